Background: an optimization exercise with open tools, aiming at small area. Do not read the settings as production practice.
At most, simulation tests tie the RTL to the original design; equivalence was not proved.
Runs are listed by start time; runs that overlapped did not see each other's results, and the first one shown may already differ from the original design.
The series may have gaps, and a smaller design here may also do less where the tests do not look.
Function not checked in runs 1 and 2: the RTL went through the layout flow alone.
Power is estimated from default activity; no workload was simulated.

## design.v

```verilog
module sector_timer_bank #(
  parameter int unsigned N_SECT      = 24,
  parameter int unsigned AW          = 5,
  parameter int unsigned TW          = 16,
  parameter int unsigned PW          = 16,
  parameter int unsigned STALL_TICKS = 5000
) (
  input  logic          i_clk,
  input  logic          i_rst,
  input  logic          i_tick_1us,
  input  logic          i_sct1,
  input  logic          i_sct2,
  input  logic          i_sct_id_ready,
  input  logic [AW-1:0] i_sct_id_mcu,
  input  logic          i_ram_change,
  input  logic          i_rd_en,
  input  logic [AW-1:0] i_rd_addr,
  output logic [TW-1:0] o_rd_data,
  output logic          o_rd_valid,
  output logic [AW-1:0] o_cur_sector,
  output logic [PW-1:0] o_period_out,
  output logic          o_not_rotate
);
  localparam int unsigned SW = $clog2(STALL_TICKS + 1);
  logic [2:0]    r_s1, r_s2;
  logic          r_e1, r_e2;
  logic [AW-1:0] r_cur;
  logic [PW-1:0] r_period_live;
  logic [PW-1:0] r_period_out;
  logic [SW-1:0] r_stall_cnt;
  logic          r_not_rotate;
  logic [TW-1:0] r_acc    [N_SECT];
  logic [TW-1:0] r_shadow [N_SECT];
  logic [TW-1:0] r_rd_data;
  logic          r_rd_valid;
  logic [AW-1:0]     w_cur_nxt;
  logic              w_id_ok;
  logic [N_SECT-1:0] w_inc;
  logic [TW-1:0]     w_rd_mux;
  always_ff @(posedge i_clk) begin
    if (i_rst) begin
      r_s1 <= '0;
      r_s2 <= '0;
      r_e1 <= 1'b0;
      r_e2 <= 1'b0;
    end else begin
      r_s1 <= {r_s1[1:0], i_sct1};
      r_s2 <= {r_s2[1:0], i_sct2};
      r_e1 <= r_s1[1] & ~r_s1[2];
      r_e2 <= r_s2[1] & ~r_s2[2];
    end
  end
  always_comb begin
    w_id_ok   = 32'(i_sct_id_mcu) < N_SECT;
    w_cur_nxt = r_cur;
    if (r_e1) begin
      w_cur_nxt = '0;
    end else if (i_sct_id_ready && w_id_ok) begin
      w_cur_nxt = i_sct_id_mcu;
    end else if (r_e2) begin
      w_cur_nxt = (r_cur == AW'(N_SECT - 1)) ? '0 : r_cur + AW'(1);
    end
  end
  always_comb begin
    w_inc    = '0;
    w_rd_mux = '0;
    for (int unsigned i = 0; i < N_SECT; i++) begin
      w_inc[i] = i_tick_1us && !r_not_rotate && (r_cur == AW'(i));
      if (i_rd_addr == AW'(i)) w_rd_mux = r_shadow[i];
    end
  end
  always_ff @(posedge i_clk) begin
    if (i_rst) begin
      r_cur         <= '0;
      r_period_live <= '0;
      r_period_out  <= '0;
      r_stall_cnt   <= '0;
      r_not_rotate  <= 1'b0;
      r_rd_data     <= '0;
      r_rd_valid    <= 1'b0;
    end else begin
      r_cur      <= w_cur_nxt;
      r_rd_valid <= i_rd_en;
      if (i_rd_en) r_rd_data <= w_rd_mux;
      if (i_ram_change) begin
        r_period_out  <= r_period_live;
        r_period_live <= r_e1 ? PW'(1) : '0;
      end else if (r_e1 && (r_period_live != '1)) begin
        r_period_live <= r_period_live + PW'(1);
      end
      if (r_e1 || r_e2) begin
        r_stall_cnt  <= '0;
        r_not_rotate <= 1'b0;
      end else if (i_tick_1us && (r_stall_cnt != SW'(STALL_TICKS))) begin
        r_stall_cnt <= r_stall_cnt + SW'(1);
        if (r_stall_cnt == SW'(STALL_TICKS - 1)) r_not_rotate <= 1'b1;
      end
    end
  end
  always_ff @(posedge i_clk) begin
    for (int unsigned i = 0; i < N_SECT; i++) begin
      if (i_rst) begin
        r_acc[i]    <= '0;
        r_shadow[i] <= '0;
      end else if (i_ram_change) begin
        r_shadow[i] <= r_acc[i];
        r_acc[i]    <= w_inc[i] ? TW'(1) : '0;
      end else if (w_inc[i] && (r_acc[i] != '1)) begin
        r_acc[i] <= r_acc[i] + TW'(1);
      end
    end
  end
  assign o_rd_data    = r_rd_data;
  assign o_rd_valid   = r_rd_valid;
  assign o_cur_sector = r_cur;
  assign o_period_out = r_period_out;
  assign o_not_rotate = r_not_rotate;
endmodule
```

## run.sh

```bash
#!/bin/bash
# synth_recipe.tcl (not shown) runs the flow's synth.tcl, then flattens the netlist and writes it again
# the make line also repeats each setting of config.mk as NAME=value (left out here)
make -C /OpenROAD-flow-scripts/flow DESIGN_CONFIG=/design/flow/config.mk WORK_HOME=/design/flow/orfs CLKGATE_MAP_FILE= SYNTH_SCRIPT=/design/flow/synth_recipe.tcl finish
```

## config.mk

```make
export PLATFORM = sky130hd
export DESIGN_NAME = sector_timer_bank
export DESIGN_NICKNAME = sector_timer_bank
export VERILOG_FILES = /design/flow/design.v
export SDC_FILE = /design/flow/constraint.sdc
export NUM_CORES = 4
export LEC_CHECK = 0
export CAP_MARGIN = 20
export CORE_MARGIN = 2
export CORE_UTILIZATION = 40
export SLEW_MARGIN = 20
```

## constraint.sdc

```tcl
create_clock -name core_clock -period 5.0 [get_ports {i_clk}]
set_input_delay 1.0000 -clock core_clock [delete_from_list [all_inputs] [get_ports {i_clk}]]
set_output_delay 1.0000 -clock core_clock [all_outputs]
set_load 0.01 [all_outputs]
```

==> results of run 1 <==
[state kept, by name, summed over array words and instances (netlist names)]
name / flops
r_e2: 1
r_s1: 3
r_stall_cnt: 13
r_e1: 1
r_shadow: 384
r_not_rotate: 1
r_period_live: 16
r_cur: 5
r_acc: 384
r_rd_valid: 1
r_s2: 3
r_period_out: 16
r_rd_data: 16
[worst paths after layout]
| check | from | to | slack, ns | cells past startpoint |
|---|---|---|---|---|
| max | i_rd_addr[4] | r_rd_data[0]$_SDFFE_PP0P_ | 1.63 | 8 |
| min reg2reg | r_s2[2]$_SDFF_PP0_ | r_e2$_SDFF_PP0_ | 0.38 | 1 |
| max reg2reg | r_cur[2]$_SDFFE_PP0P_ | r_acc[5][10]$_SDFFE_PP0P_ | 1.96 | 6 |
| min | r_s2[2]$_SDFF_PP0_ | r_e2$_SDFF_PP0_ | 0.38 | 1 |
[power by group through the flow]
stage | Combinational (W) | Clock (W) | Sequential (W)
after global placement | 0.000790 | 0 | 0.00693
final | 0.000792 | 0.00689 | 0.00678
after floorplan | 0.000533 | 0 | 0.00691
after detailed placement | 0.000785 | 0 | 0.00693
after CTS | 0.000788 | 0.00704 | 0.00678
after global routing | 0.000838 | 0.00732 | 0.00678
[layout make-up]
class	instances	share of cell area (%)
tap	1287	3.66
clock inverter	29	0.942
antenna	1	0.00569
sequential	844	38.4
inverter	52	0.444
timing repair buffer	109	2.51
clock buffer	133	6.07
multi-input combinational	3247	47.9
[Yosys cell counts (9+ instances only)]
library cell  count
a211oi_1         25
o21ai_0         111
a22oi_1          10
inv_1            48
buf_4            21
nor2_1          851
mux2_2           20
nand2b_1         14
nor4_1           31
o31ai_1          10
buf_2            89
or3_1            44
and4_1           45
nand3b_1          9
ha_1             32
a21oi_1         169
o22ai_1          16
nand4_1         131
xor2_1          179
a31oi_1          27
and2_1           30
clkbuf_1        147
dfxtp_1         844
mux2i_1         463
xnor2_1         138
nand2_1         206
o21ai_1          34
o211ai_1         21
and3_1           66
nand3_1         155
nor3_1           97
o21a_1           12
o2111ai_1        31
nor2b_1          39
nor3b_1          10
o221ai_1         18
[per-stage QoR]
| stage | utilization [%] | worst slack [ns] | hold WS, ns | cells | total power (W) |
|---|---|---|---|---|---|
| 2_1_floorplan | - | 2.38 | 0.367 | 4411 | 0.00744 |
| 3_3_place_gp | 41.7 | 1.06 | 0.373 | 5539 | 0.00772 |
| 3_5_place_dp | 41.7 | 0.965 | 0.374 | 5539 | 0.00771 |
| 4_1_cts | 44.8 | 1.68 | 0.382 | 5701 | 0.0146 |
| 5_1_grt | 44.9 | 1.49 | 0.394 | 5701 | 0.0149 |
| 6_report | 44.9 | 1.63 | 0.381 | 5702 | 0.0145 |
[kinds of logic (layout without fill, tap and decap cells)]
family	after synthesis	after routing	share of synthesized area [%]
buffers and inverters	320	323	3.59
AO/OA/AOI/OAI	600	600	10.2
adder cells (fa/ha/maj)	32	32	1.02
other	0	1	0
AND/OR/NAND/NOR	1803	1803	22.3
XOR/XNOR	317	317	7.05
flip-flops	844	844	42.9
multiplexers	495	495	12.9
[worst max-delay path, delay by kind of cell]
family          cells  cell delay [ns]
compound gates      4             0.53
simple gates        2             1.13
buf+inv             2             1.25
[routing by layer]
metal,GRT usage [%],wire (um)
met2,33.5,49500
met1,33.2,56400
met4,7.21,3610
met3,3.54,7640
met5,0,0
==> out/metrics.yaml, run 1 <==
final_common_cell: "nor2_1"
fin_crit_ns: 3.37
antenna_found_initial: 3
cp_max_fo: 23
cp_slowest_stage_delay_ns: 0.84
synthTopCellsByArea: "dfxtp_1, mux2i_1, nor2_1"
design.die.area_mm2: 0.101
clkSinkCount: 844
post_cts_buffers: 0
max_freq_mhz: 297
port_buffers: 56
max_cap_viol_count: 0
synth_ff_type: "dfxtp_1"
internal-power_w: 0.0110
vias_per_cell: 5.60
setup_tns_ns: 0
cts_resized: 0
grt_pass1_vias: 29200
syn_to_final_growth_pct: 11.7
yosysSeqAreaShare_pct: 42.9
switching_share_pct: 23.8
pin_count: 57
finalSetupViolations: 0
fin_area_mm2: 0.0440
regArea_mm2: 0.0169
cts_hold_buffers: 0
cp-end-kind: "register"
wl_um: 117000
fillers: 9519
worstPathCellList: "clkdlybuf4s50_1, buf_4, nor4b_4, a21oi_1, o21ai_1, a21oi_1, nor4_1, o31ai_1"
fp.dieH_um: 318
holdCritPathClass: "reg -> reg"
grt-ovfl-total: 0
routedWlPerCell_um: 20.5
fin_crit_sh_pct: 67.3
powerDensity_mw_per_mm2: 329
synthCells: 4411
rows: 115
drt_iter0_markers: 2886
tightest_slew_ns: 1.01
synth.cell_area_mm2: 0.0394
power_frac_seq_pct: 46.9
gp_congestion: 0.963
htree_levels: 3
ys_ff_latch: 844
p_switching_w: 0.00345
yosysWarnings: 3
crit_type: "in -> reg"
status: "finished clean"
max-vdd-ir-drop_mv: 0.258
cts_buffers: 91
worstPathRequired_ns: 5.55
synth_fp_nets: 4461
layout-drive-gt1-share_pct: 6.55
grt_start_max_net_pins: 114
place_area_mm2: 0.0409
cts_tree: "built"
yosys.area.top_type: "dfxtp_1"
netlist.area_leader.share_pct: 42.9
vias: 31900
syn_area_per_cell_um2: 8.93
clock_power_share_pct: 47.7
synth_cell_types: 107
drc: 0
maxSlewHeadroom_pct: 32.8
initial_core_util_pct: 40.2
dr.pass1.iters: 6
ys_async_sr_fraction_pct: 0
hold_viol: 0
mostFrequentLayoutCells: "nor2_1, dfxtp_1, mux2i_1"
grt_usage_pct: 22.6
arrival_ns: 3.92
cp-start-kind: "input port"
drv_slew: 0
synth_edf_count: 0
dp_hpwl_um: 83200
critPathSlowestCell: "clkdlybuf4s50_1"
combPwrFrac_pct: 5.5
multi_input_area_mm2: 0.0211
rsz0062_at_grt: "false"
core_area_mm2: 0.0980
clkLatencyLatePin_ns: 0.69
fin_skew_ns: 0.0667
crit_top_cell: "a21oi_1"
power.leakage_nw: 15.9
nets: 4395
clk_pin_slew_ns: 0.06
cts-root-buf: "clkbuf_16"
die_x_um: 318
ant_nets: 0
cts.path.max_buffers: 3
grt_pass1_wl_um: 180000
==> run 2: changes to the inputs <==
--- a/design.v
+++ b/design.v
@@ -1 +1,10 @@
+module stb_andor #(
+  parameter int unsigned N = 24
+) (
+  input  logic [N-1:0] i_sel,
+  input  logic [N-1:0] i_d,
+  output logic         o_y
+);
+  assign o_y = |(i_sel & i_d);
+endmodule
 module sector_timer_bank #(
@@ -33,2 +42,3 @@
   logic [TW-1:0] r_shadow [N_SECT];
+  logic          r_sh_valid;    
   logic [TW-1:0] r_rd_data;
@@ -37,4 +47,10 @@
   logic              w_id_ok;
-  logic [N_SECT-1:0] w_inc;
+  logic [N_SECT-1:0] w_dec_cur;   
+  logic [N_SECT-1:0] w_dec_rd;    
+  logic [TW-1:0]     w_cur_val;   
   logic [TW-1:0]     w_rd_mux;
+  logic              w_tick_ok;
+  logic              w_clr;
+  logic              w_sat;
+  logic [TW-1:0]     w_bus;       
   always_ff @(posedge i_clk) begin
@@ -64,8 +80,15 @@
   always_comb begin
-    w_inc    = '0;
-    w_rd_mux = '0;
     for (int unsigned i = 0; i < N_SECT; i++) begin
-      w_inc[i] = i_tick_1us && !r_not_rotate && (r_cur == AW'(i));
-      if (i_rd_addr == AW'(i)) w_rd_mux = r_shadow[i];
+      w_dec_cur[i] = (r_cur == AW'(i));
+      w_dec_rd[i]  = r_sh_valid && (i_rd_addr == AW'(i));
     end
+  end
+  for (genvar b = 0; b < TW; b++) begin : g_mux
+    logic [N_SECT-1:0] w_acc_col, w_sh_col;
+    for (genvar i = 0; i < N_SECT; i++) begin : g_col
+      assign w_acc_col[i] = r_acc[i][b];
+      assign w_sh_col[i]  = r_shadow[i][b];
+    end
+    stb_andor #(.N(N_SECT)) u_cur (.i_sel(w_dec_cur), .i_d(w_acc_col), .o_y(w_cur_val[b]));
+    stb_andor #(.N(N_SECT)) u_rd  (.i_sel(w_dec_rd),  .i_d(w_sh_col),  .o_y(w_rd_mux[b]));
   end
@@ -80,2 +103,3 @@
       r_rd_valid    <= 1'b0;
+      r_sh_valid    <= 1'b0;
     end else begin
@@ -84,2 +108,3 @@
       if (i_rd_en) r_rd_data <= w_rd_mux;
+      if (i_ram_change) r_sh_valid <= 1'b1;
       if (i_ram_change) begin
@@ -99,13 +124,15 @@
   end
-  always_ff @(posedge i_clk) begin
-    for (int unsigned i = 0; i < N_SECT; i++) begin
-      if (i_rst) begin
-        r_acc[i]    <= '0;
-        r_shadow[i] <= '0;
-      end else if (i_ram_change) begin
-        r_shadow[i] <= r_acc[i];
-        r_acc[i]    <= w_inc[i] ? TW'(1) : '0;
-      end else if (w_inc[i] && (r_acc[i] != '1)) begin
-        r_acc[i] <= r_acc[i] + TW'(1);
-      end
+  assign w_tick_ok = i_tick_1us & ~r_not_rotate;
+  assign w_clr     = i_rst | i_ram_change;
+  assign w_sat     = &w_cur_val;
+  always_comb begin
+    if (w_clr) w_bus = {{(TW-1){1'b0}}, w_tick_ok & ~i_rst};
+    else       w_bus = w_cur_val + TW'(1);
+  end
+  for (genvar i = 0; i < N_SECT; i++) begin : g_sect
+    logic w_en;
+    assign w_en = w_clr | (w_tick_ok & w_dec_cur[i] & ~w_sat);
+    always_ff @(posedge i_clk) begin
+      if (w_en) r_acc[i] <= {w_bus[TW-1:1], w_bus[0] & w_dec_cur[i]};
+      if (i_ram_change) r_shadow[i] <= r_acc[i];
     end
--- a/config.mk
+++ b/config.mk
@@ -11 +11,3 @@
 export SLEW_MARGIN = 20
+export SYNTH_HIERARCHICAL = 1
+export SYNTH_MINIMUM_KEEP_SIZE = 0
==> run 2 against run 1 <==
Hold slack improved by 0.0062 ns. Sequential power rose by 28%. Synthesized area is 21% lower. Global-route usage shrank 0.41 points. Non-clock buffer count grew 61. Utilization grew 2.9 points. Sequential share of layout area is 28 points higher. Cell count is 44% lower. Sequential cell count grew 1. Total power rose by 11%.
==> out/metrics.yaml, run 2 <==
cp-end-kind: "register"
synth_mux_area_share_pct: 1.06
cts_buffers: 84
finalSetupViolations: 0
synth_compound_gate_area_share_pct: 11.5
yosysWarnings: 9
crit_cells: 15
antenna_found_initial: 11
routedWlPerCell_um: 28.5
hold_viol: 0
htree_levels: 3
worstPathRequired_ns: 5.32
dp_hpwl_um: 59500
synth_cell_types: 53
cts_resized: 0
crit_top_cell: "buf_4"
grt_pass1_vias: 18600
cp-start-kind: "register"
max-vdd-ir-drop_mv: 0.277
synth_fa_ha_area_share_pct: 0.360
synthTopCellsByArea: "edfxtp_1, a22oi_1, dfxtp_1"
crit_type: "reg -> reg"
synth-xor-area-share_pct: 0.476
cp_slowest_stage_delay_ns: 0.60
cts-root-buf: "clkbuf_16"
post_cts_buffers: 0
maxSlewHeadroom_pct: 23.1
cts_tree: "built"
max_freq_mhz: 208
holdCritPathClass: "reg -> reg"
pin_count: 57
clkSinkCount: 845
worstSetupEndpoint: "r_acc[4][7]$_DFFE_PP_"
drc: 0
synthCells: 1859
netlist.area_leader.share_pct: 73.7
syn_to_final_growth_pct: 18.3
setup_tns_ns: 0
cts_hold_buffers: 0
mostFrequentLayoutCells: "edfxtp_1, a22oi_1, nand4_1, buf_4, nor2_1"
reg_top3: "r_acc x384, r_shadow x384"
power.leakage_nw: 13.0
tightest_slew_ns: 1.15
cts.path.max_buffers: 3
worstPathCellList: "inv_1, ha_1, nand2b_1, buf_4, nor3_2, buf_4, a22oi_2, nand4_1, or3_1, and2_1, nand3_1, nor4_4, buf_4, nor2_1, buf_4"
critPathSlowestCell: "nor2_1"
setup.worst_path.start: "r_cur[0]$_SDFFE_PP0P_"
synth.cell_area_mm2: 0.0313
dr.pass1.iters: 5
grt_pass1_wl_um: 129000
rows: 102
reg2regPathDepth: 15
fillers: 6524
yosys.area.top_type: "edfxtp_1"
syn_area_per_cell_um2: 16.8
clkLatencyLatePin_ns: 0.66
synth-simple-area-share_pct: 7.21
vias_per_cell: 6.00
ant_nets: 0
status: "finished clean"
drv_slew: 0
cp_max_fo: 16
fp.dieH_um: 284
arrival_ns: 5.12
r2r_setup_slack_ns: 0.19
wl_um: 91000
rsz0062_at_grt: "false"
final_util_pct: 47.8
core_area_mm2: 0.0775
hold_start: "r_s2[2]$_SDFF_PP0_"
fin_crit_sh_pct: 96.1
fin_skew_ns: 0.0345
rr_startpoint: "r_cur[0]$_SDFFE_PP0P_"
yosysSeqAreaShare_pct: 78.6
worst_r2r_endpoint: "r_acc[4][7]$_DFFE_PP_"
port_buffers: 56
cp_top_family: "simple AND/OR/NAND/NOR gates"
grt_start_max_net_pins: 182
synth_fp_nets: 1886
synthTopCellsByCount: "edfxtp_1, a22oi_1, nor2_1, nand4_1, dfxtp_1"
final_common_cell: "edfxtp_1"
cp.buffers_inverters: 5
vias: 19100
grt_usage_pct: 22.2
ys_ff_latch: 845
ys_async_sr_fraction_pct: 0
nets: 2103
die_x_um: 284
drt_iter0_markers: 2719
grt-ovfl-total: 0
max_cap_viol_count: 0
fin_crit_ns: 4.81
gp_congestion: 0.909
initial_core_util_pct: 40.4
design.die.area_mm2: 0.0805
synth.most_common_cell: "edfxtp_1"
synth_ff_type: "edfxtp_1"
clk_pin_slew_ns: 0.06
synth_edf_count: 768
powerDensity_mw_per_mm2: 433
layout-drive-gt1-share_pct: 14.9
synth_comb_area_leader: "compound AO/OA/AOI/OAI gates"
run 2: worst min-delay path by stage:
stage,endpoint,slack (ns),cells after the start
final,r_e2$_SDFF_PP0_,0.39,1
after global routing,r_e1$_SDFF_PP0_,0.41,1
after CTS,r_e2$_SDFF_PP0_,0.39,1
after detailed placement,r_e1$_SDFF_PP0_,0.37,1
after global placement,r_e1$_SDFF_PP0_,0.38,1
after floorplan,r_e1$_SDFF_PP0_,0.37,1
run 2: cell type report:
| type | instances | area (um2) | area share, % |
|---|---|---|---|
| sequential | 845 | 24600 | 66.5 |
| multi-input combinational | 953 | 6620 | 17.9 |
| clock buffer | 104 | 2270 | 6.13 |
| timing repair buffer | 170 | 1490 | 4.03 |
| tap | 1040 | 1300 | 3.52 |
| clock inverter | 50 | 632 | 1.71 |
| inverter | 22 | 82.6 | 0.223 |
| antenna | 4 | 10.0 | 0.0270 |
run 2: cell families (layout without fill, tap and decap cells):
family / after synthesis / after routing
xor+xnor: 17 / 17
other cells: 0 / 4
flops: 845 / 845
buf+inv: 61 / 346
compound gates: 473 / 473
mux: 33 / 33
simple gates: 421 / 421
fa+ha+maj: 9 / 9
run 2: stage by stage:
step	area (um2)	std cells	setup WS (ns)	power [W]	hold WS [ns]
2_1_floorplan	31300	1859	0.00317	0.00901	0.367
3_3_place_gp	34000	3030	0.325	0.00949	0.376
3_5_place_dp	34100	3030	0.301	0.00953	0.373
4_1_cts	37000	3184	0.267	0.0161	0.387
5_1_grt	37000	3186	0.0431	0.0165	0.408
6_report	37000	3188	0.193	0.0160	0.387
run 2: layer usage:
layer  global-route usage, %  up-vias  wire [um]
li1                        -     8158          -
met1                    30.6     9717      36300
met2                    34.9     1089      42800
met3                    4.11      153       8760
met4                    8.57        2       3160
met5                       0        -         13
run 2: report_power, final:
group,internal (W),total [W],switching [W]
clock network,0.00396,0.00663,0.00267
registers,0.00839,0.00865,0.000257
logic,0.000194,0.000747,0.000553
==> run 3: changes to the inputs <==
--- a/design.v
+++ b/design.v
@@ -1,9 +1,13 @@
-module stb_andor #(
-  parameter int unsigned N = 24
-) (
-  input  logic [N-1:0] i_sel,
-  input  logic [N-1:0] i_d,
-  output logic         o_y
+module stb_aoi222 (
+  input  logic [2:0] i_sel,
+  input  logic [2:0] i_d,
+  output logic       o_yn
 );
-  assign o_y = |(i_sel & i_d);
+  assign o_yn = ~|(i_sel & i_d);
+endmodule
+module stb_nand4 (
+  input  logic [3:0] i_a,
+  output logic       o_y
+);
+  assign o_y = ~&i_a;
 endmodule
@@ -86,3 +90,5 @@
   for (genvar b = 0; b < TW; b++) begin : g_mux
-    logic [N_SECT-1:0] w_acc_col, w_sh_col;
+    logic [N_SECT-1:0]   w_acc_col, w_sh_col;
+    logic [N_SECT/3-1:0] w_acc_pn, w_sh_pn;
+    logic [1:0]          w_acc_p, w_sh_p;
     for (genvar i = 0; i < N_SECT; i++) begin : g_col
@@ -91,4 +97,12 @@
     end
-    stb_andor #(.N(N_SECT)) u_cur (.i_sel(w_dec_cur), .i_d(w_acc_col), .o_y(w_cur_val[b]));
-    stb_andor #(.N(N_SECT)) u_rd  (.i_sel(w_dec_rd),  .i_d(w_sh_col),  .o_y(w_rd_mux[b]));
+    for (genvar j = 0; j < N_SECT / 3; j++) begin : g_grp
+      stb_aoi222 u_acc (.i_sel(w_dec_cur[3*j +: 3]), .i_d(w_acc_col[3*j +: 3]), .o_yn(w_acc_pn[j]));
+      stb_aoi222 u_sh  (.i_sel(w_dec_rd[3*j +: 3]),  .i_d(w_sh_col[3*j +: 3]),  .o_yn(w_sh_pn[j]));
+    end
+    for (genvar j = 0; j < 2; j++) begin : g_red
+      stb_nand4 u_acc (.i_a(w_acc_pn[4*j +: 4]), .o_y(w_acc_p[j]));
+      stb_nand4 u_sh  (.i_a(w_sh_pn[4*j +: 4]),  .o_y(w_sh_p[j]));
+    end
+    assign w_cur_val[b] = |w_acc_p;
+    assign w_rd_mux[b]  = |w_sh_p;
   end
@@ -129,3 +143,3 @@
     if (w_clr) w_bus = {{(TW-1){1'b0}}, w_tick_ok & ~i_rst};
-    else       w_bus = w_cur_val + TW'(1);
+    else       w_bus = w_cur_val + TW'(!w_sat);
   end
@@ -133,3 +147,3 @@
     logic w_en;
-    assign w_en = w_clr | (w_tick_ok & w_dec_cur[i] & ~w_sat);
+    assign w_en = w_clr | (w_tick_ok & w_dec_cur[i]);
     always_ff @(posedge i_clk) begin
--- a/config.mk
+++ b/config.mk
@@ -10,2 +10,5 @@
 export CORE_UTILIZATION = 40
+export CTS_BUF_LIST = sky130_fd_sc_hd__clkbuf_8 sky130_fd_sc_hd__clkbuf_16
+export CTS_CLUSTER_DIAMETER = 80
+export CTS_CLUSTER_SIZE = 30
 export SLEW_MARGIN = 20
==> run 3 against run 2 <==
Largest power group unchanged. Non-clock buffer count rose by 72. Via count decreased by 4.4%. Largest cell class unchanged. Design area decreased by 5.3%. Hold slack gained 0.0029 ns. Critical path depth up 3.
==> out/metrics.yaml, run 3 <==
synth_ff_type: "edfxtp_1"
cts_buffers: 37
max_cap_viol_count: 0
vias_per_cell: 6.24
maxSlewHeadroom_pct: 22.8
reg_top3: "r_acc x384, r_shadow x384"
antenna_found_initial: 1
synth.most_common_cell: "edfxtp_1"
synthTopCellsByCount: "edfxtp_1, a222oi_1, nor2_1, nand4_1, dfxtp_1"
worstPathCellList: "inv_1, ha_1, nor2b_1, nand3_1, inv_1, buf_12, a222oi_1, nand4_1, buf_4, o22ai_2, nor4b_4, nand3_1, ha_1, o221ai_2, nor4_4, nand4b_4, o21ai_1, nor3b_4"
cp-start-kind: "register"
port_buffers: 56
yosysWarnings: 9
cp_max_fo: 12
yosys.area.top_type: "edfxtp_1"
multi_input_area_mm2: 0.00575
rows: 101
fin_crit_ns: 4.80
drc: 0
ys_ff_latch: 845
core_area_mm2: 0.0756
die_x_um: 280
gp_congestion: 0.913
setup_tns_ns: 0
design.die.area_mm2: 0.0782
diodes: 0
initial_core_util_pct: 40.2
synth_fp_nets: 1703
arrival_ns: 5.12
pin_count: 57
holdCritPathClass: "reg -> reg"
cp_slowest_stage_delay_ns: 0.60
max_freq_mhz: 208
synth_edf_count: 768
regArea_mm2: 0.0246
syn_area_per_cell_um2: 18.1
crit_cells: 18
drv_slew: 0
hold_path_depth: 1
grt_pass1_wl_um: 122000
netlist.area_leader.share_pct: 75.9
hold_viol: 0
vias: 18300
grt_start_max_net_pins: 101
wl_um: 85900
post_cts_buffers: 0
max-vdd-ir-drop_mv: 0.294
grt_usage_pct: 21.6
clk_pin_slew_ns: 0.10
critPathSlowestCell: "nor3b_4"
p_total_w: 0.0131
cts_tree: "built"
syn_to_final_growth_pct: 15.3
cp.buffers_inverters: 4
rsz0062_at_grt: "false"
dp_hpwl_um: 55600
yosysSeqAreaShare_pct: 80.9
fin_crit_sh_pct: 96.0
fin_area_mm2: 0.0351
final_common_cell: "edfxtp_1"
reg2regPathDepth: 18
finalSetupViolations: 0
cp-end-kind: "register"
synthCells: 1675
crit_type: "reg -> reg"
nets: 1952
synth.cell_area_mm2: 0.0304
routedWlPerCell_um: 29.3
drt_iter0_markers: 3451
fin_skew_ns: 0.0215
tightest_slew_ns: 1.16
cts-root-buf: "clkbuf_16"
mostFrequentLayoutCells: "edfxtp_1, a222oi_1, buf_4"
layout-drive-gt1-share_pct: 15.2
status: "finished clean"
grt_pass1_vias: 17700
dr.pass1.iters: 8
htree_levels: 2
fp.dieH_um: 280
grt-ovfl-total: 0
synth_cell_types: 49
ant_nets: 0
powerDensity_mw_per_mm2: 374
clkSinkCount: 845
place_area_mm2: 0.0338
clkLatencyLatePin_ns: 0.60
worstPathRequired_ns: 5.32
cp_top_family: "simple AND/OR/NAND/NOR gates"
ys_async_sr_fraction_pct: 0
cts.path.max_buffers: 3
synthTopCellsByArea: "edfxtp_1, a222oi_1, dfxtp_1"
fillers: 6331
cts_hold_buffers: 0
power.leakage_nw: 12.4
[run 3: cell types whose count changed after synthesis, sizes merged, moves of 11 or more]
cell | previous run | this run
or4 | 11 | 0
or3 | 41 | 5
mux2i | 33 | 21
nand2 | 44 | 31
a222oi | 0 | 256
o21ai | 16 | 35
xnor2 | 4 | 16
a22oi | 384 | 0
nand4 | 110 | 78
nor2 | 119 | 154
a211oi | 4 | 20
a21oi | 43 | 10
[run 3: layout make-up]
class,count,area share [%]
well taps,978,3.49
repair buffers,242,6.15
clock buffers,40,2.82
inverters,32,0.343
multi-input cells,766,16.4
clock inverters,27,0.607
flip-flops and latches,845,70.2
[run 3: report_power, final]
| group | internal (W) | switching [W] |
|---|---|---|
| sequential | 0.00836 | 0.000250 |
| clock | 0.00156 | 0.00215 |
| combinational | 0.000232 | 0.000543 |
| total | 0.0102 | 0.00295 |
[run 3: layer usage]
metal,wire length (um),GRT usage (%),up-vias
met3,8940,2.94,137
met4,2660,6.98,0
li1,-,-,7729
met1,32900,29.7,9284
met2,41400,35.8,1124
met5,0,0,-
[run 3: logic make-up after synthesis]
kind of cell               synth area share (%)
muxes                                     0.691
DFF                                        80.9
and+or+nand+nor                            6.27
adders and majority gates                 0.412
xor gates and xnor gates                  0.749
buffers and inverters                     0.823
AOI/OAI and AO/OA                          10.1
[run 3: stage by stage]
step           std cells  hold slack [ns]  utilization [%]  setup WS, ns
4_1_cts             2929            0.395             46.4         0.158
5_1_grt             2930            0.415             46.4        0.0564
3_3_place_gp        2862            0.374             44.8       -0.0479
2_1_floorplan       1675            0.367                -         0.290
6_report            2930            0.390             46.4         0.198
3_5_place_dp        2862            0.381             44.8       -0.0899
[run 3: worst paths after layout]
kind	startpoint	endpoint	slack, ns
max	r_cur[1]$_SDFFE_PP0P_	r_acc[15][12]$_DFFE_PP_	0.20
min	r_s2[2]$_SDFF_PP0_	r_e2$_SDFF_PP0_	0.39
max reg2reg	r_cur[1]$_SDFFE_PP0P_	r_acc[15][12]$_DFFE_PP_	0.20
min reg2reg	r_s2[2]$_SDFF_PP0_	r_e2$_SDFF_PP0_	0.39
[run 3: timing repair]
item | CTS | global route
pin swaps | 0 | 0
gates cloned | 0 | 1
gates resized for setup | 1 | 1
endpoints found under the setup margin | 24 | 42
[run 3: per-module statistics from Yosys, one instance, submodules excluded]
module             times used  area, um2
stb_nand4                  64       6.26
sector_timer_bank           1      27400
stb_aoi222                256       10.0
[run 3: worst reg2reg max path, stage by stage (launching register included)]
cell and delay [ns]:
dfxtp_1 0.40, inv_1 0.08, ha_1 0.21, nor2b_1 0.19, nand3_1 0.19, inv_1 0.24, buf_12 0.22, a222oi_1 0.54
nand4_1 0.16, buf_4 0.20, o22ai_2 0.25, nor4b_4 0.10, nand3_1 0.11, ha_1 0.18, o221ai_2 0.12, nor4_4 0.28
nand4b_4 0.15, o21ai_1 0.30, nor3b_4 0.60
==> run 4: changes to the inputs <==
--- a/design.v
+++ b/design.v
@@ -143,3 +143,3 @@
     if (w_clr) w_bus = {{(TW-1){1'b0}}, w_tick_ok & ~i_rst};
-    else       w_bus = w_cur_val + TW'(!w_sat);
+    else       w_bus = (w_cur_val + TW'(1)) | {TW{w_sat}};
   end
--- a/config.mk
+++ b/config.mk
@@ -13,2 +13,3 @@
 export CTS_CLUSTER_SIZE = 30
+export PLACE_DENSITY = 0.8
 export SLEW_MARGIN = 20
==> run 4 against run 3 <==
Register-to-register slack improved by 0.12 ns. Non-clock buffer count decreased by 106. Count of clock-buffer cells in the layout fell by 2. Critical endpoint is now r_acc[5][15]$_DFFE_PP_. Highest routed layer unchanged.
==> out/metrics.yaml, run 4 <==
antenna_found_initial: 1
fin_crit_sh_pct: 93.6
drc: 0
netlist.area_leader.share_pct: 74.7
ys_async_sr_fraction_pct: 0
vias_per_cell: 6.43
synthCells: 1717
fillers: 6282
cts_resized: 0
max_cap_viol_count: 0
clkLatencyLatePin_ns: 0.60
diodes: 0
max-vdd-ir-drop_mv: 0.207
mostFrequentLayoutCells: "edfxtp_1, a222oi_1, nor2_1"
finalSetupViolations: 0
yosys.area.top_type: "edfxtp_1"
synth.most_common_cell: "edfxtp_1"
dp_hpwl_um: 50100
wl_um: 81500
htree_levels: 2
nets: 1874
setup_tns_ns: 0
holdCritPathClass: "reg -> reg"
power.leakage_nw: 11.8
cp.buffers_inverters: 4
crit_type: "reg -> reg"
drv_slew: 0
design.die.area_mm2: 0.0794
tightest_slew_ns: 1.13
max_freq_mhz: 214
synth_cell_types: 63
core_area_mm2: 0.0762
hold_viol: 0
drt_iter0_markers: 4110
cts_hold_buffers: 0
routedWlPerCell_um: 28.1
internal-power_w: 0.0100
grt_usage_pct: 20.1
powerDensity_mw_per_mm2: 373
rsz0062_at_grt: "false"
worstPathCellList: "inv_1, ha_1, nor2b_1, nand2_1, inv_1, buf_4, a222oi_1, nand4_1, o22ai_2, nor4_2, a41oi_1, a211oi_4, buf_4"
cts.path.max_buffers: 3
yosysWarnings: 9
yosysSeqAreaShare_pct: 79.7
layout-drive-gt1-share_pct: 10.6
clk_pin_slew_ns: 0.11
cp-start-kind: "register"
cts-root-buf: "clkbuf_16"
synth_edf_count: 768
synthTopCellsByArea: "edfxtp_1, a222oi_1, dfxtp_1"
syn_area_per_cell_um2: 18.0
post_cts_buffers: 0
p_switching_w: 0.00284
die_x_um: 282
switching_share_pct: 22.1
maxSlewHeadroom_pct: 24.8
ant_nets: 0
clkSinkCount: 845
gp_congestion: 0.939
dr.pass1.iters: 10
cp_top_family: "simple AND/OR/NAND/NOR gates"
cp-end-kind: "register"
synth.cell_area_mm2: 0.0309
syn_to_final_growth_pct: 11.5
reg_top3: "r_acc x384, r_shadow x384"
combPwrFrac_pct: 5.6
final_common_cell: "edfxtp_1"
vias: 18700
fin_crit_ns: 4.68
synth_ff_type: "edfxtp_1"
cts_buffers: 35
cp_slowest_stage_delay_ns: 0.67
status: "finished clean"
worstPathRequired_ns: 5.43
fin_skew_ns: 0.0290
cp_max_fo: 13
fp.dieH_um: 282
arrival_ns: 5.11
pin_count: 57
cts_tree: "built"
grt-ovfl-total: 0
initial_core_util_pct: 40.5
p_total_w: 0.0129
clock_power_share_pct: 27.2
synthTopCellsByCount: "edfxtp_1, a222oi_1, nor2_1, dfxtp_1, nand4_1"
ys_ff_latch: 845
grt_pass1_vias: 18400
grt_start_max_net_pins: 198
power_frac_seq_pct: 67.2
rows: 101
critPathSlowestCell: "a211oi_4"
grt_pass1_wl_um: 118000
final_util_pct: 45.2
port_buffers: 56
synth_fp_nets: 1744
run 4: cell count changes after synthesis, moves of 5 or more:
cell,before,now
a21oi_1,10,23
a311oi_1,1,6
nand2b_1,10,5
nor2_1,154,112
nor3_1,25,18
nor3_2,0,19
nor4_1,0,7
o31ai_1,0,7
or3_1,4,10
xnor2_1,16,4
run 4: power by group through the flow:
stage	sequential (W)	combinational, W	clock [W]
after detailed placement	0.00880	0.000695	0
after global routing	0.00870	0.000752	0.00375
final	0.00864	0.000722	0.00349
after global placement	0.00874	0.000665	0
after floorplan	0.00869	0.000333	0
after CTS	0.00863	0.000698	0.00352
run 4: worst paths after layout:
path	start	endpoint	slack, ns	cells after the start
setup reg to reg	r_cur[0]$_SDFFE_PP0P_	r_acc[5][15]$_DFFE_PP_	0.32	13
setup / recovery	r_cur[0]$_SDFFE_PP0P_	r_acc[5][15]$_DFFE_PP_	0.32	13
hold / removal	r_s2[2]$_SDFF_PP0_	r_e2$_SDFF_PP0_	0.40	1
hold reg to reg	r_s2[2]$_SDFF_PP0_	r_e2$_SDFF_PP0_	0.40	1
run 4: cell type report:
cell class                 count  area, um2  share of cell area [%]
clock inverter                25        165                   0.480
inverter                      36        139                   0.403
timing repair buffer         136       1180                    3.42
clock buffer                  38        940                    2.73
sequential                   845      24600                    71.5
multi-input combinational    793       6120                    17.8
tap                         1030       1290                    3.74
run 4: per-module statistics from Yosys, one instance, submodules excluded:
module | copies in the design | cells inside | cell area (um2)
stb_nand4 | 64 | 1 | 6.26
stb_aoi222 | 256 | 1 | 10.0
sector_timer_bank | 1 | 1397 | 27900
run 4: metal layers:
metal / up-vias / track usage, % / wire (um)
met5: - / 0 / 0
met4: 0 / 8.74 / 3560
met3: 246 / 5.09 / 11500
met2: 1482 / 33.1 / 38900
met1: 9227 / 25.2 / 27500
li1: 7711 / - / -
run 4: kinds of logic after synthesis:
kind of cell	Yosys count	share of synthesized area, %
AOI/OAI and AO/OA	376	10.9
xor gates and xnor gates	13	0.369
adders and majority gates	9	0.365
buffers and inverters	80	1.06
DFF	845	79.7
muxes	23	0.754
and+or+nand+nor	371	6.88
run 4: stage by stage:
stage / std cells / cell area, um2 / setup slack [ns] / hold WS, ns
after CTS: 2901 / 34400 / 0.227 / 0.401
after floorplan: 1717 / 30900 / 0.911 / 0.367
after global routing: 2903 / 34400 / 0.130 / 0.411
after detailed placement: 2838 / 33300 / 0.261 / 0.385
after global placement: 2838 / 33200 / 0.636 / 0.373
final: 2903 / 34400 / 0.321 / 0.398
==> run 5: changes to the inputs <==
==> design.v (replaced) <==
module stb_aoi222 (
  input  logic [2:0] i_sel,
  input  logic [2:0] i_d,
  output logic       o_yn
);
  assign o_yn = ~|(i_sel & i_d);
endmodule
module stb_nand4 (
  input  logic [3:0] i_a,
  output logic       o_y
);
  assign o_y = ~&i_a;
endmodule
module stb_cur_logic #(
  parameter int unsigned N_SECT = 24,
  parameter int unsigned AW     = 5
) (
  input  logic          i_rst,
  input  logic          i_e1,
  input  logic          i_e2,
  input  logic          i_id_ready,
  input  logic [AW-1:0] i_id_mcu,
  input  logic [AW-1:0] i_cur,
  output logic [AW-1:0] o_cur_nxt,
  output logic [N_SECT-1:0] o_dec
);
  always_comb begin
    o_cur_nxt = i_cur;
    if (i_rst) begin
      o_cur_nxt = '0;
    end else if (i_e1) begin
      o_cur_nxt = '0;
    end else if (i_id_ready && (32'(i_id_mcu) < N_SECT)) begin
      o_cur_nxt = i_id_mcu;
    end else if (i_e2) begin
      o_cur_nxt = (i_cur == AW'(N_SECT - 1)) ? '0 : i_cur + AW'(1);
    end
    for (int unsigned i = 0; i < N_SECT; i++) o_dec[i] = (i_cur == AW'(i));
  end
endmodule
module stb_rd_dec #(
  parameter int unsigned N_SECT = 24,
  parameter int unsigned AW     = 5
) (
  input  logic              i_valid,
  input  logic [AW-1:0]     i_addr,
  output logic [N_SECT-1:0] o_dec
);
  always_comb for (int unsigned i = 0; i < N_SECT; i++) o_dec[i] = i_valid && (i_addr == AW'(i));
endmodule
module stb_bus_logic #(
  parameter int unsigned TW = 16
) (
  input  logic [TW-1:0] i_p0,
  input  logic [TW-1:0] i_p1,
  input  logic          i_clr,
  input  logic          i_first,
  output logic [TW-1:0] o_bus
);
  logic [TW-1:0] w_val;
  assign w_val = i_p0 | i_p1;
  always_comb begin
    if (i_clr) o_bus = {{(TW-1){1'b0}}, i_first};
    else       o_bus = (w_val + TW'(1)) | {TW{&w_val}};
  end
endmodule
module stb_sect_ctl (
  input  logic i_clr,
  input  logic i_tick_ok,
  input  logic i_sel,
  input  logic i_bus0,
  output logic o_en,
  output logic o_d0
);
  assign o_en = i_clr | (i_tick_ok & i_sel);
  assign o_d0 = i_bus0 & i_sel;
endmodule
module stb_period_logic #(
  parameter int unsigned PW = 16
) (
  input  logic          i_rst,
  input  logic          i_e1,
  input  logic          i_snap,
  input  logic [PW-1:0] i_live,
  input  logic [PW-1:0] i_out,
  output logic [PW-1:0] o_live_nxt,
  output logic [PW-1:0] o_out_nxt
);
  always_comb begin
    o_live_nxt = i_live;
    o_out_nxt  = i_out;
    if (i_rst) begin
      o_live_nxt = '0;
      o_out_nxt  = '0;
    end else if (i_snap) begin
      o_out_nxt  = i_live;
      o_live_nxt = i_e1 ? PW'(1) : '0;
    end else if (i_e1 && (i_live != '1)) begin
      o_live_nxt = i_live + PW'(1);
    end
  end
endmodule
module stb_stall_logic #(
  parameter int unsigned STALL_TICKS = 5000,
  parameter int unsigned SW          = 13
) (
  input  logic          i_rst,
  input  logic          i_edge,
  input  logic          i_tick,
  input  logic [SW-1:0] i_cnt,
  input  logic          i_nr,
  output logic [SW-1:0] o_cnt_nxt,
  output logic          o_nr_nxt
);
  function automatic logic [12:0] lfsr_at(input int unsigned n);
    logic [12:0] s;
    s = '0;
    for (int unsigned k = 0; k < n; k++) s = {s[11:0], ~(s[12] ^ s[3] ^ s[2] ^ s[0])};
    lfsr_at = s;
  endfunction
  localparam logic [12:0] LFSR_AT_LAST = lfsr_at(STALL_TICKS - 1);
  logic w_fb;
  assign w_fb = ~(i_cnt[12] ^ i_cnt[3] ^ i_cnt[2] ^ i_cnt[0]);
  always_comb begin
    o_cnt_nxt = i_cnt;
    o_nr_nxt  = i_nr;
    if (i_rst || i_edge) begin
      o_cnt_nxt = '0;
      o_nr_nxt  = 1'b0;
    end else if (i_tick) begin
      o_cnt_nxt = {i_cnt[SW-2:0], w_fb};
      if (i_cnt == LFSR_AT_LAST) o_nr_nxt = 1'b1;
    end
  end
endmodule
module sector_timer_bank #(
  parameter int unsigned N_SECT      = 24,
  parameter int unsigned AW          = 5,
  parameter int unsigned TW          = 16,
  parameter int unsigned PW          = 16,
  parameter int unsigned STALL_TICKS = 5000
) (
  input  logic          i_clk,
  input  logic          i_rst,
  input  logic          i_tick_1us,
  input  logic          i_sct1,
  input  logic          i_sct2,
  input  logic          i_sct_id_ready,
  input  logic [AW-1:0] i_sct_id_mcu,
  input  logic          i_ram_change,
  input  logic          i_rd_en,
  input  logic [AW-1:0] i_rd_addr,
  output logic [TW-1:0] o_rd_data,
  output logic          o_rd_valid,
  output logic [AW-1:0] o_cur_sector,
  output logic [PW-1:0] o_period_out,
  output logic          o_not_rotate
);
  localparam int unsigned SW = $clog2(STALL_TICKS + 1);   
  logic [2:0]    r_s1, r_s2;
  logic          r_e1, r_e2;
  logic [AW-1:0] r_cur;
  logic [PW-1:0] r_period_live;
  logic [PW-1:0] r_period_out;
  logic [SW-1:0] r_stall_cnt;
  logic          r_not_rotate;
  logic [TW-1:0] r_acc    [N_SECT];
  logic [TW-1:0] r_shadow [N_SECT];
  logic          r_sh_valid;    
  logic [TW-1:0] r_rd_data;
  logic          r_rd_valid;
  logic [AW-1:0]     w_cur_nxt;
  logic [N_SECT-1:0] w_dec_cur;   
  logic [N_SECT-1:0] w_dec_rd;    
  logic [TW-1:0]     w_acc_p0, w_acc_p1, w_sh_p0, w_sh_p1;
  logic [PW-1:0]     w_period_live_nxt, w_period_out_nxt;
  logic [SW-1:0]     w_stall_nxt;
  logic              w_nr_nxt;
  logic [TW-1:0]     w_rd_nxt;
  logic              w_tick_ok;
  logic              w_clr;
  logic [TW-1:0]     w_bus;       
  always_ff @(posedge i_clk) begin
    if (i_rst) begin
      r_s1 <= '0;
      r_s2 <= '0;
      r_e1 <= 1'b0;
      r_e2 <= 1'b0;
    end else begin
      r_s1 <= {r_s1[1:0], i_sct1};
      r_s2 <= {r_s2[1:0], i_sct2};
      r_e1 <= r_s1[1] & ~r_s1[2];
      r_e2 <= r_s2[1] & ~r_s2[2];
    end
  end
  stb_cur_logic #(.N_SECT(N_SECT), .AW(AW)) u_cur (
    .i_rst(i_rst), .i_e1(r_e1), .i_e2(r_e2), .i_id_ready(i_sct_id_ready), .i_id_mcu(i_sct_id_mcu),
    .i_cur(r_cur), .o_cur_nxt(w_cur_nxt), .o_dec(w_dec_cur)
  );
  stb_rd_dec #(.N_SECT(N_SECT), .AW(AW)) u_rd_dec (.i_valid(r_sh_valid & ~i_rst), .i_addr(i_rd_addr), .o_dec(w_dec_rd));
  for (genvar b = 0; b < TW; b++) begin : g_mux
    logic [N_SECT-1:0]   w_acc_col, w_sh_col;
    logic [N_SECT/3-1:0] w_acc_pn, w_sh_pn;
    for (genvar i = 0; i < N_SECT; i++) begin : g_col
      assign w_acc_col[i] = r_acc[i][b];
      assign w_sh_col[i]  = r_shadow[i][b];
    end
    for (genvar j = 0; j < N_SECT / 3; j++) begin : g_grp
      stb_aoi222 u_acc (.i_sel(w_dec_cur[3*j +: 3]), .i_d(w_acc_col[3*j +: 3]), .o_yn(w_acc_pn[j]));
      stb_aoi222 u_sh  (.i_sel(w_dec_rd[3*j +: 3]),  .i_d(w_sh_col[3*j +: 3]),  .o_yn(w_sh_pn[j]));
    end
    stb_nand4 u_acc0 (.i_a(w_acc_pn[3:0]), .o_y(w_acc_p0[b]));
    stb_nand4 u_acc1 (.i_a(w_acc_pn[7:4]), .o_y(w_acc_p1[b]));
    stb_nand4 u_sh0  (.i_a(w_sh_pn[3:0]),  .o_y(w_sh_p0[b]));
    stb_nand4 u_sh1  (.i_a(w_sh_pn[7:4]),  .o_y(w_sh_p1[b]));
  end
  assign w_rd_nxt = w_sh_p0 | w_sh_p1;
  stb_period_logic #(.PW(PW)) u_period (
    .i_rst(i_rst), .i_e1(r_e1), .i_snap(i_ram_change), .i_live(r_period_live), .i_out(r_period_out),
    .o_live_nxt(w_period_live_nxt), .o_out_nxt(w_period_out_nxt)
  );
  stb_stall_logic #(.STALL_TICKS(STALL_TICKS), .SW(SW)) u_stall (
    .i_rst(i_rst), .i_edge(r_e1 | r_e2), .i_tick(i_tick_1us), .i_cnt(r_stall_cnt), .i_nr(r_not_rotate),
    .o_cnt_nxt(w_stall_nxt), .o_nr_nxt(w_nr_nxt)
  );
  always_ff @(posedge i_clk) begin
    r_cur         <= w_cur_nxt;
    r_period_live <= w_period_live_nxt;
    r_period_out  <= w_period_out_nxt;
    r_stall_cnt   <= w_stall_nxt;
    r_not_rotate  <= w_nr_nxt;
    if (i_rd_en | i_rst) r_rd_data <= w_rd_nxt;
    if (i_rst) begin
      r_rd_valid <= 1'b0;
      r_sh_valid <= 1'b0;
    end else begin
      r_rd_valid <= i_rd_en;
      if (i_ram_change) r_sh_valid <= 1'b1;
    end
  end
  assign w_tick_ok = i_tick_1us & ~r_not_rotate;
  assign w_clr     = i_rst | i_ram_change;
  stb_bus_logic #(.TW(TW)) u_bus (
    .i_p0(w_acc_p0), .i_p1(w_acc_p1), .i_clr(w_clr), .i_first(w_tick_ok & ~i_rst), .o_bus(w_bus)
  );
  for (genvar i = 0; i < N_SECT; i++) begin : g_sect
    logic w_en, w_d0;
    stb_sect_ctl u_ctl (
      .i_clr(w_clr), .i_tick_ok(w_tick_ok), .i_sel(w_dec_cur[i]), .i_bus0(w_bus[0]), .o_en(w_en), .o_d0(w_d0)
    );
    always_ff @(posedge i_clk) begin
      if (w_en) r_acc[i] <= {w_bus[TW-1:1], w_d0};
      if (i_ram_change) r_shadow[i] <= r_acc[i];
    end
  end
  assign o_rd_data    = r_rd_data;
  assign o_rd_valid   = r_rd_valid;
  assign o_cur_sector = r_cur;
  assign o_period_out = r_period_out;
  assign o_not_rotate = r_not_rotate;
endmodule
==> run 5 against run 4 <==
Clock power decreased by 3%. Synthesized cell count down 6.8%. Design area decreased by 1.5%. Non-clock buffer count grew 3. Hold slack hardly changed. Clock skew rose by 0.0043 ns. Combinational power shrank 7.2%. Sequential share of layout area rose by 1.6 points. Utilization down 0.40 points. Critical path type unchanged.
==> out/metrics.yaml, run 5 <==
arrival_ns: 5.19
clk_pin_slew_ns: 0.11
worstPathRequired_ns: 5.44
synthCells: 1601
routedWlPerCell_um: 28.8
grt_pass1_wl_um: 115000
synthTopCellsByCount: "edfxtp_1, a222oi_1, nor2_1, nand4_1, dfxtp_1"
crit_type: "reg -> reg"
design.die.area_mm2: 0.0784
clkLatencyLatePin_ns: 0.61
fp.dieH_um: 280
synth.cell_area_mm2: 0.0305
hold_viol: 0
synth_edf_count: 784
dr.pass1.iters: 10
syn_area_per_cell_um2: 19.0
synth_cell_types: 73
mostFrequentLayoutCells: "edfxtp_1, a222oi_1, nor2_1"
wl_um: 79200
cts-root-buf: "clkbuf_16"
cp_max_fo: 18
synthTopCellsByArea: "edfxtp_1, a222oi_1, dfxtp_1"
vias_per_cell: 6.54
powerDensity_mw_per_mm2: 375
setup_tns_ns: 0
cts_buffers: 35
tightest_slew_ns: 1.21
status: "finished clean"
synth_fp_nets: 1626
reg_top3: "r_acc x384, r_shadow x384"
power.leakage_nw: 11.8
port_buffers: 56
clkSinkCount: 845
ant_nets: 0
max-vdd-ir-drop_mv: 0.240
synth_ff_type: "edfxtp_1"
nets: 1782
grt_start_max_net_pins: 145
maxSlewHeadroom_pct: 19.5
htree_levels: 2
final_common_cell: "edfxtp_1"
cts_hold_buffers: 0
rows: 101
cts.path.max_buffers: 3
fin_crit_ns: 4.75
final_util_pct: 44.8
gp_congestion: 0.895
yosysSeqAreaShare_pct: 81.2
drc: 0
holdCritPathClass: "reg -> reg"
ys_ff_latch: 845
cp-end-kind: "register"
netlist.area_leader.share_pct: 77.2
cts_resized: 0
finalSetupViolations: 0
grt_usage_pct: 19.8
antenna_found_initial: 1
drt_iter0_markers: 4140
yosysWarnings: 14
dp_hpwl_um: 48600
post_cts_buffers: 0
drv_slew: 0
core_area_mm2: 0.0757
synth.most_common_cell: "edfxtp_1"
max_freq_mhz: 211
ys_async_sr_fraction_pct: 0
fillers: 6179
grt_pass1_vias: 17700
rsz0062_at_grt: "false"
fin_crit_sh_pct: 94.9
max_cap_viol_count: 0
fin_skew_ns: 0.0333
syn_to_final_growth_pct: 11.2
cp-start-kind: "register"
vias: 18000
initial_core_util_pct: 40.3
grt-ovfl-total: 0
yosys.area.top_type: "edfxtp_1"
cts_tree: "built"
layout-drive-gt1-share_pct: 9.87
die_x_um: 280
pin_count: 57
run 5: cell types whose count changed after synthesis, sizes merged, moves of 17 or more:
cell and change:
inv -23, nand2 -17, o21ai -21, a211oi -21, a21o +25, and2 +20, nor3 -27, clkbuf -20
or2 +18
run 5: critical path, stage by stage, from the launching register on:
cell      delay (ns)
dfxtp_1         0.47
inv_1           0.13
ha_1            0.24
and4b_1         0.60
a222oi_1        0.57
nand4_1         0.14
nor2_1          0.37
inv_1           0.09
ha_1            0.21
o21ai_1         0.30
nor3_4          0.17
and2_1          0.21
o31ai_2         0.77
buf_4           0.32
run 5: where the power goes:
group	internal, W	switching, W	total [W]
combinational	0.000173	0.000497	0.000670
sequential	0.00840	0.000253	0.00866
clock	0.00135	0.00205	0.00340
run 5: path summary, 6_finish.rpt:
path | start | endpoint | slack, ns | cells after the start
setup / recovery | r_cur[0]$_DFF_P_ | r_acc[19][12]$_DFFE_PP_ | 0.25 | 13
hold / removal | r_s2[2]$_SDFF_PP0_ | r_e2$_SDFF_PP0_ | 0.40 | 1
setup reg to reg | r_cur[0]$_DFF_P_ | r_acc[19][12]$_DFFE_PP_ | 0.25 | 13
hold reg to reg | r_s2[2]$_SDFF_PP0_ | r_e2$_SDFF_PP0_ | 0.40 | 1
run 5: stage by stage:
stage | area, um2 | hold WS (ns) | total power, W | instances | setup slack [ns]
after global placement | 32900 | 0.380 | 0.00938 | 2698 | 0.835
after global routing | 33900 | 0.420 | 0.0130 | 2751 | 0.0562
after floorplan | 30500 | 0.373 | 0.00900 | 1601 | 0.225
after detailed placement | 32900 | 0.387 | 0.00946 | 2698 | 0.516
final | 33900 | 0.397 | 0.0127 | 2752 | 0.255
after CTS | 33900 | 0.403 | 0.0127 | 2751 | 0.458
run 5: Yosys stat by module, one instance, submodules excluded, a selection:
module | area (um2) | flops+latches | cells | copies in the design
stb_aoi222 | 10.0 | 0 | 1 | 256
sector_timer_bank | 25000 | 845 | 878 | 1
stb_sect_ctl | 13.8 | 0 | 2 | 24
stb_nand4 | 6.26 | 0 | 1 | 64
run 5: kinds of logic (layout without fill, tap and decap cells):
| logic type | after synthesis | count (layout) | share of synthesized area (%) |
|---|---|---|---|
| DFF | 845 | 845 | 81.2 |
| buffers and inverters | 33 | 205 | 0.447 |
| other | 0 | 1 | 0 |
| xor gates and xnor gates | 7 | 7 | 0.246 |
| muxes | 31 | 31 | 1.02 |
| adders and majority gates | 7 | 7 | 0.287 |
| AOI/OAI and AO/OA | 350 | 350 | 10.6 |
| and+or+nand+nor | 328 | 328 | 6.18 |
run 5: final cells by class:
type                    instances  area (um2)  area share, %
multi-input cells             723        5620           16.6
repair buffers                139        1200           3.55
flip-flops and latches        845       24800           73.1
inverters                      13        48.8          0.144
well taps                     978        1220           3.61
clock inverters                17         131          0.388
clock buffers                  36         901           2.66
diodes                          1        2.50        0.00738
run 5: routing by layer:
layer	routed length [um]	share of wire (%)	global-route usage [%]
met5	13	0.016	0
met4	3360	4.2	7.73
met3	12200	15	4.75
met2	37000	47	32.3
met1	26600	34	25.5
==> run 6: changes to the inputs <==
--- a/design.v
+++ b/design.v
@@ -88,14 +88,14 @@
 );
-  always_comb begin
-    o_live_nxt = i_live;
-    o_out_nxt  = i_out;
-    if (i_rst) begin
-      o_live_nxt = '0;
-      o_out_nxt  = '0;
-    end else if (i_snap) begin
-      o_out_nxt  = i_live;
-      o_live_nxt = i_e1 ? PW'(1) : '0;
-    end else if (i_e1 && (i_live != '1)) begin
-      o_live_nxt = i_live + PW'(1);
-    end
+  logic        w_clr;
+  logic [PW:0] w_t;     
+  assign w_clr  = i_rst | i_snap;
+  assign w_t[0] = i_e1 & ~(&i_live);
+  for (genvar k = 0; k < PW; k++) begin : g_bit
+    assign w_t[k+1] = w_t[k] & i_live[k];
+    if (k == 0) begin : g_lsb
+      assign o_live_nxt[k] = w_clr ? (i_e1 & ~i_rst) : (i_live[k] ^ w_t[k]);
+    end else begin : g_msb
+      assign o_live_nxt[k] = ~w_clr & (i_live[k] ^ w_t[k]);
+    end
+    assign o_out_nxt[k] = ~i_rst & (i_snap ? i_live[k] : i_out[k]);
   end
==> flow/run.sh (new file) <==
#!/bin/bash
# Layout flow: the standard flow (standard.sh, which runs the ORFS make from synthesis to finish)
# with two changes passed through ORFS's environment: the port buffers use the smallest buffer cell
# instead of the default, and clock tree synthesis (same buffers and clustering as config.mk) adds no
# dummy loads. Every tool's output goes to a log file in this folder.
set -euo pipefail
cp standard.sh standard.sh.txt
export BUFFER_PORTS_ARGS="-buffer_cell sky130_fd_sc_hd__buf_1"
export CTS_ARGS="-sink_clustering_enable -repair_clock_nets -sink_clustering_size 30 -sink_clustering_max_diameter 80 -buf_list {sky130_fd_sc_hd__clkbuf_8 sky130_fd_sc_hd__clkbuf_16} -dont_use_dummy_load"
bash standard.sh > standard.log 2>&1
==> standard.sh (new file) <==
#!/bin/bash
# synth_recipe.tcl (not shown) runs the flow's synth.tcl, then flattens the netlist and writes it again
# the make line also repeats each setting of config.mk as NAME=value (left out here)
make -C /OpenROAD-flow-scripts/flow DESIGN_CONFIG=/design/flow/config.mk WORK_HOME=/design/flow/orfs CLKGATE_MAP_FILE= SYNTH_SCRIPT=/design/flow/synth_recipe.tcl "${@:-finish}"
removed: run.sh
==> run 6 against run 5 <==
Die area down 0.45%. Hold slack worse by 0.0059 ns. Highest routed layer unchanged. Clock power down 7.4%. Worst setup slack better by 0.014 ns. Still clean. Combinational power down 3.9%. Clock skew increased by 0.042 ns. Global-route usage fell by 0.38 points. Critical path type unchanged. Sequential power hardly changed.
==> out/metrics.yaml, run 6 <==
dr.pass1.iters: 10
drc: 0
setup_tns_ns: 0
fin_crit_sh_pct: 94.6
cp-end-kind: "register"
syn_area_per_cell_um2: 19.5
design.die.area_mm2: 0.0781
worst_r2r_endpoint: "r_acc[1][1]$_DFFE_PP_"
yosys.area.top_type: "edfxtp_1"
powerDensity_mw_per_mm2: 374
clk_pin_slew_ns: 0.11
yosysSeqAreaShare_pct: 81.6
critPathSlowestCell: "inv_1"
reg_top3: "r_acc x384, r_shadow x384"
worstPathCellList: "nand4b_2, inv_1, a222oi_1, nand4_1, nor2_1, inv_1, ha_1, o21ai_1, nor3_4, nand3_4, a21oi_2"
arrival_ns: 4.94
layout-drive-gt1-share_pct: 9.92
initial_core_util_pct: 40.2
cts-root-buf: "clkbuf_16"
maxSlewHeadroom_pct: 22.3
vias_per_cell: 6.51
synth_ff_type: "edfxtp_1"
rsz0062_at_grt: "false"
fin_skew_ns: 0.0757
synth_edf_count: 784
cts_tree: "built"
fp.dieH_um: 279
ant_nets: 0
dp.cells: 2655
hold_viol: 0
p_switching_w: 0.00267
syn_to_final_growth_pct: 9.62
vias: 17500
p_total_w: 0.0125
cp_slowest_stage_delay_ns: 0.83
cp.buffers_inverters: 2
cts_hold_buffers: 0
max_freq_mhz: 211
synth_fp_nets: 1592
fin_crit_ns: 4.73
cts_buffers: 34
grt-ovfl-total: 0
synth.most_common_cell: "edfxtp_1"
worstSetupEndpoint: "r_acc[1][1]$_DFFE_PP_"
port_buffers: 56
switching_share_pct: 21.4
grt_usage_pct: 19.4
combPwrFrac_pct: 5.2
power_frac_seq_pct: 69.5
cp_top_family: "simple AND/OR/NAND/NOR gates"
cp-start-kind: "register"
crit_type: "reg -> reg"
grt_pass1_vias: 17600
crit_top_cell: "inv_1"
die_x_um: 279
ys_ff_latch: 845
stdcell_count: 2691
grt_pass1_wl_um: 112000
cts.path.max_buffers: 3
finalSetupViolations: 0
reg2regPathDepth: 11
worstPathRequired_ns: 5.21
diodes: 0
dp_hpwl_um: 47800
cp_max_fo: 24
max-vdd-ir-drop_mv: 0.267
core_area_mm2: 0.0756
clkSinkCount: 845
tightest_slew_ns: 1.17
yosysWarnings: 13
gp_congestion: 0.943
nets: 1754
netlist.area_leader.share_pct: 77.6
max_cap_viol_count: 0
setup.worst_path.start: "r_cur[2]$_DFF_P_"
routedWlPerCell_um: 28.7
synth_cell_types: 71
status: "finished clean"
antenna_found_initial: 2
htree_levels: 2
synthCells: 1553
mostFrequentLayoutCells: "edfxtp_1, a222oi_1, nor2_1"
ys_async_sr_fraction_pct: 0
rr_startpoint: "r_cur[2]$_DFF_P_"
pin_count: 57
power.leakage_nw: 11.7
synthTopCellsByCount: "edfxtp_1, a222oi_1, nor2_1, nand4_1, dfxtp_1"
synth.cell_area_mm2: 0.0304
drv_slew: 0
crit_cells: 11
rows: 101
holdCritPathClass: "reg -> reg"
fillers: 6295
internal-power_w: 0.00979
final_common_cell: "edfxtp_1"
grt_start_max_net_pins: 153
clkLatencyLatePin_ns: 0.61
drt_iter0_markers: 3825
r2r_setup_slack_ns: 0.27
synthTopCellsByArea: "edfxtp_1, a222oi_1, dfxtp_1"
wl_um: 77300
hold_start: "r_acc[23][0]$_DFFE_PP_"
clock_power_share_pct: 25.3
-- run 6: cell count changes after synthesis, sizes merged, moves of 6 or more --
cell	previous run	this run
and2	25	39
ha	7	21
a21oi	22	11
nand2	18	10
o21ai	15	7
or3	9	1
clkbuf	13	7
-- run 6: per-module statistics from Yosys (local to each module, per instance), a selection --
module,cells,cell area (um2)
stb_sect_ctl,2,13.8
stb_aoi222,1,10.0
stb_nand4,1,6.26
sector_timer_bank,878,25000
-- run 6: worst min-delay path by stage --
stage / slack [ns] / cells after the start / end
after global routing: 0.41 / 0 / r_shadow[23][0]$_DFFE_PP_
after global placement: 0.38 / 1 / r_e1$_SDFF_PP0_
after CTS: 0.38 / 0 / r_shadow[23][0]$_DFFE_PP_
after detailed placement: 0.40 / 1 / r_e2$_SDFF_PP0_
final: 0.39 / 0 / r_shadow[23][0]$_DFFE_PP_
after floorplan: 0.37 / 1 / r_e1$_SDFF_PP0_
-- run 6: logic make-up after synthesis --
kind of cell	after synthesis	synth area share [%]
compound gates	324	10.2
xor+xnor	8	0.276
fa+ha+maj	21	0.866
buf+inv	26	0.441
flops	845	81.6
mux	29	0.956
simple gates	300	5.70
-- run 6: stage by stage --
step	hold WS (ns)	cell area, um2	setup WS [ns]	utilization (%)
global placement	0.380	32400	0.651	42.8
floorplan	0.373	30400	0.225	-
CTS	0.378	33200	0.321	44.0
global route	0.406	33300	0.0889	44.0
finish	0.391	33300	0.268	44.0
detailed placement	0.395	32400	0.313	42.8
-- run 6: layout make-up --
cell class / instances / area, um2 / share of cell area [%]
multi-input cells: 682 / 5490 / 16.5
flip-flops and latches: 845 / 24800 / 74.4
well taps: 978 / 1220 / 3.68
repair buffers: 143 / 911 / 2.74
clock buffers: 34 / 851 / 2.56
inverters: 9 / 33.8 / 0.102
-- run 6: per-layer routing --
| layer | wire length (um) | GRT usage, % | vias to the layer above |
|---|---|---|---|
| met2 | 35400 | 30.9 | 1499 |
| li1 | - | - | 7153 |
| met5 | 25 | 0 | - |
| met1 | 26000 | 24.9 | 8625 |
| met4 | 3810 | 8.69 | 4 |
| met3 | 12100 | 5.31 | 240 |
-- run 6: power groups by stage --
| stage | clock, W | combinational, W | sequential, W |
|---|---|---|---|
| after floorplan | 0 | 0.000297 | 0.00871 |
| after global placement | 0 | 0.000595 | 0.00875 |
| after detailed placement | 0 | 0.000616 | 0.00881 |
| after CTS | 0.00318 | 0.000618 | 0.00865 |
| after global routing | 0.00339 | 0.000667 | 0.00871 |
| final | 0.00315 | 0.000644 | 0.00866 |
-- run 6: what timing repair did --
item,in CTS,in global routing
setup buffers,0,0
endpoints found under the setup margin,0,12
gates resized for setup,0,1
==> run 7: changes to the inputs <==
==> run.sh (new file) <==
#!/bin/bash
# synth_recipe.tcl (not shown) runs the flow's synth.tcl, then flattens the netlist and writes it again
# the make line also repeats each setting of config.mk as NAME=value (left out here)
make -C /OpenROAD-flow-scripts/flow DESIGN_CONFIG=/design/flow/config.mk WORK_HOME=/design/flow/orfs CLKGATE_MAP_FILE= SYNTH_SCRIPT=/design/flow/synth_recipe.tcl finish
removed: flow/run.sh
removed: standard.sh
==> run 7 against run 6 <==
Non-clock buffer count fell by 4. Largest cell class unchanged. Worst setup slack improved by 0.32 ns. Global-route usage barely moved. Combinational power rose by 3%. First-iteration DRC count fell by 1.6%. Total power rose by 2.8%. Sequential power barely moved. Count of clock-buffer cells in the layout rose by 4. Largest power group unchanged. Sequential share of layout area fell by 1.1 points. Still clean on timing, DRC and antenna. Hold slack improved by 0.022 ns. Clock skew fell by 0.041 ns. Die area did not move.
==> out/metrics.yaml, run 7 <==
met2WireLength_um: 36400
drt_iter0_markers: 3764
ant_nets: 0
cts.path.max_buffers: 3
initial_core_util_pct: 40.2
crit_top_cell: "ha_1"
holdCritPathClass: "reg -> reg"
power_frac_seq_pct: 67.6
cp-end-kind: "register"
worst_slack_ns: 0.586
cp_slowest_stage_delay_ns: 0.90
cp.buffers_inverters: 0
core_area_mm2: 0.0756
ys_async_sr_fraction_pct: 0
setup_tns_ns: 0
vias_per_cell: 6.46
reg2regPathDepth: 12
fin_crit_ns: 4.41
mostFrequentLayoutCells: "edfxtp_1, a222oi_1, nor2_1"
yosys.area.top_type: "edfxtp_1"
crit_type: "reg -> reg"
design.die.area_mm2: 0.0781
netlist.area_leader.share_pct: 77.6
max_freq_mhz: 227
die_x_um: 279
clkSinkCount: 845
yosysSeqAreaShare_pct: 81.6
synthCells: 1553
rsz0062_at_grt: "false"
synthTopCellsByArea: "edfxtp_1, a222oi_1, dfxtp_1"
fin_skew_ns: 0.0348
maxSlewHeadroom_pct: 20.0
fp.dieH_um: 279
synthTopCellsByCount: "edfxtp_1, a222oi_1, nor2_1, nand4_1, dfxtp_1"
ys_ff_latch: 845
hold_viol: 0
synth.cell_area_mm2: 0.0304
synth_cell_types: 71
power.leakage_nw: 11.9
port_buffers: 56
tightest_slew_ns: 1.19
hold_path_depth: 1
vias: 17500
synth_fp_nets: 1592
worstPathCellList: "ha_1, and3_1, ha_1, a222oi_1, nand4_1, or2_2, ha_1, o21ai_1, nor3_4, nand3_4, a31oi_4, and2_1"
switching_share_pct: 21.6
p_total_w: 0.0128
worstPathRequired_ns: 5.45
critPathSlowestCell: "ha_1"
wl_met3_um: 12000
max_cap_viol_count: 0
final_common_cell: "edfxtp_1"
diodes: 0
gp_congestion: 0.856
top_layer: "met4"
cp_top_family: "simple AND/OR/NAND/NOR gates"
drc: 0
cts_resized: 0
wl_um: 77400
routedWlPerCell_um: 28.6
grt_pass1_wl_um: 112000
dp.cells: 2653
nets: 1751
cp-start-kind: "register"
finalSetupViolations: 0
grt_start_max_net_pins: 159
syn_area_per_cell_um2: 19.5
rows: 101
m1WireLength_um: 26000
grt-ovfl-total: 0
cts_buffers: 35
synth_ff_type: "edfxtp_1"
htree_levels: 2
powerDensity_mw_per_mm2: 379
clkLatencyLatePin_ns: 0.60
internal-power_w: 0.0100
pre_cts_ws_ns: 0.804
post_cts_buffers: 0
grt_usage_pct: 19.4
cp_max_fo: 24
reg_top3: "r_acc x384, r_shadow x384"
cts_tree: "built"
fin_crit_sh_pct: 88.3
syn_to_final_growth_pct: 11.3
clk_pin_slew_ns: 0.11
cts_hold_buffers: 0
yosysWarnings: 13
antenna_found_initial: 0
layout-drive-gt1-share_pct: 9.91
combPwrFrac_pct: 5.2
fillers: 6220
clock_power_share_pct: 27.3
stdcell_count: 2703
drv_slew: 0
status: "finished clean"
dp_hpwl_um: 47200
pin_count: 57
grt_pass1_vias: 17300
dr.pass1.iters: 9
arrival_ns: 4.87
crit_cells: 12
p_switching_w: 0.00277
cts-root-buf: "clkbuf_16"
synth_edf_count: 784
synth.most_common_cell: "edfxtp_1"
max-vdd-ir-drop_mv: 0.238
run 7: area by class of cell:
class / instances / area (um2) / share of cell area [%]
Multi-Input combinational cell: 682 / 5480 / 16.2
Inverter: 9 / 33.8 / 0.100
Tap cell: 978 / 1220 / 3.62
Sequential cell: 845 / 24800 / 73.3
Timing Repair Buffer: 139 / 1200 / 3.56
Clock inverter: 12 / 118 / 0.348
Clock buffer: 38 / 951 / 2.82
run 7: routing by layer:
metal | vias to the layer above | GRT usage (%)
li1 | 7175 | -
met1 | 8665 | 25.3
met2 | 1420 | 31.6
met3 | 207 | 5.06
met4 | 0 | 6.73
met5 | - | 0
run 7: kinds of logic (layout without fill, tap and decap cells):
kind of cell | Yosys count | after routing | share of synthesized area [%]
muxes | 29 | 29 | 0.956
and+or+nand+nor | 300 | 300 | 5.70
adders and majority gates | 21 | 21 | 0.866
AOI/OAI and AO/OA | 324 | 324 | 10.2
DFF | 845 | 845 | 81.6
xor gates and xnor gates | 8 | 8 | 0.276
buffers and inverters | 26 | 198 | 0.441
run 7: stage by stage:
step	util, %	instance area (um2)	hold slack [ns]
after global placement	43.3	32700	0.380
after CTS	44.7	33800	0.414
final	44.7	33800	0.414
after floorplan	-	30400	0.373
after global routing	44.7	33800	0.431
after detailed placement	43.3	32700	0.398
run 7: path summary, 6_finish.rpt:
kind,startpoint,end,slack (ns)
worst max-delay path,r_cur[0]$_DFF_P_,r_acc[23][0]$_DFFE_PP_,0.59
worst min-delay path,r_s1[2]$_SDFF_PP0_,r_e1$_SDFF_PP0_,0.41
worst max register to register,r_cur[0]$_DFF_P_,r_acc[23][0]$_DFFE_PP_,0.59
worst min register to register,r_s1[2]$_SDFF_PP0_,r_e1$_SDFF_PP0_,0.41
run 7: power groups by stage:
stage / clock network (W) / registers, W / logic, W
after floorplan: 0 / 0.00871 / 0.000297
after global placement: 0 / 0.00874 / 0.000617
after detailed placement: 0 / 0.00880 / 0.000644
after CTS: 0.00353 / 0.00864 / 0.000647
after global routing: 0.00373 / 0.00870 / 0.000690
final: 0.00349 / 0.00865 / 0.000662
run 7: modules after synthesis, one instance, submodules excluded, a selection:
module / cell area (um2) / flops+latches
stb_aoi222: 10.0 / 0
stb_nand4: 6.26 / 0
stb_sect_ctl: 13.8 / 0
sector_timer_bank: 25000 / 845
==> run 8: changes to the inputs <==
==> flow/run.sh (new file) <==
#!/bin/bash
# Layout flow: the standard flow (standard.sh: ORFS from synthesis to finish, with config.mk's
# settings) with three ORFS settings passed through the environment:
#  - the input and output port buffers use the smallest buffer cell instead of the default;
#  - clock tree synthesis (same buffers and clustering as config.mk) adds no dummy loads;
#  - the repair after global routing downsizes cells on paths with positive slack.
# The whole output of every tool goes to standard.log in this folder (ORFS also keeps its own
# per-step logs under orfs/logs).
set -euo pipefail
export BUFFER_PORTS_ARGS="-buffer_cell sky130_fd_sc_hd__buf_1"
export CTS_ARGS="-sink_clustering_enable -repair_clock_nets -sink_clustering_size 30 -sink_clustering_max_diameter 80 -buf_list {sky130_fd_sc_hd__clkbuf_8 sky130_fd_sc_hd__clkbuf_16} -dont_use_dummy_load"
export RECOVER_POWER=100
bash standard.sh > standard.log 2>&1
==> standard.sh (new file) <==
#!/bin/bash
# synth_recipe.tcl (not shown) runs the flow's synth.tcl, then flattens the netlist and writes it again
# the make line also repeats each setting of config.mk as NAME=value (left out here)
make -C /OpenROAD-flow-scripts/flow DESIGN_CONFIG=/design/flow/config.mk WORK_HOME=/design/flow/orfs CLKGATE_MAP_FILE= SYNTH_SCRIPT=/design/flow/synth_recipe.tcl "${@:-finish}"
removed: run.sh
==> run 8 against run 7 <==
Now fails the layout checks on capacitance limit, slew limit. Register-to-register slack lost 0.34 ns. Global-route usage hardly changed. Worst setup slack worse by 0.34 ns. Wire length shrank 0.17%. Clock power is 9.5% lower. Sequential share of layout area up 1.4 points. Design area fell by 1.9%. Critical endpoint is now r_acc[1][1]$_DFFE_PP_. Largest cell class unchanged.
==> out/metrics.yaml, run 8 <==
fin_skew_ns: 0.0845
hold_path_depth: 0
synthTopCellsByArea: "edfxtp_1, a222oi_1, dfxtp_1"
synthTopCellsByCount: "edfxtp_1, a222oi_1, nor2_1, nand4_1, dfxtp_1"
fp.dieH_um: 279
grt_pass1_wl_um: 112000
syn_to_final_growth_pct: 9.16
wl_um: 77300
reg2regPathDepth: 13
max_freq_mhz: 210
netlist.area_leader.share_pct: 77.6
cp_max_fo: 24
grt-ovfl-total: 0
hold_viol: 0
cts-root-buf: "clkbuf_16"
htree_levels: 2
grt_usage_pct: 19.4
final_common_cell: "edfxtp_1"
synth_cell_types: 71
yosys.area.top_type: "edfxtp_1"
design.die.area_mm2: 0.0781
crit_type: "reg -> reg"
yosysSeqAreaShare_pct: 81.6
clkSinkCount: 845
syn_area_per_cell_um2: 19.5
vias: 17500
max-vdd-ir-drop_mv: 0.267
worstPathCellList: "ha_1, nand2b_1, nor2_1, clkbuf_1, a222oi_1, nand4_1, nor2_1, inv_1, ha_1, o21ai_1, nor3_4, nand3_4, a21oi_2"
antenna_found_initial: 2
clkLatencyLatePin_ns: 0.62
rsz0062_at_grt: "false"
yosysWarnings: 13
holdCritPathClass: "reg -> reg"
status: "finished with violations"
tightest_slew_ns: 2.25
fin_crit_sh_pct: 95.1
ys_ff_latch: 845
drc: 0
so.violations: "capacitance limit, slew limit"
drv_slew: 234
pin_count: 57
core_area_mm2: 0.0756
ant_nets: 0
reg_top3: "r_acc x384, r_shadow x384"
port_buffers: 56
mostFrequentLayoutCells: "edfxtp_1, a222oi_1, nor2_1"
ys_async_sr_fraction_pct: 0
worstPathRequired_ns: 5.21
dr.pass1.iters: 10
finalSetupViolations: 0
cp-end-kind: "register"
powerDensity_mw_per_mm2: 376
clk_pin_slew_ns: 0.11
dp_hpwl_um: 47800
arrival_ns: 4.97
cts_tree: "built"
die_x_um: 279
setup_tns_ns: 0
synth.cell_area_mm2: 0.0304
max_cap_viol_count: 6
grt_start_max_net_pins: 153
stdcell_count: 2692
cts.path.max_buffers: 3
synth_ff_type: "edfxtp_1"
post_cts_buffers: 0
routedWlPerCell_um: 28.7
drt_iter0_markers: 3681
rows: 101
grt_pass1_vias: 17600
gp_congestion: 0.943
cp-start-kind: "register"
vias_per_cell: 6.51
synthCells: 1553
nets: 1754
synth_edf_count: 784
cp_slowest_stage_delay_ns: 0.88
dp.cells: 2655
layout-drive-gt1-share_pct: 8.76
power.leakage_nw: 11.6
initial_core_util_pct: 40.2
synth.most_common_cell: "edfxtp_1"
critPathSlowestCell: "clkbuf_1"
cts_buffers: 34
fin_crit_ns: 4.75
synth_fp_nets: 1592
maxSlewHeadroom_pct: -50.1
==> run 8: changes by cell type in the layout (fill, tap and decap cells not counted), sizes merged <==
cell	previous run	this run
inv	19	9
clkinv	1	0
clkbuf	38	62
diode	0	1
clkdlybuf4s50	55	0
buf	84	115
bufinv	1	0
==> run 8: kinds of logic after synthesis <==
group / count (synthesis) / synth area share, %
adder cells (fa/ha/maj): 21 / 0.866
multiplexers: 29 / 0.956
flip-flops: 845 / 81.6
AND/OR/NAND/NOR: 300 / 5.70
AO/OA/AOI/OAI: 324 / 10.2
buffers and inverters: 26 / 0.441
XOR/XNOR: 8 / 0.276
==> run 8: worst paths after layout <==
path	from	to	slack, ns
max	r_cur[0]$_DFF_P_	r_acc[1][1]$_DFFE_PP_	0.25
min reg2reg	r_acc[23][0]$_DFFE_PP_	r_shadow[23][0]$_DFFE_PP_	0.39
max reg2reg	r_cur[0]$_DFF_P_	r_acc[1][1]$_DFFE_PP_	0.25
min	r_acc[23][0]$_DFFE_PP_	r_shadow[23][0]$_DFFE_PP_	0.39
==> run 8: through the flow <==
stage	total power (W)	instance area (um2)	util (%)	worst slack (ns)	hold WS [ns]
final	0.0124	33100	43.8	0.245	0.387
after global routing	0.0128	33100	43.8	0.0307	0.406
after CTS	0.0125	33200	44.0	0.321	0.378
after detailed placement	0.00943	32400	42.8	0.313	0.395
after global placement	0.00935	32400	42.8	0.651	0.380
after floorplan	0.00900	30400	-	0.225	0.373
==> run 8: power by group <==
part           switching (W)  internal, W
sequential          0.000251      0.00841
clock                0.00192      0.00123
combinational       0.000494     0.000136
total                0.00267      0.00978
==> run 8: timing repair <==
action	in CTS	in global routing
resized for setup	0	1
endpoints found under the hold margin	0	0
hold buffers	0	0
setup endpoints to repair	0	12
==> run 8: layout make-up <==
| cell class | instances | area [um2] |
|---|---|---|
| well taps | 978 | 1220 |
| repair buffers | 143 | 796 |
| inverters | 9 | 33.8 |
| flip-flops and latches | 845 | 24800 |
| multi-input cells | 682 | 5460 |
| fillers | 6326 | 42400 |
| diodes | 1 | 2.50 |
| clock buffers | 34 | 851 |
==> run 8: critical path, delay by kind of cell, from the launching register on <==
family	cells	cell delay [ns]
adders and majority gates	2	0.38
AOI/OAI and AO/OA	3	1.26
and+or+nand+nor	6	1.27
DFF	1	0.46
buffers and inverters	2	0.97
==> run 8: modules after synthesis, one instance, submodules excluded, excerpt <==
module | flops+latches | times used | cells | area, um2
stb_aoi222 | 0 | 256 | 1 | 10.0
stb_nand4 | 0 | 64 | 1 | 6.26
sector_timer_bank | 845 | 1 | 878 | 25000
stb_sect_ctl | 0 | 24 | 2 | 13.8
==> run 8: metal layers <==
layer  vias to the layer above  routed length [um]  global-route usage, %  share of wire, %
met2                      1438               35500                   30.9                46
met3                       231               11800                   5.31                15
met4                         4                3820                   8.69               4.9
li1                       7162                   -                      -                 -
met1                      8679               26100                   24.9                34
met5                         -                  25                      0             0.032
==> run 9: changes to the inputs <==
==> flow/run.sh (replaced) <==
#!/bin/bash
# Layout flow: the standard flow (standard.sh: ORFS from synthesis to finish, with config.mk's
# settings) with two ORFS settings passed through the environment:
#  - the input and output port buffers use the smallest buffer cell instead of the default;
#  - clock tree synthesis (same buffers and clustering as config.mk) adds no dummy loads.
# The whole output of every tool goes to standard.log in this folder (ORFS also keeps its own
# per-step logs under orfs/logs).
set -euo pipefail
export BUFFER_PORTS_ARGS="-buffer_cell sky130_fd_sc_hd__buf_1"
export CTS_ARGS="-sink_clustering_enable -repair_clock_nets -sink_clustering_size 30 -sink_clustering_max_diameter 80 -buf_list {sky130_fd_sc_hd__clkbuf_8 sky130_fd_sc_hd__clkbuf_16} -dont_use_dummy_load"
bash standard.sh > standard.log 2>&1
==> run 9 against run 8 <==
The run now finishes clean. Synthesized area unchanged. Sequential share of layout area down 0.31 points. Design area up 0.42%. Clock power about the same. Global-route usage unchanged. Worst setup slack better by 0.023 ns. Maximum frequency up 0.49%.
==> out/metrics.yaml, run 9 <==
worstSetupEndpoint: "r_acc[1][1]$_DFFE_PP_"
powerDensity_mw_per_mm2: 374
drt_iter0_markers: 3825
syn_area_per_cell_um2: 19.5
cp-start-kind: "register"
rows: 101
worstPathCellList: "nand4b_2, inv_1, a222oi_1, nand4_1, nor2_1, inv_1, ha_1, o21ai_1, nor3_4, nand3_4, a21oi_2"
cts_tree: "built"
synth.most_common_cell: "edfxtp_1"
rr_startpoint: "r_cur[2]$_DFF_P_"
yosysWarnings: 13
drv_slew: 0
grt_usage_pct: 19.4
vias: 17500
tightest_slew_ns: 1.17
post_cts_buffers: 0
cp-end-kind: "register"
reg2regPathDepth: 11
diodes: 0
ys_async_sr_fraction_pct: 0
crit_type: "reg -> reg"
cp.buffers_inverters: 2
synthTopCellsByCount: "edfxtp_1, a222oi_1, nor2_1, nand4_1, dfxtp_1"
port_buffers: 56
synth.cell_area_mm2: 0.0304
clkSinkCount: 845
stdcell_count: 2691
max_freq_mhz: 211
ant_nets: 0
pin_count: 57
htree_levels: 2
maxSlewHeadroom_pct: 22.3
setup.worst_path.start: "r_cur[2]$_DFF_P_"
worst_r2r_endpoint: "r_acc[1][1]$_DFFE_PP_"
worstPathRequired_ns: 5.21
crit_top_cell: "inv_1"
fin_skew_ns: 0.0757
dp_hpwl_um: 47800
clk_pin_slew_ns: 0.11
cp_max_fo: 24
fillers: 6295
design.die.area_mm2: 0.0781
dr.pass1.iters: 10
worst_slack_ns: 0.268
r2r_setup_slack_ns: 0.27
antenna_found_initial: 2
final_util_pct: 44.0
synthTopCellsByArea: "edfxtp_1, a222oi_1, dfxtp_1"
cts_resized: 0
synth_cell_types: 71
gp_congestion: 0.943
synth_edf_count: 784
cts.path.max_buffers: 3
nets: 1754
wl_um: 77300
max_cap_viol_count: 0
syn_to_final_growth_pct: 9.62
finalSetupViolations: 0
vias_per_cell: 6.51
final_common_cell: "edfxtp_1"
cp_top_family: "simple AND/OR/NAND/NOR gates"
hold_viol: 0
ys_ff_latch: 845
synth_ff_type: "edfxtp_1"
yosys.area.top_type: "edfxtp_1"
power.leakage_nw: 11.7
cts-root-buf: "clkbuf_16"
holdCritPathClass: "reg -> reg"
drc: 0
crit_cells: 11
fin_area_mm2: 0.0333
grt_pass1_vias: 17600
max-vdd-ir-drop_mv: 0.267
fin_crit_sh_pct: 94.6
grt-ovfl-total: 0
place_area_mm2: 0.0324
synth_fp_nets: 1592
mostFrequentLayoutCells: "edfxtp_1, a222oi_1, nor2_1"
cts_buffers: 34
layout-drive-gt1-share_pct: 9.92
setup_tns_ns: 0
core_area_mm2: 0.0756
cp_slowest_stage_delay_ns: 0.83
netlist.area_leader.share_pct: 77.6
reg_top3: "r_acc x384, r_shadow x384"
die_x_um: 279
cts_hold_buffers: 0
arrival_ns: 4.94
clkLatencyLatePin_ns: 0.61
routedWlPerCell_um: 28.7
grt_pass1_wl_um: 112000
fp.dieH_um: 279
rsz0062_at_grt: "false"
fin_crit_ns: 4.73
dp.cells: 2655
status: "finished clean"
yosysSeqAreaShare_pct: 81.6
critPathSlowestCell: "inv_1"
grt_start_max_net_pins: 153
initial_core_util_pct: 40.2
pre_cts_ws_ns: 0.313
synthCells: 1553
## run 9: power by group
| part | switching (W) | internal, W |
|---|---|---|
| logic | 0.000497 | 0.000148 |
| clock network | 0.00192 | 0.00123 |
| registers | 0.000252 | 0.00841 |
## run 9: worst min path at each step
stage / from / to / slack (ns) / cells past startpoint
6_report: r_acc[23][0]$_DFFE_PP_ / r_shadow[23][0]$_DFFE_PP_ / 0.39 / 0
4_1_cts: r_acc[23][0]$_DFFE_PP_ / r_shadow[23][0]$_DFFE_PP_ / 0.38 / 0
5_1_grt: r_acc[23][0]$_DFFE_PP_ / r_shadow[23][0]$_DFFE_PP_ / 0.41 / 0
2_1_floorplan: r_s1[2]$_SDFF_PP0_ / r_e1$_SDFF_PP0_ / 0.37 / 1
3_3_place_gp: r_s1[2]$_SDFF_PP0_ / r_e1$_SDFF_PP0_ / 0.38 / 1
3_5_place_dp: r_s2[2]$_SDFF_PP0_ / r_e2$_SDFF_PP0_ / 0.40 / 1
## run 9: metrics by stage
stage          total power (W)  hold WS (ns)
2_1_floorplan          0.00900         0.373
3_3_place_gp           0.00935         0.380
3_5_place_dp           0.00943         0.395
4_1_cts                 0.0125         0.378
5_1_grt                 0.0128         0.406
6_report                0.0125         0.391
## run 9: final cells by class
type	instances	area, um2	area share (%)
multi-input combinational	682	5490	16.5
sequential	845	24800	74.4
clock buffer	34	851	2.56
inverter	9	33.8	0.102
timing repair buffer	143	911	2.74
tap	978	1220	3.68
## run 9: metal layers
layer  vias up  GRT usage (%)  part of all wire [%]  wire, um
met2      1499           30.9                    46     35400
met3       240           5.31                    16     12100
met5         -              0                 0.032        25
met1      8625           24.9                    34     26000
li1       7153              -                     -         -
met4         4           8.69                   4.9      3810
## run 9: modules after synthesis, one instance, submodules excluded, excerpt
module / cell area [um2] / flip-flops and latches / times used / cells
stb_sect_ctl: 13.8 / 0 / 24 / 2
stb_nand4: 6.26 / 0 / 64 / 1
sector_timer_bank: 25000 / 845 / 1 / 878
stb_aoi222: 10.0 / 0 / 256 / 1
## run 9: cell families (layout without fill, tap and decap cells)
family	Yosys count	in the layout	share of synthesized area [%]
mux	29	29	0.956
xor+xnor	8	8	0.276
compound gates	324	324	10.2
simple gates	300	300	5.70
flops	845	845	81.6
buf+inv	26	186	0.441
fa+ha+maj	21	21	0.866
==> run 10: changes to the inputs <==
--- a/design.v
+++ b/design.v
@@ -199,3 +199,3 @@
   );
-  stb_rd_dec #(.N_SECT(N_SECT), .AW(AW)) u_rd_dec (.i_valid(r_sh_valid & ~i_rst), .i_addr(i_rd_addr), .o_dec(w_dec_rd));
+  stb_rd_dec #(.N_SECT(N_SECT), .AW(AW)) u_rd_dec (.i_valid(r_sh_valid & i_rd_en & ~i_rst), .i_addr(i_rd_addr), .o_dec(w_dec_rd));
   for (genvar b = 0; b < TW; b++) begin : g_mux
@@ -216,3 +216,3 @@
   end
-  assign w_rd_nxt = w_sh_p0 | w_sh_p1;
+  assign w_rd_nxt = w_sh_p0 | w_sh_p1 | (r_rd_data & {TW{~i_rd_en & ~i_rst}});
   stb_period_logic #(.PW(PW)) u_period (
@@ -231,3 +231,3 @@
     r_not_rotate  <= w_nr_nxt;
-    if (i_rd_en | i_rst) r_rd_data <= w_rd_nxt;
+    r_rd_data     <= w_rd_nxt;
     if (i_rst) begin
==> run 10 against run 9 <==
Still clean on timing, DRC and antenna. Synthesized area down 0.40%. First-iteration DRC count rose by 0.60%. Die area decreased by 0.39%. Cell count decreased by 0.56%. Count of clock-buffer cells in the layout up 1. Sequential share of layout area about the same. Design area down 0.59%. Worst setup slack gained 0.015 ns. Hold slack got worse by 0.013 ns. Via count is essentially flat. Clock power up 1%. Critical endpoint is now r_acc[14][13]$_DFFE_PP_. Largest power group unchanged.
==> out/metrics.yaml, run 10 <==
status: "finished clean"
reg_top3: "r_acc x384, r_shadow x384"
max_freq_mhz: 212
routedWlPerCell_um: 28.9
syn_area_per_cell_um2: 19.4
place_area_mm2: 0.0322
pin_count: 57
grt_pass1_wl_um: 112000
grt_pass1_vias: 17300
cts_hold_buffers: 0
synth.most_common_cell: "edfxtp_1"
final_common_cell: "edfxtp_1"
final_util_pct: 44.4
cp-end-kind: "register"
setup.worst_path.start: "r_cur[0]$_DFF_P_"
ys_async_sr_fraction_pct: 0
vias_per_cell: 6.55
clock_power_share_pct: 25.6
drt_iter0_markers: 3848
rsz0062_at_grt: "false"
wl_um: 77400
synthCells: 1555
cts_tree: "built"
yosys.area.top_type: "edfxtp_1"
cts-root-buf: "clkbuf_16"
cp-start-kind: "register"
dr.pass1.iters: 9
powerDensity_mw_per_mm2: 376
core_area_mm2: 0.0746
synthTopCellsByCount: "edfxtp_1, a222oi_1, nor2_1, dfxtp_1, nand4_1"
max_cap_viol_count: 0
yosysWarnings: 13
synth_edf_count: 768
synth_ff_type: "edfxtp_1"
cts.path.max_buffers: 3
grt_usage_pct: 19.4
internal-power_w: 0.00979
rr_startpoint: "r_cur[0]$_DFF_P_"
fp.dieH_um: 279
critPathSlowestCell: "nand3_1"
port_buffers: 56
clkSinkCount: 845
mostFrequentLayoutCells: "edfxtp_1, a222oi_1, nor2_1"
finalSetupViolations: 0
p_switching_w: 0.00264
tightest_slew_ns: 1.21
drc: 0
worstSetupEndpoint: "r_acc[14][13]$_DFFE_PP_"
grt_start_max_net_pins: 174
worst_r2r_endpoint: "r_acc[14][13]$_DFFE_PP_"
synthTopCellsByArea: "edfxtp_1, a222oi_1, dfxtp_1"
crit_type: "reg -> reg"
fin_crit_sh_pct: 94.3
rows: 100
reg2regPathDepth: 12
holdWs_ns: 0.378
cts_resized: 0
r2r_setup_slack_ns: 0.28
antenna_found_initial: 2
cp_max_fo: 24
grt-ovfl-total: 0
ant_nets: 0
synth_cell_types: 70
fin_skew_ns: 0.0552
clk_pin_slew_ns: 0.10
arrival_ns: 4.79
yosysSeqAreaShare_pct: 81.4
power.leakage_nw: 11.7
fin_crit_ns: 4.72
htree_levels: 2
syn_to_final_growth_pct: 9.40
fillers: 6239
holdCritPathClass: "reg -> reg"
drv_slew: 0
netlist.area_leader.share_pct: 76.3
synth_fp_nets: 1594
diodes: 0
combPwrFrac_pct: 4.9
layout-drive-gt1-share_pct: 8.73
vias: 17500
post_cts_buffers: 0
p_total_w: 0.0124
dp_hpwl_um: 47600
design.die.area_mm2: 0.0778
die_x_um: 279
nets: 1748
cp_slowest_stage_delay_ns: 0.65
cts_buffers: 35
synth.cell_area_mm2: 0.0302
ys_ff_latch: 845
max-vdd-ir-drop_mv: 0.267
clkLatencyLatePin_ns: 0.60
maxSlewHeadroom_pct: 19.0
power_frac_seq_pct: 69.4
worstPathCellList: "inv_1, ha_1, nor2b_1, and3_1, a222oi_1, nand4_1, or2_2, ha_1, o21ai_1, nor3_4, nand4_1, nand3_1"
setup_tns_ns: 0
worstPathRequired_ns: 5.08
initial_core_util_pct: 40.5
fin_area_mm2: 0.0331
gp_congestion: 0.935
hold_viol: 0
switching_share_pct: 21.2
run 10: cell types whose count changed after synthesis, sizes merged, moves of 3 or more:
| cell | before | now |
|---|---|---|
| or2 | 25 | 8 |
| nor2b | 7 | 12 |
| nor3b | 5 | 2 |
| dfxtp | 61 | 77 |
| edfxtp | 784 | 768 |
| and2b | 4 | 1 |
| a211o | 1 | 17 |
| nor2 | 94 | 97 |
run 10: metrics by stage:
step | setup slack (ns) | cells
floorplan | 0.225 | 1555
global placement | 0.762 | 2641
detailed placement | 0.417 | 2641
CTS | 0.426 | 2676
global route | 0.126 | 2676
finish | 0.284 | 2676
run 10: cells by family (layout without fill, tap and decap cells):
family / Yosys count / in the layout / synth area share [%]
DFF: 845 / 845 / 81.4
AOI/OAI and AO/OA: 339 / 339 / 10.6
and+or+nand+nor: 286 / 286 / 5.41
muxes: 29 / 29 / 0.960
buffers and inverters: 27 / 179 / 0.459
adders and majority gates: 21 / 21 / 0.869
xor gates and xnor gates: 8 / 8 / 0.277
run 10: how the worst min path moves through the flow:
stage                  startpoint         endpoint  cells after the start
6_report       r_s2[2]$_SDFF_PP0_  r_e2$_SDFF_PP0_                      1
2_1_floorplan  r_s1[2]$_SDFF_PP0_  r_e1$_SDFF_PP0_                      1
3_3_place_gp   r_s1[2]$_SDFF_PP0_  r_e1$_SDFF_PP0_                      1
4_1_cts        r_s2[2]$_SDFF_PP0_  r_e2$_SDFF_PP0_                      1
3_5_place_dp   r_s1[2]$_SDFF_PP0_  r_e1$_SDFF_PP0_                      1
5_1_grt        r_s2[2]$_SDFF_PP0_  r_e2$_SDFF_PP0_                      1
run 10: worst max-delay path, delay by kind of cell (launching register included):
family                     cells  cell delay [ns]
and+or+nand+nor                7             2.39
buffers and inverters          1             0.13
DFF                            1             0.47
AOI/OAI and AO/OA              2             0.79
adders and majority gates      2             0.43
run 10: routing by layer:
layer	vias up	global-route usage [%]	wire [um]
met5	-	0	23
met4	4	7.72	3540
met3	224	5.05	11500
met2	1471	31.4	36000
met1	8662	25.1	26300
li1	7155	-	-
run 10: power groups by stage:
stage               combinational [W]  clock [W]  sequential, W
floorplan                    0.000291          0        0.00868
global placement             0.000568          0        0.00872
detailed placement           0.000595          0        0.00878
CTS                          0.000596    0.00321        0.00862
global route                 0.000640    0.00343        0.00868
finish                       0.000612    0.00319        0.00862
run 10: Yosys stat by module (local to each module, per instance), a selection:
module             copies in the design  cell area [um2]  cells  flops+latches
sector_timer_bank                     1            24900    880            845
stb_sect_ctl                         24             13.8      2              0
stb_aoi222                          256             10.0      1              0
stb_nand4                            64             6.26      1              0
run 10: layout make-up:
cell class	instances	area, um2	share of cell area (%)
timing repair buffer	135	825	2.49
tap	969	1210	3.67
clock buffer	35	876	2.65
inverter	9	33.8	0.102
sequential	845	24600	74.4
multi-input combinational	683	5520	16.7

re-timing with driven ports:
How much do the figures lean on ideal ports? The routed layouts below were timed once more, with nothing changed but the port constraints. Step 1 assumes that a clkbuf_16 drives the clock port and a buf_2 every other input. Step 2 times the ports against the registers' clock, not the clock port: input delays grow and output delays shrink by t, the midpoint of the rising clock arrivals with the driver on. Slacks: no drivers / after step 1 / after step 2; pairs: no drivers / after step 1.
| run | shift t [ns] | slack for setup (ns) | hold slack, ns | worst slew at a driven data input, ns | pins driven straight from the clock port |
|---|---|---|---|---|---|
| run 1 | 0.730 | 1.633 / 1.648 / 0.918 | 0.381 / 0.381 / 0.381 | 0.07 | 1 |
| run 2 | 0.706 | 0.193 / 0.193 / 0.193 | 0.387 / 0.387 / 0.387 | 0.09 | 1 |
| run 3 | 0.649 | 0.198 / 0.198 / 0.198 | 0.390 / 0.390 / 0.390 | 0.05 | 1 |
| run 4 | 0.643 | 0.321 / 0.321 / 0.321 | 0.398 / 0.398 / 0.398 | 0.05 | 1 |
| run 5 | 0.657 | 0.255 / 0.254 / 0.254 | 0.397 / 0.397 / 0.397 | 0.05 | 1 |
| run 6 | 0.635 | 0.268 / 0.268 / 0.268 | 0.391 / 0.391 / 0.391 | 0.06 | 1 |
| run 7 | 0.636 | 0.586 / 0.586 / 0.586 | 0.414 / 0.414 / 0.414 | 0.06 | 1 |
| run 8 | 0.640 | 0.245 / 0.245 / 0.143 | 0.387 / 0.387 / 0.387 | 0.07 | 1 |
| run 9 | 0.635 | 0.268 / 0.268 / 0.268 | 0.391 / 0.391 / 0.391 | 0.06 | 1 |
| run 10 | 0.625 | 0.284 / 0.284 / 0.284 | 0.378 / 0.378 / 0.378 | 0.08 | 1 |
The setup slack of run 1, which loses most, moves by +0.015 ns with the drivers and by -0.715 ns with both steps.
